From an optimization exercise on the open Yosys and OpenROAD flow, aimed at small area, a short achievable clock period and few clock cycles; shortcuts taken in it are not production practice. RTL that was checked went through simulation tests only; none was proved equivalent to the original. The runs stand in the order in which they began. Some may have run side by side, so a run need not build on the results above it, and the first need not be the original design. Some runs may be left out. An edit can pass the tests and still lose a function that they never use. Only the layout flow was run in runs 2 to 6 and 8; the RTL was not checked for function there. No activity file was given, so power comes from the tool's default toggle rates.

==> config.mk <==
export PLATFORM = sky130hd
export DESIGN_NAME = stage0_top
export DESIGN_NICKNAME = stage0_top
export VERILOG_FILES = /design/flow/design.v
export SDC_FILE = /design/flow/constraint.sdc
export NUM_CORES = 4
export LEC_CHECK = 0
export CAP_MARGIN = 20
export CORE_MARGIN = 2
export CORE_UTILIZATION = 25
export PLACE_DENSITY = 0.3
export SLEW_MARGIN = 20
==> constraint.sdc <==
create_clock -name core_clock -period 5.5 [get_ports {clk}]
set_input_delay 1.1000 -clock core_clock [delete_from_list [all_inputs] [get_ports {clk}]]
set_output_delay 1.1000 -clock core_clock [all_outputs]
set_load 0.01 [all_outputs]
==> design.v <==
`timescale 1ns/1ps
`default_nettype none
package stage_pkg;
  localparam int BUF_ADDR_W = 7;
  typedef struct packed {
    logic signed [23:0] int_part;
    logic [7:0]         frac_part;
  } sample_t;
  typedef enum logic [0:0] {
    PASS_FORWARD = 1'b0,
    PASS_ERROR   = 1'b1
  } pass_e;
  typedef enum logic [1:0] {
    SEQ_IDLE = 2'd0,
    SEQ_READ = 2'd1,
    SEQ_NEXT = 2'd2
  } seq_state_e;
  typedef struct packed {
    logic                  valid;
    logic                  write;
    logic [BUF_ADDR_W-1:0] address;
    sample_t               data;
  } buf_req_t;
  typedef struct packed {
    sample_t    data;
    logic [3:0] tap_address;
    logic [3:0] bias_address;
    pass_e      kind;
    logic       last;     
  } out_beat_t;
endpackage
`default_nettype wire
`timescale 1ns/1ps
`timescale 1ns/1ps
`timescale 1ns/1ps
`timescale 1ns/1ps
`timescale 1ns/1ps
`default_nettype none
module stage0_top #(
  parameter int LEN_W   = 3,
  parameter int DEPTH_W = 4,
  parameter int WORD_W  = 32
) (
  input  wire                  clk,
  input  wire                  reset,
  input  wire [WORD_W-1:0]     in_data,
  input  wire                  in_valid,
  input  wire [LEN_W-1:0]      load_length,
  input  wire [DEPTH_W-1:0]    load_depth,
  input  wire [1:0]            state_length,
  input  wire                  learn,
  output logic                 in_ready,
  output logic                 out_valid,
  output logic [WORD_W+9:0]    out_beat
);
  localparam int SLOTS = 2 ** LEN_W;
  logic [WORD_W-1:0] mem [0:SLOTS-1];
  logic              ready_q;      
  logic [LEN_W-1:0]  wr_w;         
  logic              rd_act;       
  logic              nxt_full;     
  logic [LEN_W-1:0]  rd_w;         
  logic [2:0]        rd_p;         
  logic              ov_q;
  logic [WORD_W-1:0] od_q;
  logic [LEN_W-1:0]  tap_q;
  logic [2:0]        bias_q;
  logic              kind_q;
  logic              last_q;
  logic [2:0] pm1;           
  logic       len1;          
  logic       depth1;
  logic       take;
  logic       wr_last;
  logic       last_w;
  logic       last_p;
  logic       rd_go;
  logic       blk_end;
  assign pm1     = {1'b0, state_length} + {2'b00, learn};
  assign len1    = (load_length == '0);
  assign depth1  = (load_depth == DEPTH_W'(1));
  assign take    = in_valid & ready_q;
  assign wr_last = (wr_w == load_length);
  assign last_w  = (rd_w == load_length);
  assign last_p  = (rd_p == pm1);
  assign rd_go   = rd_act | (take & wr_last & ~len1);
  assign blk_end = rd_go & last_w & last_p;
  logic [LEN_W-1:0] wr_w_n;
  logic             rd_act_n;
  logic             nxt_full_n;
  logic [LEN_W-1:0] rd_w_n;
  logic [2:0]       rd_p_n;
  logic             fp_n;
  logic             free_n;
  logic             cap_n;
  always_comb begin
    wr_w_n = wr_w;
    if (take) wr_w_n = wr_last ? '0 : wr_w + LEN_W'(1);
    rd_w_n = rd_w;
    rd_p_n = rd_p;
    if (rd_go) begin
      if (last_w) begin
        rd_w_n = '0;
        rd_p_n = last_p ? 3'd0 : rd_p + 3'd1;
      end else begin
        rd_w_n = rd_w + LEN_W'(1);
      end
    end
    if (!rd_act) begin
      rd_act_n   = take & wr_last;
      nxt_full_n = 1'b0;
    end else if (blk_end) begin
      rd_act_n   = nxt_full | (take & wr_last);
      nxt_full_n = 1'b0;
    end else begin
      rd_act_n   = 1'b1;
      nxt_full_n = nxt_full | (take & wr_last);
    end
    fp_n   = (rd_p_n == pm1);
    free_n = ~rd_act_n | (~nxt_full_n & fp_n & (wr_w_n <= rd_w_n));
    cap_n  = ~depth1 | (wr_w_n != '0) | ~rd_act_n;
  end
  always_ff @(posedge clk) begin
    if (reset) begin
      ready_q  <= 1'b1;
      wr_w     <= '0;
      rd_act   <= 1'b0;
      nxt_full <= 1'b0;
      rd_w     <= '0;
      rd_p     <= '0;
      ov_q     <= 1'b0;
    end else begin
      ready_q  <= free_n & cap_n;
      wr_w     <= wr_w_n;
      rd_act   <= rd_act_n;
      nxt_full <= nxt_full_n;
      rd_w     <= rd_w_n;
      rd_p     <= rd_p_n;
      ov_q     <= rd_go;
    end
  end
  always_ff @(posedge clk) begin
    for (int i = 0; i < SLOTS; i++) begin
      if (ready_q && wr_w == LEN_W'(i)) mem[i] <= in_data;
    end
  end
  always_ff @(posedge clk) begin
    od_q   <= mem[rd_w];
    tap_q  <= rd_w;
    bias_q <= rd_p;
    kind_q <= (rd_p > {1'b0, state_length});
    last_q <= last_w;
  end
  assign in_ready  = ready_q;
  assign out_valid = ov_q;
  assign out_beat  = {od_q, 1'b0, tap_q, 1'b0, bias_q, kind_q, last_q};
endmodule
`default_nettype wire
==> run.sh <==
#!/bin/bash
# synth_recipe.tcl (not shown) runs the flow's synth.tcl, then flattens the netlist and writes it again
# the make line also repeats each setting of config.mk as NAME=value (left out here)
make -C /OpenROAD-flow-scripts/flow DESIGN_CONFIG=/design/flow/config.mk WORK_HOME=/design/flow/orfs CLKGATE_MAP_FILE= SYNTH_SCRIPT=/design/flow/synth_recipe.tcl finish
==> flow_summary.yaml, run 1 <==
status:
  status: "complete, no violations"
global_route:
  use_met3_pct: 2.87
  grt.total_usage_pct: 12.9
  grt_max_degree: 42
  grt_pass1_wl_um: 44900
  grt_antenna_before_repair: 0
  grtUsageMet1_pct: 16.8
  grt.busiest_layer: "met2"
  grt_use_met2_pct: 21.4
  grt_pass1_vias: 6926
  grt-ovfl-total: 0
final_layout:
  drive_gt1_share_pct: 18.5
  nFillCells: 4491
  num_antenna_cells: 0
  area_growth_pct: 24.1
  final_nets: 868
  layout.cells.non_filler: 1431
  multi_input_area_sq_um: 2610
  seqCellArea_sq_um: 8750
worst_setup_path:
  cp-endpoint: "ready_q"
  critPathLaunch: "load_length[1]"
  worstPathRequired_ps: 5940
  crit_path_cell_trace: "clkdlybuf4s50_1 > xor2_1 > nor4_4 > a21oi_2 > nor3b_1 > a21oi_1 > ha_1 > nor2b_1 > o21a_1 > o21ai_0 > nand3_1 > o41ai_2"
  critical_path.slowest_cell: "clkdlybuf4s50_1"
  timing.rr.start: "ready_q"
  cp-end-kind: "flip-flop"
  crit_type: "in -> reg"
  ff2ff_path_depth: 11
  arrival_ps: 3950
  path_max_fanout: 8
  max_stage_delay_ps: 540
  r2r-end: "ready_q"
  cp-start-kind: "primary input"
  rrSetupSlack_ps: 2590
synthesis:
  syn_area_per_cell_sq_um: 16.5
  syn_inst: 702
  synth_seq_area_share_pct: 75.6
  synth_most_common_cell: "edfxtp_1"
  synth_enable_flop_cells: 256
  syn_area_sq_um: 11600
  ys_ff_latch: 309
  async_flop_share_pct: 0
  synthTopCellsByCount: "edfxtp_1 (256), nand2_1 (71), mux2_2 (62), dfxtp_1 (53), nor2_1 (43)"
  synth_area_leaders: "edfxtp_1 (66%), dfxtp_1 (9.2%), mux2_2 (6.0%)"
  synth_top_area_share_pct: 66.5
  yosys_warnings: 2
  synth_ff_type: "edfxtp_1"
  yosys.cell_types.count: 48
  synth_top_area_cell: "edfxtp_1"
cts:
  cts_buffers: 39
  ctsHtreeMaxLevel: 2
  cts-root-buf: "clkbuf_16"
  clkSinkCount: 309
  clk_latency_ps: 540
  clock_path_buffers: 3
  cts_hold_buf: 0
  post-cts-setup-buffer-count: 0
  cts_tree: "built"
  cts_resized: 0
  cts.clk_slew.worst_paths_ps: 50
place:
  gp_congestion: 0.708
  io_buffer_count: 86
  hpwl_um: 15500
  dp.cells: 1362
  dp_slack_ps: 1430
detailed_routing:
  vias: 6341
  antenna_left: 0
  vias_per_cell: 4.43
  dr.first_iter.drc_count: 442
  drtPass1Iterations: 5
  totalWireLength_um: 29900
  drcViolationCount: 0
  wire_per_inst_um: 20.9
pwr:
  p_leak_nw: 4.61
  power.switching_mw: 1.23
  swShare_pct: 22.0
  p_int_mw: 4.37
  p_comb_share_pct: 8.3
  p_seq_share_pct: 48.6
  p_per_area_nw_per_um2: 390
  peakVddDrop_uv: 154
  power_frac_clock_pct: 43.1
floorplanning:
  core_sq_um: 45500
  die_h_um: 219
  start_util_pct: 25.4
  io-pin-count: 89
  die_x_um: 219
  rows: 78
  die_area_sq_um: 48000
sta:
  slew_viol_final: 0
  fin_skew_ps: 7.30
  setup_viol: 0
  post-route-period-util_pct: 63.8
  fin_crit_ps: 3510
  relSlewSlack_pct: 48.9
  worst_pin_slew_ps: 764
  setup_slack_ps: 1990
  hold_viol_final: 0
  finalSetupTns_ps: 0
  rsz0062_at_grt: "false"
  fmax_ghz: 0.285
  worst_hold_slack_ps: 427
worst_hold_path:
  hold_class: "reg -> reg"
flow_run:
  maxCapViolations: 0
[state kept, by name, summed over array words and instances (netlist names)]
name / count
bias_q: 3
kind_q: 1
wr_w: 3
last_q: 1
od_q: 32
rd_p: 3
rd_act: 1
nxt_full: 1
ready_q: 1
tap_q: 3
rd_w: 3
mem: 256
ov_q: 1
[how the worst min path moves through the flow]
stage / startpoint / to / slack [ps] / cells past startpoint
final: rd_p[2] / bias_q[2] / 430 / 0
after CTS: rd_p[2] / bias_q[2] / 440 / 0
after global routing: rd_p[2] / bias_q[2] / 450 / 0
after detailed placement: rd_p[2] / bias_q[2] / 430 / 0
after global placement: rd_p[2] / bias_q[2] / 420 / 0
after floorplan: rd_w[2] / tap_q[2] / 350 / 0
[critical path, delay by kind of cell]
kind,cells,cell delay [ps]
xor+xnor,1,250
buf+inv,1,540
simple gates,4,840
fa+ha+maj,1,320
compound gates,5,890
[power groups by stage]
stage,Sequential [mW],Clock [mW],Combinational (mW)
final,2.72,2.41,0.466
after global routing,2.74,2.59,0.516
after CTS,2.73,2.50,0.482
after detailed placement,2.77,0,0.479
after global placement,2.77,0,0.478
after floorplan,2.79,0,0.187
[cells in the final DEF (no fill, tap or decap), drive strengths merged, types with 6 or more instances in the layout]
master,count
edfxtp,256
clkdlybuf4s50,86
nand2,71
mux2,62
clkbuf,58
dfxtp,53
nor2,44
a222oi,32
a41oi,32
ha,20
buf,15
inv,12
xnor2,8
a21oi,8
clkinv,8
xor2,7
nor3,7
and2,7
nor2b,6
[per-layer routing]
layer / wire length, um / part of all wire (%)
met3: 1280 / 4.3
met1: 13700 / 46
met2: 14200 / 48
met5: 0 / 0
met4: 678 / 2.3
[logic make-up (layout without fill, tap and decap cells)]
group | Yosys count | count (layout) | synth area share, %
flops | 309 | 309 | 75.6
compound gates | 90 | 90 | 6.87
simple gates | 150 | 150 | 5.85
buf+inv | 53 | 181 | 1.98
xor+xnor | 15 | 15 | 1.14
fa+ha+maj | 20 | 20 | 2.16
mux | 64 | 64 | 6.32
other cells | 1 | 2 | 0.0324
[through the flow]
| step | instance area (sq um) | util [%] | power, mW |
|---|---|---|---|
| final | 14400 | 31.6 | 5.60 |
| after global routing | 14400 | 31.6 | 5.85 |
| after CTS | 14400 | 31.6 | 5.71 |
| after detailed placement | 13100 | 28.9 | 3.25 |
| after global placement | 13100 | 28.9 | 3.25 |
| after floorplan | 11600 | - | 2.97 |
[cell type report]
cell class,instances,share of cell area [%]
inverters,11,0.288
clock buffers,58,7.71
clock inverters,11,0.732
repair buffers,101,6.87
flip-flops and latches,309,61.0
well taps,600,5.23
multi-input cells,341,18.2
Testbench counts, summed over its fixed seeds: cycles 32,039.
==> run 2, diff against run 1 <==
==> design.v (replaced) <==
`timescale 1ns/1ps
`default_nettype none
package stage_pkg;
  localparam int BUF_ADDR_W = 7;
  typedef struct packed {
    logic signed [23:0] int_part;
    logic [7:0]         frac_part;
  } sample_t;
  typedef enum logic [0:0] {
    PASS_FORWARD = 1'b0,
    PASS_ERROR   = 1'b1
  } pass_e;
  typedef enum logic [1:0] {
    SEQ_IDLE = 2'd0,
    SEQ_READ = 2'd1,
    SEQ_NEXT = 2'd2
  } seq_state_e;
  typedef struct packed {
    logic                  valid;
    logic                  write;
    logic [BUF_ADDR_W-1:0] address;
    sample_t               data;
  } buf_req_t;
  typedef struct packed {
    sample_t    data;
    logic [3:0] tap_address;
    logic [3:0] bias_address;
    pass_e      kind;
    logic       last;     
  } out_beat_t;
endpackage
`default_nettype wire
`timescale 1ns/1ps
`timescale 1ns/1ps
`timescale 1ns/1ps
`timescale 1ns/1ps
`timescale 1ns/1ps
`default_nettype none
module stage0_top #(
  parameter int LEN_W   = 3,
  parameter int DEPTH_W = 4,
  parameter int WORD_W  = 32
) (
  input  wire                  clk,
  input  wire                  reset,
  input  wire [WORD_W-1:0]     in_data,
  input  wire                  in_valid,
  input  wire [LEN_W-1:0]      load_length,
  input  wire [DEPTH_W-1:0]    load_depth,
  input  wire [1:0]            state_length,
  input  wire                  learn,
  output logic                 in_ready,
  output logic                 out_valid,
  output logic [WORD_W+9:0]    out_beat
);
  localparam int SLOTS = 2 ** LEN_W;
  logic [LEN_W-1:0] len_q;       
  logic [2:0]       pm1_q;       
  logic             len1_q;      
  logic             depth1_q;
  logic             learn_q;
  always_ff @(posedge clk) begin
    len_q    <= load_length;
    pm1_q    <= {1'b0, state_length} + {2'b00, learn};
    len1_q   <= (load_length == '0);
    depth1_q <= (load_depth == DEPTH_W'(1));
    learn_q  <= learn;
  end
  typedef struct packed {
    logic             rdy;     
    logic [LEN_W-1:0] ww;      
    logic             act;     
    logic             nf;      
    logic [LEN_W-1:0] rw;      
    logic [2:0]       rp;      
    logic             go;      
  } st_t;
  st_t               s;
  logic [WORD_W-1:0] mem [0:SLOTS-1];
  logic [WORD_W-1:0] od_q;
  logic [LEN_W-1:0]  tap_q;
  logic [2:0]        bias_q;
  logic              kind_q;
  logic              last_q;
  logic wr_last;
  logic last_w;
  logic last_p;
  assign wr_last = (s.ww == len_q);
  assign last_w  = (s.rw == len_q);
  assign last_p  = (s.rp == pm1_q);
  function automatic st_t next_state(input logic t);
    st_t  n;
    logic tl;
    logic fp;
    logic free;
    logic cap;
    tl   = t & wr_last;
    n.go = s.act | (tl & ~len1_q);
    n.ww = s.ww;
    if (t) n.ww = wr_last ? '0 : s.ww + LEN_W'(1);
    n.rw = s.rw;
    n.rp = s.rp;
    if (n.go) begin
      if (last_w) begin
        n.rw = '0;
        n.rp = last_p ? 3'd0 : s.rp + 3'd1;
      end else begin
        n.rw = s.rw + LEN_W'(1);
      end
    end
    if (!s.act) begin
      n.act = tl;
      n.nf  = 1'b0;
    end else if (last_w && last_p) begin
      n.act = s.nf | tl;
      n.nf  = 1'b0;
    end else begin
      n.act = 1'b1;
      n.nf  = s.nf | tl;
    end
    fp    = (n.rp == pm1_q);
    free  = ~n.act | (~n.nf & fp & (n.ww <= n.rw));
    cap   = ~depth1_q | (n.ww != '0) | ~n.act;
    n.rdy = free & cap;
    next_state = n;
  endfunction
  st_t s_t0;
  st_t s_t1;
  st_t s_n;
  assign s_t0 = next_state(1'b0);
  assign s_t1 = next_state(1'b1);
  assign s_n  = (in_valid & s.rdy) ? s_t1 : s_t0;
  always_ff @(posedge clk) begin
    if (reset) begin
      s     <= '0;
      s.rdy <= 1'b1;
    end else begin
      s     <= s_n;
    end
  end
  always_ff @(posedge clk) begin
    for (int i = 0; i < SLOTS; i++) begin
      if (s.rdy && s.ww == LEN_W'(i)) mem[i] <= in_data;
    end
  end
  logic [WORD_W-1:0] rd_data;
  always_comb begin
    rd_data = '0;
    for (int i = 0; i < SLOTS; i++) begin
      rd_data = rd_data | (mem[i] & {WORD_W{s.rw == LEN_W'(i)}});
    end
  end
  always_ff @(posedge clk) begin
    od_q   <= rd_data;
    tap_q  <= s.rw;
    bias_q <= s.rp;
    kind_q <= learn_q & last_p;
    last_q <= last_w;
  end
  assign in_ready  = s.rdy;
  assign out_valid = s.go;
  assign out_beat  = {od_q, 1'b0, tap_q, 1'b0, bias_q, kind_q, last_q};
endmodule
`default_nettype wire
==> run 2 against run 1 <==
Combinational power increased by 54%. Cell area increased by 0.42%. Core utilization rose by 0.064 points. Register-to-register slack lost 180 ps. Maximum frequency is 14% higher. Sequential share of layout area up 0.97 points. Power is 8.3% higher.
==> flow_summary.yaml, run 2 <==
worst_setup_path:
  crit_path_cell_trace: "inv_2 > buf_4 > ha_2 > nor3_1 > a21oi_1 > ha_1 > o21ai_0 > o21ai_0 > a21oi_1 > o2111ai_1 > o311ai_2"
  ff2ff_path_depth: 11
  cp-end-kind: "flip-flop"
  crit_buf_inv: 2
  path_max_fanout: 33
  crit_type: "reg -> reg"
  crit_family: "compound AO/OA/AOI/OAI gates"
  path_depth: 11
  worstPathRequired_ps: 5950
  arrival_ps: 3540
  max_stage_delay_ps: 630
  cp-start-kind: "flip-flop"
  critical_path.slowest_cell: "buf_4"
final_layout:
  area_growth_pct: 24.2
  final_cell_mix: "edfxtp_1 (256), clkdlybuf4s50_1 (86), a222oi_1 (64), dfxtp_1 (62)"
  drive_gt1_share_pct: 12.2
  largest_reg_flops: 256
  layout.cells.non_filler: 1385
  top_regs: "mem (256), od_q (32), s (13)"
  top_register: "mem"
  utilization_pct: 31.6
  stdcell_area_sq_um: 14400
  final_nets: 820
  final_common_cell: "edfxtp_1"
worst_hold_path:
  whs_path_depth: 1
  hold_class: "reg -> reg"
synthesis:
  syn_area_sq_um: 11600
  yosys_warnings: 2
  synth_most_common_cell: "edfxtp_1"
  yosys.cell_types.count: 52
  synth_top_area_share_pct: 66.2
  synth_seq_area_share_pct: 76.9
  syn_inst: 655
  ys_ff_latch: 318
  synth_area_leaders: "edfxtp_1 (66%), dfxtp_1 (11%), a222oi_1 (5.5%)"
  synthTopCellsByCount: "edfxtp_1 (256), a222oi_1 (64), dfxtp_1 (62), mux2i_1 (40), a221o_1 (32)"
  synth_ff_type: "edfxtp_1"
  synth_top_area_cell: "edfxtp_1"
  synth_enable_flop_cells: 256
  async_flop_share_pct: 0
  syn_area_per_cell_sq_um: 17.7
cts:
  cts_tree: "built"
  cts_resized: 0
  clk_latency_ps: 550
  cts.clk_slew.worst_paths_ps: 50
  ctsHtreeMaxLevel: 2
  clock_path_buffers: 3
  cts_hold_buf: 0
  cts_buffers: 39
  cts-root-buf: "clkbuf_16"
  clkSinkCount: 318
  post-cts-setup-buffer-count: 0
global_route:
  grt.total_usage_pct: 13.0
  grt_antenna_before_repair: 1
  grt-ovfl-total: 0
  grt_pass1_vias: 6768
  grt_pass1_wl_um: 44900
  grt_max_degree: 65
sta:
  setup_viol: 0
  fin_skew_ps: 15.0
  hold_viol_final: 0
  worst_hold_slack_ps: 443
  relSlewSlack_pct: 38.0
  fin_crit_ps: 3090
  setup_slack_ps: 2410
  slew_viol_final: 0
  fmax_ghz: 0.324
  finalSetupTns_ps: 0
  rsz0062_at_grt: "false"
  post-route-period-util_pct: 56.2
  worst_pin_slew_ps: 929
floorplanning:
  die_h_um: 219
  rows: 78
  die_x_um: 219
  io-pin-count: 89
  start_util_pct: 25.5
  die_area_sq_um: 48200
  core_sq_um: 45600
place:
  hpwl_um: 15900
  place_area_sq_um: 13100
  dp.cells: 1313
  gp_congestion: 0.744
  dp_slack_ps: 2390
  io_buffer_count: 86
pwr:
  p_per_area_nw_per_um2: 421
  peakVddDrop_uv: 156
  p_leak_nw: 4.91
  power_mw: 6.07
detailed_routing:
  totalWireLength_um: 30700
  vias: 6353
  drcViolationCount: 0
  drtPass1Iterations: 7
  vias_per_cell: 4.59
  antenna_left: 0
  wire_per_inst_um: 22.1
  dr.first_iter.drc_count: 551
status:
  status: "complete, no violations"
flow_run:
  maxCapViolations: 0
## run 2: changes by cell type in the layout (fill, tap and decap cells not counted), sizes merged, moves of 6 or more
cell	before	now
mux2	62	2
a222oi	32	64
a41oi	32	1
a221o	0	32
a21oi	8	14
mux2i	2	40
nand2	71	14
dfxtp	53	62
nor2	44	14
## run 2: path summary, 6_finish.rpt
| kind | slack (ps) | end | from |
|---|---|---|---|
| max | 2410 | s[12] | s[6] |
| max reg2reg | 2410 | s[12] | s[6] |
| min | 440 | kind_q | learn_q |
| min reg2reg | 440 | kind_q | learn_q |
## run 2: power by group
group	switching (mW)	internal, mW
sequential	0.0611	2.76
combinational	0.380	0.336
clock	0.975	1.55
total	1.42	4.65
## run 2: cells by family (layout without fill, tap and decap cells)
group / after synthesis / count (layout) / share of synthesized area [%]
flops: 318 / 318 / 76.9
compound gates: 136 / 136 / 10.7
simple gates: 66 / 66 / 2.98
buf+inv: 57 / 185 / 2.19
mux: 42 / 42 / 3.64
fa+ha+maj: 21 / 21 / 2.26
xor+xnor: 14 / 14 / 1.25
other cells: 1 / 3 / 0.0323
## run 2: layout make-up
type,count,area (sq um)
tap,600,751
clock inverter,18,199
antenna,1,2.50
inverter,14,52.6
timing repair buffer,100,966
sequential,318,8930
clock buffer,53,1070
multi-input combinational,281,2450
fill,4397,31200
## run 2: metal layers
metal	GRT usage, %	wire, um	vias to the layer above
li1	-	-	2910
met1	16.5	13700	3241
met2	21.7	14800	158
met3	2.80	1510	44
met4	4.77	676	0
met5	0	0	-
==> run 3, diff against run 2 <==
--- a/config.mk
+++ b/config.mk
@@ -7,6 +7,7 @@
 export LEC_CHECK = 0
 export CAP_MARGIN = 20
 export CORE_MARGIN = 2
-export CORE_UTILIZATION = 25
-export PLACE_DENSITY = 0.3
+export CORE_UTILIZATION = 60
+export PLACE_DENSITY = 0.65
+export SETUP_SLACK_MARGIN = 2.5
 export SLEW_MARGIN = 20
==> run 3 against run 2 <==
Still clean on timing, DRC and antenna. Critical path depth is the same. First-iteration DRC count up 24%. Die area down 57%. Wire length decreased by 24%. Hold slack got worse by 5.3 ps. Sequential share of layout area increased by 3.1 points. Power is 6.8% lower. Clock power shrank 15%. Register-to-register slack improved by 400 ps. Combinational power is 4.9% lower. Cell area shrank 4.8%. Largest cell class unchanged. Largest power group unchanged. Highest routed layer unchanged.
==> flow_summary.yaml, run 3 <==
cts:
  cts.clk_slew.worst_paths_ps: 60
  post-cts-setup-buffer-count: 0
  clkSinkCount: 318
  ctsHtreeMaxLevel: 1
  cts_buffers: 31
  clock_path_buffers: 3
  clk_latency_ps: 550
  cts_tree: "built"
  cts-root-buf: "clkbuf_16"
pwr:
  p_per_area_nw_per_um2: 412
  power_mw: 5.65
  p_leak_nw: 4.76
  peakVddDrop_uv: 306
worst_setup_path:
  ff2ff_path_depth: 11
  crit_buf_inv: 1
  arrival_ps: 3150
  crit_family: "compound AO/OA/AOI/OAI gates"
  critical_path.slowest_cell: "dfxtp_1"
  worstPathRequired_ps: 5960
  critPathLaunch: "s[4]"
  max_stage_delay_ps: 510
  path_max_fanout: 8
  r2r-end: "s[12]"
  rrSetupSlack_ps: 2810
  cp-end-kind: "flip-flop"
  cp-start-kind: "flip-flop"
  timing.rr.start: "s[4]"
  crit_type: "reg -> reg"
  crit_path_cell_trace: "inv_1 > ha_2 > nand2_1 > mux2_2 > ha_1 > nor2b_1 > o21ai_0 > a32oi_1 > a311oi_1 > nand4_1 > o311ai_2"
final_layout:
  drive_gt1_share_pct: 10.7
  final_cell_mix: "edfxtp_1 (256), clkdlybuf4s50_1 (86), a222oi_1 (64), dfxtp_1 (62), mux2i_1 (40)"
  top_register: "mem"
  largest_reg_flops: 256
  layout.cells.non_filler: 1023
  num_antenna_cells: 0
  top_regs: "mem (256), od_q (32), s (13)"
  final_nets: 804
  area_growth_pct: 18.3
  final_common_cell: "edfxtp_1"
synthesis:
  syn_inst: 655
  async_flop_share_pct: 0
  syn_area_per_cell_sq_um: 17.7
  synth_most_common_cell: "edfxtp_1"
  synthTopCellsByCount: "edfxtp_1 (256), a222oi_1 (64), dfxtp_1 (62), mux2i_1 (40), a221o_1 (32)"
  ys_ff_latch: 318
  synth_top_area_share_pct: 66.2
  syn_area_sq_um: 11600
  synth_top_area_cell: "edfxtp_1"
  yosys_warnings: 2
  synth_area_leaders: "edfxtp_1 (66%), dfxtp_1 (11%), a222oi_1 (5.5%)"
  synth_ff_type: "edfxtp_1"
  yosys.cell_types.count: 52
  synth_seq_area_share_pct: 76.9
  synth_enable_flop_cells: 256
sta:
  setup_slack_ps: 2810
  slew_viol_final: 0
  post-route-period-util_pct: 48.9
  worst_pin_slew_ps: 1040
  fmax_ghz: 0.371
  hold_viol_final: 0
  relSlewSlack_pct: 30.6
  fin_crit_ps: 2690
  rsz0062_at_grt: "false"
  fin_skew_ps: 11.0
  setup_viol: 0
  finalSetupTns_ps: 0
place:
  dp.cells: 965
  io_buffer_count: 86
  gp_congestion: 0.821
  dp_slack_ps: 2650
  hpwl_um: 12100
floorplanning:
  die_h_um: 143
  rows: 50
  die_area_sq_um: 20500
  core_sq_um: 18800
  start_util_pct: 61.6
  io-pin-count: 89
  die_x_um: 143
global_route:
  grt.total_usage_pct: 22.6
  grt-ovfl-total: 0
  grt_antenna_before_repair: 0
  grt_max_degree: 65
  grt_pass1_vias: 6394
  grt_pass1_wl_um: 34700
worst_hold_path:
  hold_class: "reg -> reg"
  whs_path_depth: 0
  holdPathEnd: "tap_q[2]"
  hold_start: "s[6]"
status:
  status: "complete, no violations"
flow_run:
  maxCapViolations: 0
detailed_routing:
  vias: 6335
  drcViolationCount: 0
  antenna_left: 0
  wire_per_inst_um: 22.7
  drtPass1Iterations: 8
  totalWireLength_um: 23200
  dr.first_iter.drc_count: 684
  vias_per_cell: 6.19
## run 3: cell families (layout without fill, tap and decap cells)
| logic type | count (synthesis) | after routing | share of synthesized area [%] |
|---|---|---|---|
| DFF | 318 | 318 | 76.9 |
| AOI/OAI and AO/OA | 136 | 136 | 10.7 |
| and+or+nand+nor | 66 | 66 | 2.98 |
| buffers and inverters | 57 | 164 | 2.19 |
| muxes | 42 | 42 | 3.64 |
| adders and majority gates | 21 | 21 | 2.26 |
| xor gates and xnor gates | 14 | 14 | 1.25 |
| other | 1 | 2 | 0.0323 |
## run 3: repair_timing
item	CTS	global route
resized for setup	0	1
endpoints found under the setup margin	0	1
hold buffers	0	0
## run 3: layout make-up
cell class	instances	area [sq um]
sequential	318	8930
fill	1148	5110
multi-input combinational	281	2440
timing repair buffer	92	910
clock buffer	38	832
tap	260	325
clock inverter	20	233
inverter	14	52.6
## run 3: worst max-delay path by stage
stage                       end  slack (ps)  cells after the start
final                     s[12]        2810                     11
after global routing      s[12]        2590                     12
after CTS                 s[12]        2640                     11
after detailed placement  s[12]        2650                     11
after global placement    s[12]        2720                     11
after floorplan           s[12]        2930                     11
## run 3: report_power, final
group | internal, mW | switching, mW
Combinational | 0.332 | 0.348
Clock | 1.31 | 0.848
Sequential | 2.76 | 0.0581
## run 3: worst register-to-register path, delay by kind of cell, from the launching register on
| family | cells | cell delay (ps) |
|---|---|---|
| flops | 1 | 510 |
| mux | 1 | 290 |
| buf+inv | 1 | 150 |
| simple gates | 3 | 360 |
| compound gates | 4 | 670 |
| fa+ha+maj | 2 | 620 |
## run 3: stage by stage
stage,util (%),instance area [sq um],hold slack (ps)
2_1_floorplan,-,11600,326
3_3_place_gp,67.2,12700,419
3_5_place_dp,67.2,12700,437
4_1_cts,72.9,13700,441
5_1_grt,72.9,13700,457
6_report,72.9,13700,438
## run 3: per-layer routing
metal  vias to the layer above  part of all wire, %  track usage, %
met5                         -                    0               0
met4                         0                  2.7            7.45
met3                        45                  6.5            3.45
met2                       254                   50            38.8
met1                      3161                   41            29.8
li1                       2875                    -               -
==> run 4, diff against run 3 <==
--- a/design.v
+++ b/design.v
@@ -54,25 +54,33 @@
   output logic [WORD_W+9:0]    out_beat
 );
   localparam int SLOTS = 2 ** LEN_W;
-  logic [LEN_W-1:0] len_q;       
-  logic [2:0]       pm1_q;       
-  logic             len1_q;      
+  logic [LEN_W-1:0] lenm1_q;     
+  logic             len0_q;      
+  logic [2:0]       pm1m1_q;     
+  logic             pm0_q;       
   logic             depth1_q;
   logic             learn_q;
+  logic [2:0]       pm1;
+  assign pm1 = {1'b0, state_length} + {2'b00, learn};
   always_ff @(posedge clk) begin
-    len_q    <= load_length;
-    pm1_q    <= {1'b0, state_length} + {2'b00, learn};
-    len1_q   <= (load_length == '0);
+    lenm1_q  <= load_length - LEN_W'(1);
+    len0_q   <= (load_length == '0);
+    pm1m1_q  <= pm1 - 3'd1;
+    pm0_q    <= (pm1 == 3'd0);
     depth1_q <= (load_depth == DEPTH_W'(1));
     learn_q  <= learn;
   end
   typedef struct packed {
     logic             rdy;     
     logic [LEN_W-1:0] ww;      
+    logic             wl;      
+    logic             wnz;     
     logic             act;     
     logic             nf;      
     logic [LEN_W-1:0] rw;      
+    logic             lw;      
     logic [2:0]       rp;      
+    logic             fp;      
     logic             go;      
   } st_t;
   st_t               s;
@@ -82,46 +90,44 @@
   logic [2:0]        bias_q;
   logic              kind_q;
   logic              last_q;
-  logic wr_last;
-  logic last_w;
-  logic last_p;
-  assign wr_last = (s.ww == len_q);
-  assign last_w  = (s.rw == len_q);
-  assign last_p  = (s.rp == pm1_q);
+  logic ww_at_m1;
+  logic rw_at_m1;
+  logic rp_at_m1;
+  assign ww_at_m1 = (s.ww == lenm1_q);
+  assign rw_at_m1 = (s.rw == lenm1_q);
+  assign rp_at_m1 = (s.rp == pm1m1_q);
   function automatic st_t next_state(input logic t);
     st_t  n;
     logic tl;
-    logic fp;
-    logic free;
-    logic cap;
-    tl   = t & wr_last;
-    n.go = s.act | (tl & ~len1_q);
-    n.ww = s.ww;
-    if (t) n.ww = wr_last ? '0 : s.ww + LEN_W'(1);
-    n.rw = s.rw;
-    n.rp = s.rp;
+    logic pass_end;
+    logic blk_end;
+    tl       = t & s.wl;
+    n.go     = s.act | (tl & ~len0_q);
+    n.ww     = s.ww;
+    n.wl     = s.wl;
+    n.wnz    = s.wnz;
+    if (t) begin
+      n.ww   = s.wl ? '0 : s.ww + LEN_W'(1);
+      n.wl   = s.wl ? len0_q : ww_at_m1;
+      n.wnz  = ~s.wl;
+    end
+    pass_end = n.go & s.lw;
+    n.rw     = s.rw;
+    n.lw     = s.lw;
     if (n.go) begin
-      if (last_w) begin
-        n.rw = '0;
-        n.rp = last_p ? 3'd0 : s.rp + 3'd1;
-      end else begin
-        n.rw = s.rw + LEN_W'(1);
-      end
+      n.rw   = s.lw ? '0 : s.rw + LEN_W'(1);
+      n.lw   = s.lw ? len0_q : rw_at_m1;
     end
-    if (!s.act) begin
-      n.act = tl;
-      n.nf  = 1'b0;
-    end else if (last_w && last_p) begin
-      n.act = s.nf | tl;
-      n.nf  = 1'b0;
-    end else begin
-      n.act = 1'b1;
-      n.nf  = s.nf | tl;
+    n.rp     = s.rp;
+    n.fp     = s.fp;
+    if (pass_end) begin
+      n.rp   = s.fp ? 3'd0 : s.rp + 3'd1;
+      n.fp   = s.fp ? pm0_q : rp_at_m1;
     end
-    fp    = (n.rp == pm1_q);
-    free  = ~n.act | (~n.nf & fp & (n.ww <= n.rw));
-    cap   = ~depth1_q | (n.ww != '0) | ~n.act;
-    n.rdy = free & cap;
+    blk_end  = s.act & s.lw & s.fp;
+    n.act    = s.act ? (~blk_end | s.nf | tl) : tl;
+    n.nf     = s.act & ~blk_end & (s.nf | tl);
+    n.rdy    = (~n.act | (~n.nf & n.fp)) & (~depth1_q | n.wnz | ~n.act);
     next_state = n;
   endfunction
   st_t s_t0;
@@ -134,6 +140,9 @@
     if (reset) begin
       s     <= '0;
       s.rdy <= 1'b1;
+      s.wl  <= (load_length == '0);
+      s.lw  <= (load_length == '0);
+      s.fp  <= (pm1 == 3'd0);
     end else begin
       s     <= s_n;
     end
@@ -154,8 +163,8 @@
     od_q   <= rd_data;
     tap_q  <= s.rw;
     bias_q <= s.rp;
-    kind_q <= learn_q & last_p;
-    last_q <= last_w;
+    kind_q <= learn_q & s.fp;
+    last_q <= s.lw;
   end
   assign in_ready  = s.rdy;
   assign out_valid = s.go;
--- a/config.mk
+++ b/config.mk
@@ -9,5 +9,5 @@
 export CORE_MARGIN = 2
 export CORE_UTILIZATION = 60
 export PLACE_DENSITY = 0.65
-export SETUP_SLACK_MARGIN = 2.5
+export SETUP_SLACK_MARGIN = 3.5
 export SLEW_MARGIN = 20
==> run 4 against run 3 <==
Critical path depth shrank 10. Sequential share of layout area grew 1.2 points. Non-clock buffer count grew 9. Critical path type is now reg -> out.
==> flow_summary.yaml, run 4 <==
worst_setup_path:
  worstPathRequired_ps: 4400
  rrSetupSlack_ps: 3560
  arrival_ps: 1020
  max_stage_delay_ps: 360
  crit_buf_inv: 1
  cp-end-kind: "primary output"
  crit_type: "reg -> out"
  crit_path_cell_trace: "buf_6"
  crit_family: "flip-flops"
  critical_path.slowest_cell: "dfxtp_4"
  path_max_fanout: 2
  timing.rr.start: "s[6]"
  cp-start-kind: "flip-flop"
  critPathLaunch: "s[16]"
detailed_routing:
  dr.first_iter.drc_count: 615
  vias_per_cell: 6.30
  wire_per_inst_um: 23.9
  antenna_left: 0
  drtPass1Iterations: 6
  drcViolationCount: 0
  vias: 6159
  totalWireLength_um: 23400
cts:
  cts_buffers: 31
  cts-root-buf: "clkbuf_16"
  cts_tree: "built"
  clock_path_buffers: 3
  clk_latency_ps: 560
  ctsHtreeMaxLevel: 1
  clkSinkCount: 323
  cts.clk_slew.worst_paths_ps: 60
final_layout:
  final_nets: 783
  stdcell_area_sq_um: 13700
  final_common_cell: "edfxtp_1"
  layout.cells.non_filler: 978
  final_cell_mix: "edfxtp_1 (258), a222oi_1 (64), clkdlybuf4s50_1 (40), dfxtp_1 (37)"
  top_register: "mem"
  num_antenna_cells: 0
  top_regs: "mem (256), od_q (32), s (17)"
  drive_gt1_share_pct: 21.5
  area_growth_pct: 20.4
  largest_reg_flops: 256
synthesis:
  synth_ff_type: "edfxtp_1"
  ys_ff_latch: 323
  syn_area_per_cell_sq_um: 18.3
  yosys_warnings: 2
  synth_seq_area_share_pct: 79.4
  syn_area_sq_um: 11400
  yosys.cell_types.count: 43
  synth_most_common_cell: "edfxtp_1"
  synth_top_area_share_pct: 68.0
  async_flop_share_pct: 0
  syn_inst: 624
  synth_top_area_cell: "edfxtp_1"
  synthTopCellsByCount: "edfxtp_1 (258), dfxtp_1 (65), a222oi_1 (64), a221o_1 (32), mux2i_1 (32)"
  synth_enable_flop_cells: 258
  synth_area_leaders: "edfxtp_1 (68%), dfxtp_1 (11%), a222oi_1 (5.6%)"
worst_hold_path:
  hold_class: "reg -> reg"
  hold_start: "s[3]"
global_route:
  grt.total_usage_pct: 23.3
  grt-ovfl-total: 0
  grt_max_degree: 41
  grt_pass1_vias: 6292
  grt_pass1_wl_um: 35200
  grt_antenna_before_repair: 0
sta:
  fmax_ghz: 0.473
  fin_skew_ps: 18.4
  post-route-period-util_pct: 38.5
  hold_viol_final: 0
  finalSetupTns_ps: 0
  fin_crit_ps: 2120
  worst_pin_slew_ps: 710
  relSlewSlack_pct: 52.6
  slew_viol_final: 0
  rsz0062_at_grt: "true"
  setup_viol: 0
place:
  io_buffer_count: 86
  place_area_sq_um: 12500
  hpwl_um: 11600
  gp_congestion: 0.781
  dp.cells: 912
floorplanning:
  io-pin-count: 89
  die_area_sq_um: 20100
  core_sq_um: 18700
  rows: 50
  start_util_pct: 60.9
  die_h_um: 142
  die_x_um: 142
flow_run:
  maxCapViolations: 0
pwr:
  peakVddDrop_uv: 284
  p_leak_nw: 5.10
  p_per_area_nw_per_um2: 401
status:
  status: "complete, no violations"
-- run 4: cell count changes after synthesis, sizes merged, moves of 4 or more --
cell,before,now
clkbuf,23,17
inv,14,20
mux2i,40,32
nand2,14,8
nand2b,1,6
nand3,5,1
nor2,14,6
nor3,7,2
nor4,0,4
xnor2,10,0
xor2,4,9
-- run 4: cells by family after synthesis --
kind of cell,count (synthesis),share of synthesized area [%]
AOI/OAI and AO/OA,127,10.1
buffers and inverters,60,2.26
DFF,323,79.4
xor gates and xnor gates,9,0.692
muxes,32,2.81
and+or+nand+nor,53,2.69
adders and majority gates,19,2.09
other,1,0.0329
-- run 4: stage by stage --
step | hold slack (ps) | total power [mW] | util [%] | setup WS, ps
finish | 406 | 5.50 | 73.4 | 3380
global route | 416 | 5.68 | 73.4 | 3370
CTS | 401 | 5.50 | 72.6 | 3370
detailed placement | 393 | 3.37 | 66.8 | 2810
global placement | 398 | 3.35 | 66.8 | 2880
floorplan | 366 | 3.13 | - | 3440
-- run 4: where the power goes --
part	switching [mW]	leakage (nW)	total, mW	internal [mW]
clock network	0.857	0.535	2.17	1.31
logic	0.251	1.65	0.484	0.233
registers	0.0583	2.92	2.85	2.79
total	1.17	5.10	5.50	4.33
-- run 4: layout make-up --
cell class              instances  area [sq um]
flip-flops and latches        323          9090
well taps                     234           293
multi-input cells             242          2230
clock inverters                18           193
clock buffers                  40           881
repair buffers                101           963
inverters                      20          75.1
fillers                      1136          4980
-- run 4: final timing paths --
check	to	cells after the start
hold / removal	bias_q[1]	0
hold reg to reg	bias_q[1]	0
setup reg to reg	od_q[27]	6
setup / recovery	in_ready	1
-- run 4: metal layers --
| layer | GRT usage, % | vias to the layer above | share of wire, % |
|---|---|---|---|
| met5 | 0 | - | 0 |
| met4 | 5.79 | 0 | 1.8 |
| met3 | 3.75 | 35 | 7.3 |
| met2 | 38.3 | 281 | 48 |
| met1 | 33.2 | 3073 | 42 |
| li1 | - | 2770 | - |
-- run 4: repair_timing --
item | in CTS | in global routing
endpoints found under the setup margin | 185 | 92
hold buffers | 0 | 0
hold endpoints to repair | 0 | 0
pin swaps | 3 | 4
resized for setup | 219 | 33
setup buffers | 5 | 3
==> run 5, diff against run 4 <==
--- a/config.mk
+++ b/config.mk
@@ -8,6 +8,7 @@
 export CAP_MARGIN = 20
 export CORE_MARGIN = 2
 export CORE_UTILIZATION = 60
+export CTS_BUF_LIST = sky130_fd_sc_hd__clkbuf_4 sky130_fd_sc_hd__clkbuf_8
 export PLACE_DENSITY = 0.65
 export SETUP_SLACK_MARGIN = 3.5
 export SLEW_MARGIN = 20
==> run 5 against run 4 <==
Critical endpoint unchanged. Still clean on timing, DRC and antenna. Critical path type unchanged. Clock power fell by 9%. Maximum frequency about the same. Sequential share of layout area is 0.27 points higher. Worst setup slack got worse by 1.4 ps. Hold slack got worse by 4.6 ps.
==> flow_summary.yaml, run 5 <==
worst_setup_path:
  path_max_fanout: 2
  crit_family: "flip-flops"
  crit_type: "reg -> out"
  rrSetupSlack_ps: 3570
  cp-start-kind: "flip-flop"
  max_stage_delay_ps: 350
  cp-end-kind: "primary output"
  worstPathRequired_ps: 4400
  arrival_ps: 1020
  critical_path.slowest_cell: "dfxtp_4"
  crit_path_cell_trace: "buf_6"
  crit_buf_inv: 1
synthesis:
  yosys.cell_types.count: 43
  synth_top_area_share_pct: 68.0
  synth_seq_area_share_pct: 79.4
  synthTopCellsByCount: "edfxtp_1 (258), dfxtp_1 (65), a222oi_1 (64), a221o_1 (32), mux2i_1 (32)"
  synth_ff_type: "edfxtp_1"
  synth_most_common_cell: "edfxtp_1"
  syn_inst: 624
  yosys_warnings: 2
  syn_area_per_cell_sq_um: 18.3
  synth_area_leaders: "edfxtp_1 (68%), dfxtp_1 (11%), a222oi_1 (5.6%)"
  synth_enable_flop_cells: 258
  synth_top_area_cell: "edfxtp_1"
  syn_area_sq_um: 11400
  ys_ff_latch: 323
  async_flop_share_pct: 0
global_route:
  grt_antenna_before_repair: 0
  grt_pass1_vias: 6444
  grt_max_degree: 41
  grt-ovfl-total: 0
  grt_pass1_wl_um: 35700
  grt.total_usage_pct: 23.8
final_layout:
  final_common_cell: "edfxtp_1"
  final_nets: 804
  largest_reg_flops: 256
  top_register: "mem"
  area_growth_pct: 19.9
  top_regs: "mem (256), od_q (32), s (17)"
  drive_gt1_share_pct: 24.5
  num_antenna_cells: 0
  final_cell_mix: "edfxtp_1 (258), a222oi_1 (64), clkbuf_8 (54), clkdlybuf4s50_1 (41), dfxtp_1 (38)"
detailed_routing:
  drtPass1Iterations: 9
  wire_per_inst_um: 23.3
  vias_per_cell: 6.15
  drcViolationCount: 0
  antenna_left: 0
  totalWireLength_um: 23600
  vias: 6238
  dr.first_iter.drc_count: 494
floorplanning:
  core_sq_um: 18700
  die_x_um: 142
  die_h_um: 142
  io-pin-count: 89
  start_util_pct: 60.9
  die_area_sq_um: 20100
  rows: 50
sta:
  slew_viol_final: 0
  worst_pin_slew_ps: 1020
  hold_viol_final: 0
  fin_skew_ps: 13.7
  post-route-period-util_pct: 38.5
  worst_hold_slack_ps: 402
  rsz0062_at_grt: "true"
  fmax_ghz: 0.472
  fin_crit_ps: 2120
  finalSetupTns_ps: 0
  setup_viol: 0
  relSlewSlack_pct: 31.8
place:
  hpwl_um: 11600
  gp_congestion: 0.781
  io_buffer_count: 86
pwr:
  p_leak_nw: 5.11
  p_per_area_nw_per_um2: 388
  peakVddDrop_uv: 224
cts:
  cts-root-buf: "clkbuf_8"
  cts.clk_slew.worst_paths_ps: 60
  clkSinkCount: 323
  clk_latency_ps: 560
  cts_buffers: 49
  cts_tree: "built"
  cts_hold_buf: 0
  ctsHtreeMaxLevel: 2
  clock_path_buffers: 3
status:
  status: "complete, no violations"
flow_run:
  maxCapViolations: 0
worst_hold_path:
  hold_class: "reg -> reg"
[run 5: cell types whose count changed in the layout (fill, tap and decap cells not counted), sizes merged]
cell / change
inv: -1
clkinv: +6
buf: +3
bufinv: -2
clkbuf: +29
clkdlybuf4s50: +1
dlymetal6s2s: -1
clkinvlp: +1
[run 5: metal layers]
layer  vias to the layer above  track usage (%)  wire, um
met5                         -                0         0
met4                         0             7.37       426
met3                        43             4.49      1520
met2                       246             38.7     11600
met1                      3128             33.1     10100
li1                       2821                -         -
[run 5: report_power, final]
part | internal (mW) | switching (mW)
combinational | 0.234 | 0.252
sequential | 2.79 | 0.0570
clock | 1.10 | 0.878
[run 5: repair_timing]
action | 4_1_cts | 5_1_grt
cloned | 0 | 0
setup endpoints to repair | 174 | 127
resized for setup | 220 | 27
pin swaps | 2 | 7
setup buffers | 3 | 8
[run 5: area by class of cell]
cell class                 instances  area [sq um]
timing repair buffer             104           976
fill                            1173          5030
inverter                          20          75.1
sequential                       323          9090
clock inverter                    22           153
multi-input combinational        242          2230
clock buffer                      69           856
tap                              234           293
[run 5: worst paths after layout]
path          from        end  cells past startpoint
max          s[16]   in_ready                      1
min           s[3]  bias_q[1]                      0
max reg2reg   s[6]   od_q[27]                      6
min reg2reg   s[3]  bias_q[1]                      0
[run 5: logic make-up after synthesis]
logic type	Yosys count	synth area share, %
compound gates	127	10.1
flops	323	79.4
simple gates	53	2.69
fa+ha+maj	19	2.09
mux	32	2.81
xor+xnor	9	0.692
buf+inv	60	2.26
other cells	1	0.0329
[run 5: metrics by stage]
stage	instances	utilization [%]	cell area (sq um)	setup slack [ps]	power (mW)
after floorplan	625	-	11500	3440	3.13
after global placement	912	66.8	12500	2880	3.35
after detailed placement	912	66.8	12500	2810	3.37
after CTS	1006	72.3	13500	3350	5.32
after global routing	1014	73.1	13700	3350	5.50
final	1014	73.1	13700	3380	5.31
==> run 6, diff against run 5 <==
--- a/config.mk
+++ b/config.mk
@@ -8,7 +8,9 @@
 export CAP_MARGIN = 20
 export CORE_MARGIN = 2
 export CORE_UTILIZATION = 60
-export CTS_BUF_LIST = sky130_fd_sc_hd__clkbuf_4 sky130_fd_sc_hd__clkbuf_8
+export CTS_BUF_LIST = sky130_fd_sc_hd__clkbuf_8 sky130_fd_sc_hd__clkbuf_16
+export CTS_CLUSTER_DIAMETER = 60
+export CTS_CLUSTER_SIZE = 25
 export PLACE_DENSITY = 0.65
-export SETUP_SLACK_MARGIN = 3.5
+export SETUP_SLACK_MARGIN = 4.0
 export SLEW_MARGIN = 20
==> run 6 against run 5 <==
Area after synthesis did not move. Cell count rose by 5.4%. Largest cell class unchanged. Worst setup slack got worse by 120 ps. Via count rose by 14%. Non-clock buffer count rose by 102. Critical path type is now reg -> reg. First-iteration DRC count rose by 140%.
==> flow_summary.yaml, run 6 <==
synthesis:
  syn_area_per_cell_sq_um: 18.3
  synth_seq_area_share_pct: 79.4
  synth_enable_flop_cells: 258
  syn_inst: 624
  synth_top_area_cell: "edfxtp_1"
  synth_area_leaders: "edfxtp_1 (68%), dfxtp_1 (11%), a222oi_1 (5.6%)"
  yosys_warnings: 2
  syn_area_sq_um: 11400
  synthTopCellsByCount: "edfxtp_1 (258), dfxtp_1 (65), a222oi_1 (64), a221o_1 (32), mux2i_1 (32)"
  synth_top_area_share_pct: 68.0
  async_flop_share_pct: 0
  ys_ff_latch: 323
  synth_ff_type: "edfxtp_1"
  yosys.cell_types.count: 43
  synth_most_common_cell: "edfxtp_1"
worst_setup_path:
  path_max_fanout: 8
  crit_type: "reg -> reg"
  arrival_ps: 2650
  rrSetupSlack_ps: 3260
  critPathLaunch: "s[6]"
  ff2ff_path_depth: 8
  worstPathRequired_ps: 5910
  cp-end-kind: "flip-flop"
  cp-start-kind: "flip-flop"
  timing.rr.start: "s[6]"
floorplanning:
  rows: 50
  die_area_sq_um: 20100
  io-pin-count: 89
  die_x_um: 142
  die_h_um: 142
  start_util_pct: 60.9
  core_sq_um: 18700
sta:
  rsz0062_at_grt: "true"
  fin_crit_ps: 2240
  finalSetupTns_ps: 0
  slew_viol_final: 0
  fin_skew_ps: 17.2
  hold_viol_final: 0
  post-route-period-util_pct: 40.7
  fmax_ghz: 0.446
  setup_viol: 0
detailed_routing:
  wire_per_inst_um: 29.7
  dr.first_iter.drc_count: 1166
  drtPass1Iterations: 6
  vias: 7106
  vias_per_cell: 6.65
  antenna_left: 0
  drcViolationCount: 0
  totalWireLength_um: 31700
worst_hold_path:
  hold_class: "reg -> reg"
  hold_start: "s[4]"
  whs_path_depth: 0
pwr:
  p_per_area_nw_per_um2: 339
  p_seq_share_pct: 54.5
  p_int_mw: 3.93
  power_mw: 5.21
  peakVddDrop_uv: 262
  power_frac_clock_pct: 31.3
  p_comb_share_pct: 14.2
  swShare_pct: 24.5
  p_leak_nw: 5.78
  power.switching_mw: 1.28
cts:
  cts.clk_slew.worst_paths_ps: 100
  cts_buffers: 20
  clk_latency_ps: 530
  clock_path_buffers: 3
  cts-root-buf: "clkbuf_16"
  cts_tree: "built"
  clkSinkCount: 323
  ctsHtreeMaxLevel: 1
global_route:
  grt_max_degree: 35
  grt_antenna_before_repair: 0
  grt.total_usage_pct: 30.0
  grt_pass1_wl_um: 43200
  grt_pass1_vias: 6946
  grt-ovfl-total: 0
final_layout:
  final_cell_mix: "edfxtp_1 (258), a222oi_1 (64), buf_6 (47), buf_12 (46), buf_4 (36)"
  largest_reg_flops: 256
  num_antenna_cells: 0
  drive_gt1_share_pct: 34.9
  final_nets: 885
  utilization_pct: 82.1
  top_regs: "mem (256), od_q (32), s (17)"
  area_growth_pct: 34.6
  nFillCells: 899
  top_register: "mem"
  final_common_cell: "edfxtp_1"
place:
  gp_congestion: 0.740
  hpwl_um: 11500
  io_buffer_count: 86
status:
  status: "complete, no violations"
flow_run:
  maxCapViolations: 0
[run 6: cell types whose count changed in the layout (fill, tap and decap cells not counted), moves of 14 or more]
cell       previous run  this run
clkbuf_4             15         0
clkbuf_8             54         2
buf_12                2        46
clkbuf_16             0        23
buf_4                12        36
buf_6                27        47
buf_16                0        14
[run 6: through the flow]
stage	worst slack, ps	std cells	hold WS [ps]	area [sq um]
2_1_floorplan	3440	625	366	11800
3_3_place_gp	2740	910	390	12600
3_5_place_dp	2670	910	398	12600
4_1_cts	3410	1048	411	14900
5_1_grt	3260	1069	423	15300
6_report	3260	1069	417	15300
[run 6: layer usage]
metal / GRT usage [%] / wire, um
met4: 10.5 / 709
met5: 0 / 0
met1: 40.3 / 11700
met2: 50.2 / 16100
met3: 4.96 / 3180
[run 6: final timing paths]
path                     to
hold / removal    bias_q[2]
hold reg to reg   bias_q[2]
setup reg to reg   od_q[16]
setup / recovery   od_q[16]
[run 6: kinds of logic (layout without fill, tap and decap cells)]
group | count (synthesis) | count (layout) | synth area share (%)
DFF | 323 | 323 | 79.4
AOI/OAI and AO/OA | 127 | 127 | 10.1
adders and majority gates | 19 | 19 | 2.09
xor gates and xnor gates | 9 | 9 | 0.692
muxes | 32 | 32 | 2.81
and+or+nand+nor | 53 | 61 | 2.69
buffers and inverters | 60 | 262 | 2.26
other | 1 | 2 | 0.0329
[run 6: final cells by class]
| class | instances | area, sq um | share of cell area [%] |
|---|---|---|---|
| Timing Repair Buffer | 206 | 2680 | 17.5 |
| Tap cell | 234 | 293 | 1.91 |
| Clock inverter | 13 | 130 | 0.848 |
| Clock buffer | 23 | 553 | 3.60 |
| Sequential cell | 323 | 9100 | 59.3 |
| Inverter | 20 | 109 | 0.709 |
| Multi-Input combinational cell | 250 | 2480 | 16.2 |
[run 6: repair_timing]
action	4_1_cts	5_1_grt
pin swaps	36	20
gates resized for setup	309	56
setup buffers	81	17
endpoints found under the hold margin	0	0
endpoints found under the setup margin	355	274
hold buffers	0	0
cloned	21	4
[run 6: power groups by stage]
| stage | sequential [mW] | combinational, mW | clock (mW) |
|---|---|---|---|
| global route | 2.85 | 0.777 | 1.72 |
| finish | 2.84 | 0.740 | 1.63 |
| detailed placement | 2.89 | 0.490 | 0 |
| floorplan | 2.89 | 0.266 | 0 |
| CTS | 2.83 | 0.648 | 1.61 |
| global placement | 2.88 | 0.478 | 0 |
[run 6: worst max-delay path, stage by stage, from the launching register on]
cell and delay [ps]:
dfxtp_4 370, buf_6 120, ha_4 200, buf_12 170
buf_12 130, buf_16 150, a222oi_1 480, mux2i_1 180
a221o_1 320
==> run 7, diff against run 6 <==
--- a/design.v
+++ b/design.v
@@ -72,12 +72,11 @@
   end
   typedef struct packed {
     logic             rdy;     
-    logic [LEN_W-1:0] ww;      
+    logic [SLOTS-1:0] ww;      
     logic             wl;      
-    logic             wnz;     
     logic             act;     
     logic             nf;      
-    logic [LEN_W-1:0] rw;      
+    logic [SLOTS-1:0] rw;      
     logic             lw;      
     logic [2:0]       rp;      
     logic             fp;      
@@ -93,8 +92,8 @@
   logic ww_at_m1;
   logic rw_at_m1;
   logic rp_at_m1;
-  assign ww_at_m1 = (s.ww == lenm1_q);
-  assign rw_at_m1 = (s.rw == lenm1_q);
+  assign ww_at_m1 = s.ww[lenm1_q];
+  assign rw_at_m1 = s.rw[lenm1_q];
   assign rp_at_m1 = (s.rp == pm1m1_q);
   function automatic st_t next_state(input logic t);
     st_t  n;
@@ -105,17 +104,15 @@
     n.go     = s.act | (tl & ~len0_q);
     n.ww     = s.ww;
     n.wl     = s.wl;
-    n.wnz    = s.wnz;
     if (t) begin
-      n.ww   = s.wl ? '0 : s.ww + LEN_W'(1);
+      n.ww   = s.wl ? SLOTS'(1) : {s.ww[SLOTS-2:0], 1'b0};
       n.wl   = s.wl ? len0_q : ww_at_m1;
-      n.wnz  = ~s.wl;
     end
     pass_end = n.go & s.lw;
     n.rw     = s.rw;
     n.lw     = s.lw;
     if (n.go) begin
-      n.rw   = s.lw ? '0 : s.rw + LEN_W'(1);
+      n.rw   = s.lw ? SLOTS'(1) : {s.rw[SLOTS-2:0], 1'b0};
       n.lw   = s.lw ? len0_q : rw_at_m1;
     end
     n.rp     = s.rp;
@@ -127,7 +124,7 @@
     blk_end  = s.act & s.lw & s.fp;
     n.act    = s.act ? (~blk_end | s.nf | tl) : tl;
     n.nf     = s.act & ~blk_end & (s.nf | tl);
-    n.rdy    = (~n.act | (~n.nf & n.fp)) & (~depth1_q | n.wnz | ~n.act);
+    n.rdy    = (~n.act | (~n.nf & n.fp)) & (~depth1_q | ~n.ww[0] | ~n.act);
     next_state = n;
   endfunction
   st_t s_t0;
@@ -140,6 +137,8 @@
     if (reset) begin
       s     <= '0;
       s.rdy <= 1'b1;
+      s.ww  <= SLOTS'(1);
+      s.rw  <= SLOTS'(1);
       s.wl  <= (load_length == '0);
       s.lw  <= (load_length == '0);
       s.fp  <= (pm1 == 3'd0);
@@ -149,19 +148,26 @@
   end
   always_ff @(posedge clk) begin
     for (int i = 0; i < SLOTS; i++) begin
-      if (s.rdy && s.ww == LEN_W'(i)) mem[i] <= in_data;
+      if (s.rdy && s.ww[i]) mem[i] <= in_data;
     end
   end
   logic [WORD_W-1:0] rd_data;
   always_comb begin
     rd_data = '0;
     for (int i = 0; i < SLOTS; i++) begin
-      rd_data = rd_data | (mem[i] & {WORD_W{s.rw == LEN_W'(i)}});
+      rd_data = rd_data | (mem[i] & {WORD_W{s.rw[i]}});
+    end
+  end
+  logic [LEN_W-1:0] rd_idx;
+  always_comb begin
+    rd_idx = '0;
+    for (int i = 0; i < SLOTS; i++) begin
+      rd_idx = rd_idx | ({LEN_W{s.rw[i]}} & LEN_W'(i));
     end
   end
   always_ff @(posedge clk) begin
     od_q   <= rd_data;
-    tap_q  <= s.rw;
+    tap_q  <= rd_idx;
     bias_q <= s.rp;
     kind_q <= learn_q & s.fp;
     last_q <= s.lw;
==> config.mk (replaced) <==
export PLATFORM = sky130hd
export DESIGN_NAME = stage0_top
export DESIGN_NICKNAME = stage0_top
export VERILOG_FILES = /design/flow/design.v
export SDC_FILE = /design/flow/constraint.sdc
export NUM_CORES = 4
export LEC_CHECK = 0
export CAP_MARGIN = 20
export CORE_MARGIN = 2
export CORE_UTILIZATION = 60
export CTS_BUF_LIST = sky130_fd_sc_hd__clkbuf_4 sky130_fd_sc_hd__clkbuf_8
export PLACE_DENSITY = 0.65
export SETUP_SLACK_MARGIN = 3.5
export SLEW_MARGIN = 20
==> run 7 against run 6 <==
Still clean. Critical path depth shrank 7. Core utilization shrank 9.6 points. Sequential power grew 2%. Synthesized cell count grew 6.9%. Non-clock buffer count shrank 111. Die area grew 0.40%. Critical endpoint is now in_ready. Highest routed layer unchanged.
==> flow_summary.yaml, run 7 <==
status:
  status: "complete, no violations"
floorplanning:
  core_sq_um: 18700
  die_x_um: 142
  io-pin-count: 89
  die_h_um: 142
  die_area_sq_um: 20200
  start_util_pct: 61.2
  rows: 50
sta:
  post-route-period-util_pct: 38.3
  relSlewSlack_pct: 24.9
  setup_viol: 0
  fmax_ghz: 0.475
  hold_viol_final: 0
  fin_skew_ps: 19.8
  slew_viol_final: 0
  rsz0062_at_grt: "true"
  finalSetupTns_ps: 0
  fin_crit_ps: 2110
  worst_pin_slew_ps: 1130
detailed_routing:
  dr.first_iter.drc_count: 492
  vias_per_cell: 6.02
  wire_per_inst_um: 23.1
  vias: 6317
  totalWireLength_um: 24200
  drcViolationCount: 0
  antenna_left: 0
  drtPass1Iterations: 5
pwr:
  p_int_mw: 4.08
  swShare_pct: 21.9
  power_mw: 5.23
  p_seq_share_pct: 55.4
  p_comb_share_pct: 6.8
  power.switching_mw: 1.15
  p_per_area_nw_per_um2: 386
  power_frac_clock_pct: 37.7
  p_leak_nw: 4.57
  peakVddDrop_uv: 236
synthesis:
  muxShareOfSynthArea_pct: 0.765
  synth_comb_area_leader: "compound AO/OA/AOI/OAI gates"
  synth_compound_area_share_pct: 10.7
  yosys.area_share.simple_pct: 4.90
  synth_top_area_cell: "edfxtp_1"
  synth_most_common_cell: "edfxtp_1"
  syn_area_sq_um: 11400
  synthTopCellsByCount: "edfxtp_1 (258), a22oi_1 (128), dfxtp_1 (74), clkbuf_1 (39), nand4_1 (32)"
  ys_ff_latch: 332
  synth_seq_area_share_pct: 80.6
  syn_inst: 667
  syn_area_per_cell_sq_um: 17.2
  synthXorXnorAreaFrac_pct: 0.230
  synthAdderAreaFrac_pct: 0.765
  yosys.cell_types.count: 41
  synth_area_leaders: "edfxtp_1 (68%), dfxtp_1 (13%), a22oi_1 (8.4%)"
  synth_ff_type: "edfxtp_1"
  synth_top_area_share_pct: 67.7
  yosys_warnings: 2
  async_flop_share_pct: 0
  synth_enable_flop_cells: 258
cts:
  clock_path_buffers: 3
  ctsHtreeMaxLevel: 2
  cts-root-buf: "clkbuf_8"
  cts_buffers: 51
  cts_tree: "built"
  cts.clk_slew.worst_paths_ps: 60
  clkSinkCount: 332
  clk_latency_ps: 570
global_route:
  grt_pass1_vias: 6428
  grt_max_degree: 38
  grt_antenna_before_repair: 0
  grt.total_usage_pct: 24.3
  grt-ovfl-total: 0
  grt_pass1_wl_um: 36600
worst_setup_path:
  path_max_fanout: 2
  max_stage_delay_ps: 340
  cp-end-kind: "primary output"
  crit_family: "flip-flops"
  worstPathRequired_ps: 4400
  rrSetupSlack_ps: 3680
  crit_type: "reg -> out"
  cp-start-kind: "flip-flop"
  critical_path.slowest_cell: "dfxtp_4"
  arrival_ps: 1010
  crit_path_cell_trace: "buf_6"
  crit_buf_inv: 1
final_layout:
  nFillCells: 1201
  area_growth_pct: 18.4
  drive_gt1_share_pct: 22.5
  layout.cells.non_filler: 1049
  largest_reg_flops: 256
  num_antenna_cells: 0
  top_register: "mem"
  final_common_cell: "edfxtp_1"
  final_cell_mix: "edfxtp_1 (258), a22oi_1 (128), clkbuf_8 (58), dfxtp_1 (48), clkdlybuf4s50_1 (40)"
  top_regs: "mem (256), od_q (32), s (26)"
  final_nets: 824
flow_run:
  maxCapViolations: 0
place:
  gp_congestion: 0.768
  dp.cells: 951
  io_buffer_count: 86
  hpwl_um: 12200
worst_hold_path:
  hold_class: "reg -> reg"
run 7: cell types whose count changed in the layout (fill, tap and decap cells not counted), moves of 15 or more:
cell,delta
nand4_1,+32
clkbuf_8,+56
clkbuf_4,+17
mux2i_1,-30
clkinv_1,+15
a22oi_1,+128
a222oi_1,-64
a221o_1,-32
buf_12,-46
buf_6,-26
clkbuf_16,-23
buf_4,-27
run 7: layout make-up:
cell class / count / area [sq um] / area share [%]
clock inverter: 21 / 96.3 / 0.711
clock buffer: 75 / 926 / 6.83
sequential: 332 / 9260 / 68.4
multi-input combinational: 278 / 2080 / 15.3
timing repair buffer: 95 / 841 / 6.20
inverter: 14 / 52.6 / 0.388
tap: 234 / 293 / 2.16
run 7: kinds of logic (layout without fill, tap and decap cells):
group / count (synthesis) / count (layout)
simple gates: 93 / 93
other cells: 1 / 2
fa+ha+maj: 7 / 7
xor+xnor: 3 / 3
buf+inv: 58 / 205
mux: 5 / 5
flops: 332 / 332
compound gates: 168 / 168
run 7: metal layers:
layer | routed length (um) | part of all wire, % | global-route usage (%) | vias to the layer above
met5 | 0 | 0 | 0 | -
met4 | 350 | 1.4 | 6.68 | 0
met3 | 1540 | 6.3 | 5.01 | 34
met2 | 12000 | 50 | 40.0 | 197
met1 | 10300 | 43 | 33.7 | 3193
li1 | - | - | - | 2893
run 7: repair_timing:
item / CTS / global route
pin swaps: 2 / 0
setup endpoints to repair: 59 / 51
setup buffers: 2 / 0
hold buffers: 0 / 0
resized for setup: 200 / 26
run 7: path summary, 6_finish.rpt:
path / startpoint / endpoint / depth (start not counted)
max: s[25] / in_ready / 1
min: s[3] / bias_q[1] / 0
max reg2reg: s[7] / s[5] / 4
min reg2reg: s[3] / bias_q[1] / 0
run 7: through the flow:
step / util (%) / hold slack [ps] / setup slack (ps) / cell area (sq um)
floorplan: - / 367 / 3410 / 11500
global placement: 67.1 / 394 / 2650 / 12500
detailed placement: 67.1 / 400 / 2600 / 12500
CTS: 72.1 / 405 / 3260 / 13500
global route: 72.4 / 392 / 3350 / 13600
finish: 72.4 / 401 / 3390 / 13600
run 7: worst register-to-register path, stage by stage, from the launching register on:
cell and delay, ps:
dfxtp_2 490, buf_4 320, mux4_2 480, o2111ai_1 190
a21oi_1 90
run 7: power groups by stage:
stage	clock [mW]	combinational (mW)	sequential (mW)
floorplan	0	0.160	2.94
global placement	0	0.364	2.94
detailed placement	0	0.374	2.94
CTS	2.01	0.349	2.89
global route	2.12	0.390	2.91
finish	1.98	0.357	2.90
Testbench counts for the RTL of run 7, summed over its fixed seeds: cycles 32,039.
==> run 8, diff against run 7 <==
==> design.v: back to that of run 4 <==
==> flow/run.sh (new file) <==
#!/bin/bash
# Standard ORFS layout with two changes: the port buffers are buf_2 cells rather than the cell
# buffer_ports picks by default, and the output of every step is kept in flow_make.log.
set -euo pipefail
export BUFFER_PORTS_ARGS="-buffer_cell sky130_fd_sc_hd__buf_2"
bash standard.sh > flow_make.log 2>&1
==> standard.sh (new file) <==
#!/bin/bash
# synth_recipe.tcl (not shown) runs the flow's synth.tcl, then flattens the netlist and writes it again
# the make line also repeats each setting of config.mk as NAME=value (left out here)
make -C /OpenROAD-flow-scripts/flow DESIGN_CONFIG=/design/flow/config.mk WORK_HOME=/design/flow/orfs CLKGATE_MAP_FILE= SYNTH_SCRIPT=/design/flow/synth_recipe.tcl "${@:-finish}"
removed: run.sh
==> run 8 against run 7 <==
Combinational power grew 27%. First-iteration DRC count is 25% higher. Still clean on timing, DRC and antenna. Core utilization is 1.1 points lower. Sequential power decreased by 2%. Maximum frequency fell by 0.54%. Largest cell class unchanged. Non-clock buffer count increased by 6. Worst setup slack got worse by 11 ps. Clock skew shrank 3.7 ps.
==> flow_summary.yaml, run 8 <==
floorplanning:
  die_h_um: 142
  start_util_pct: 60.9
  die_x_um: 142
  core_sq_um: 18700
  io-pin-count: 89
  rows: 50
  die_area_sq_um: 20100
detailed_routing:
  vias: 6245
  drcViolationCount: 0
  totalWireLength_um: 23400
  antenna_left: 0
  dr.first_iter.drc_count: 616
  wire_per_inst_um: 23.1
  drtPass1Iterations: 8
  vias_per_cell: 6.18
sta:
  slew_viol_final: 0
  hold_viol_final: 0
  finalSetupTns_ps: 0
  rsz0062_at_grt: "true"
  fin_skew_ps: 16.0
  relSlewSlack_pct: 28.6
  worst_hold_slack_ps: 405
  fin_crit_ps: 2120
  post-route-period-util_pct: 38.5
  fmax_ghz: 0.472
  worst_pin_slew_ps: 1070
  setup_viol: 0
final_layout:
  area_growth_pct: 17.1
  top_regs: "mem (256), od_q (32), s (17)"
  drive_gt1_share_pct: 28.7
  top_register: "mem"
  largest_reg_flops: 256
  final_common_cell: "edfxtp_1"
  final_nets: 800
  num_antenna_cells: 0
  layout.cells.non_filler: 1010
  final_cell_mix: "edfxtp_1 (258), buf_2 (65), a222oi_1 (64), clkbuf_8 (57), dfxtp_1 (42)"
cts:
  cts_buffers: 48
  cts_tree: "built"
  cts.clk_slew.worst_paths_ps: 70
  clk_latency_ps: 550
  clkSinkCount: 323
  clock_path_buffers: 3
  cts-root-buf: "clkbuf_8"
  cts_hold_buf: 0
  ctsHtreeMaxLevel: 2
pwr:
  p_leak_nw: 5.06
  peakVddDrop_uv: 298
  p_per_area_nw_per_um2: 389
worst_setup_path:
  crit_path_cell_trace: "buf_6"
  ff2ff_path_depth: 4
  crit_type: "reg -> out"
  crit_buf_inv: 1
  max_stage_delay_ps: 350
  path_max_fanout: 2
  crit_family: "flip-flops"
  cp-end-kind: "primary output"
  cp-start-kind: "flip-flop"
  worstPathRequired_ps: 4400
  path_depth: 1
  arrival_ps: 1020
  critical_path.slowest_cell: "dfxtp_4"
worst_hold_path:
  whs_path_depth: 0
  hold_class: "reg -> reg"
synthesis:
  syn_area_per_cell_sq_um: 18.3
  synth_top_area_share_pct: 68.0
  synth_area_leaders: "edfxtp_1 (68%), dfxtp_1 (11%), a222oi_1 (5.6%)"
  async_flop_share_pct: 0
  syn_inst: 624
  yosys_warnings: 2
  synth_seq_area_share_pct: 79.4
  synth_most_common_cell: "edfxtp_1"
  synth_enable_flop_cells: 258
  ys_ff_latch: 323
  synth_ff_type: "edfxtp_1"
  syn_area_sq_um: 11400
  yosys.cell_types.count: 43
  synth_top_area_cell: "edfxtp_1"
  synthTopCellsByCount: "edfxtp_1 (258), dfxtp_1 (65), a222oi_1 (64), a221o_1 (32), mux2i_1 (32)"
place:
  dp.cells: 911
  gp_congestion: 0.774
  hpwl_um: 11100
  io_buffer_count: 86
flow_run:
  maxCapViolations: 0
global_route:
  grt_max_degree: 43
  grt_pass1_wl_um: 34900
  grt_pass1_vias: 6270
  grt_antenna_before_repair: 0
  grt-ovfl-total: 0
  grt.total_usage_pct: 23.3
status:
  status: "complete, no violations"
## run 8: cell count changes in the layout (fill, tap and decap cells not counted), sizes merged, moves of 6 or more
cell	delta
a221o	+32
a222oi	+64
a22o	-7
a22oi	-128
buf	+50
clkdlybuf4s50	-40
dfxtp	-9
ha	+12
mux2i	+30
nand4	-32
nor3b	-6
xor2	+6
## run 8: area by class of cell
type	count	area, sq um
tap	234	293
fill	1235	5350
clock inverter	18	80.1
timing repair buffer	101	711
inverter	20	75.1
clock buffer	72	897
multi-input combinational	242	2210
sequential	323	9080
## run 8: final timing paths
path / slack, ps / from / to
max: 3380 / s[16] / in_ready
min: 400 / s[3] / bias_q[1]
max reg2reg: 3410 / s[16] / mem[1][17]
min reg2reg: 400 / s[3] / bias_q[1]
## run 8: cells by family after synthesis
kind of cell	Yosys count	synth area share, %
fa+ha+maj	19	2.09
flops	323	79.4
xor+xnor	9	0.692
mux	32	2.81
simple gates	53	2.69
other cells	1	0.0329
buf+inv	60	2.26
compound gates	127	10.1
## run 8: layer usage
| layer | GRT usage, % | up-vias | routed length (um) |
|---|---|---|---|
| met2 | 37.1 | 270 | 11200 |
| li1 | - | 2813 | - |
| met4 | 7.26 | 0 | 328 |
| met1 | 32.8 | 3135 | 10100 |
| met3 | 5.13 | 27 | 1740 |
| met5 | 0 | - | 0 |
## run 8: repair_timing
action,in CTS,in global routing
gates resized for setup,45,19
endpoints found under the hold margin,0,0
setup buffers,4,5
endpoints found under the setup margin,127,203
pin swaps,1,4
## run 8: power by group
| group | total (mW) | internal, mW | switching (mW) |
|---|---|---|---|
| Combinational | 0.453 | 0.205 | 0.247 |
| Sequential | 2.84 | 2.79 | 0.0562 |
| Clock | 1.90 | 1.04 | 0.857 |
## run 8: through the flow
step	util (%)	power, mW	setup slack (ps)	instance area (sq um)
global route	71.4	5.38	3340	13400
detailed placement	64.5	3.29	3210	12100
finish	71.4	5.20	3380	13400
floorplan	-	3.13	3440	11500
CTS	70.8	5.22	3350	13200
global placement	64.5	3.28	3290	12100
==> run 9, diff against run 8 <==
==> design.v: back to that of run 7 <==
==> flow/run.sh (replaced) <==
#!/bin/bash
# Standard ORFS layout with the port buffers as buf_2 cells and the clock tree built with the
# arguments below; the output of every step is kept in flow_make.log.
set -euo pipefail
export BUFFER_PORTS_ARGS="-buffer_cell sky130_fd_sc_hd__buf_2"
export CTS_ARGS="-sink_clustering_enable -repair_clock_nets -buf_list {sky130_fd_sc_hd__clkbuf_8 sky130_fd_sc_hd__clkbuf_16} -sink_clustering_size 20 -sink_clustering_max_diameter 50 -dont_use_dummy_load"
bash standard.sh > flow_make.log 2>&1
==> run 9 against run 8 <==
Critical path depth unchanged. Cell count down 3.1%. Largest power group unchanged. Highest routed layer unchanged. First-iteration DRC count down 28%. Still clean on timing, DRC and antenna. Worst setup slack better by 1.1 ps. Sequential power up 2%.
==> flow_summary.yaml, run 9 <==
worst_setup_path:
  cp-start-kind: "flip-flop"
  crit_family: "flip-flops"
  cp-end-kind: "primary output"
  path_max_fanout: 1
  r2r-end: "s[16]"
  critical_path.slowest_cell: "dfxtp_2"
  timing.rr.start: "lenm1_q[1]"
  crit_path_cell_trace: "buf_6"
  rrSetupSlack_ps: 3630
  critPathLaunch: "od_q[31]"
  max_stage_delay_ps: 370
  worstPathRequired_ps: 4400
  crit_buf_inv: 1
  arrival_ps: 1020
  crit_type: "reg -> out"
  ff2ff_path_depth: 4
pwr:
  p_comb_share_pct: 6.8
  power.switching_mw: 1.02
  p_per_area_nw_per_um2: 378
  peakVddDrop_uv: 279
  p_int_mw: 3.87
  p_seq_share_pct: 59.3
  power_frac_clock_pct: 33.9
  swShare_pct: 20.8
  power_mw: 4.89
  p_leak_nw: 4.35
worst_hold_path:
  hold_start: "s[4]"
  holdPathEnd: "bias_q[2]"
  hold_class: "reg -> reg"
  whs_path_depth: 0
cts:
  cts-root-buf: "clkbuf_16"
  ctsHtreeMaxLevel: 1
  cts_buffers: 28
  cts_tree: "built"
  cts.clk_slew.worst_paths_ps: 80
  cts_hold_buf: 0
  clk_latency_ps: 550
  clock_path_buffers: 3
  clkSinkCount: 332
detailed_routing:
  top_layer: "met4"
  drtPass1Iterations: 5
  wirelength_met1_um: 10200
  antenna_left: 0
  wl_met2_um: 11700
  vias: 6188
  wl_met3_um: 1320
  dr.first_iter.drc_count: 441
  drcViolationCount: 0
  totalWireLength_um: 23700
  wire_per_inst_um: 24.2
  vias_per_cell: 6.32
floorplanning:
  io-pin-count: 89
  die_h_um: 142
  rows: 50
  start_util_pct: 61.2
  core_sq_um: 18700
  die_area_sq_um: 20200
  die_x_um: 142
final_layout:
  top_regs: "mem (256), od_q (32), s (26)"
  top_register: "mem"
  seqCellArea_sq_um: 9260
  area_growth_pct: 13.0
  final_cell_mix: "edfxtp_1 (258), a22oi_1 (128), buf_2 (70), dfxtp_1 (52), nand4_1 (32)"
  multi_input_area_sq_um: 2050
  largest_reg_flops: 256
  drive_gt1_share_pct: 22.0
  final_nets: 798
  nFillCells: 1272
  final_common_cell: "edfxtp_1"
synthesis:
  async_flop_share_pct: 0
  ys_ff_latch: 332
  yosys.cell_types.count: 41
  syn_area_per_cell_sq_um: 17.2
  synth_area_leaders: "edfxtp_1 (68%), dfxtp_1 (13%), a22oi_1 (8.4%)"
  synth_enable_flop_cells: 258
  synthTopCellsByCount: "edfxtp_1 (258), a22oi_1 (128), dfxtp_1 (74), clkbuf_1 (39), nand4_1 (32)"
  syn_area_sq_um: 11400
  synth_top_area_share_pct: 67.7
  synth_ff_type: "edfxtp_1"
  synth_seq_area_share_pct: 80.6
  syn_inst: 667
  synth_most_common_cell: "edfxtp_1"
  synth_top_area_cell: "edfxtp_1"
  yosys_warnings: 2
place:
  io_buffer_count: 86
  gp_congestion: 0.748
  hpwl_um: 11900
status:
  status: "complete, no violations"
sta:
  rsz0062_at_grt: "true"
  post-route-period-util_pct: 38.5
  relSlewSlack_pct: 25.9
  fin_crit_ps: 2120
  setup_viol: 0
  worst_pin_slew_ps: 1110
  fin_skew_ps: 35.3
  slew_viol_final: 0
  finalSetupTns_ps: 0
  hold_viol_final: 0
  fmax_ghz: 0.472
global_route:
  grt_pass1_wl_um: 35700
  grt_pass1_vias: 6211
  grt-ovfl-total: 0
  grt.total_usage_pct: 23.6
  grt_max_degree: 38
  grt_antenna_before_repair: 1
flow_run:
  maxCapViolations: 0
## run 9: final cells by class
class,instances,share of cell area [%]
flip-flops and latches,332,71.6
clock buffers,28,5.42
inverters,14,0.406
diodes,1,0.0193
well taps,234,2.26
multi-input cells,278,15.9
repair buffers,92,4.45
## run 9: what timing repair did
item | 4_1_cts | 5_1_grt
endpoints found under the setup margin | 43 | 43
gates resized for setup | 25 | 10
setup buffers | 1 | 0
pin swaps | 0 | 0
## run 9: logic make-up (layout without fill, tap and decap cells)
| kind of cell | after synthesis | in the layout | share of synthesized area, % |
|---|---|---|---|
| mux | 5 | 5 | 0.765 |
| other cells | 1 | 3 | 0.0328 |
| buf+inv | 58 | 134 | 2.03 |
| xor+xnor | 3 | 3 | 0.230 |
| compound gates | 168 | 168 | 10.7 |
| fa+ha+maj | 7 | 7 | 0.765 |
| simple gates | 93 | 93 | 4.90 |
| flops | 332 | 332 | 80.6 |
## run 9: metrics by stage
stage	hold slack, ps	utilization [%]	cells	instance area, sq um	worst slack (ps)
after floorplan	367	-	668	11500	3410
after global placement	394	64.7	949	12100	3250
after detailed placement	397	64.7	949	12100	3180
after CTS	407	68.9	978	12900	3390
after global routing	419	69.2	978	12900	3370
final	406	69.2	979	12900	3380
## run 9: worst max-delay path by stage
stage	to	slack, ps	cells past startpoint
global route	out_beat[41]	3370	1
finish	out_beat[41]	3380	1
detailed placement	s[4]	3180	5
global placement	s[4]	3250	5
floorplan	s[4]	3410	4
CTS	out_beat[41]	3390	1
## run 9: per-layer routing
layer	vias up	track usage, %
met5	-	0
met4	0	6.05
met3	47	3.40
met2	192	39.7
met1	3146	32.9
li1	2803	-
## run 9: power by group through the flow
| stage | clock network (mW) | logic [mW] | registers (mW) |
|---|---|---|---|
| floorplan | 0 | 0.160 | 2.94 |
| global placement | 0 | 0.301 | 2.94 |
| detailed placement | 0 | 0.310 | 2.94 |
| CTS | 1.68 | 0.331 | 2.89 |
| global route | 1.76 | 0.363 | 2.91 |
| finish | 1.66 | 0.333 | 2.90 |
Testbench counts for the RTL of run 9, summed over its fixed seeds: cycles 32,039.
==> run 10, diff against run 9 <==
==> flow/run.sh (replaced) <==
#!/bin/bash
# Standard ORFS layout with the port buffers as buf_2 cells and the clock tree built with the
# arguments below; the output of every step is kept in flow_make.log.
set -euo pipefail
export BUFFER_PORTS_ARGS="-buffer_cell sky130_fd_sc_hd__buf_2"
export CTS_ARGS="-sink_clustering_enable -repair_clock_nets -buf_list {sky130_fd_sc_hd__clkbuf_16} -root_buf sky130_fd_sc_hd__clkbuf_16 -sink_clustering_size 30 -sink_clustering_max_diameter 80 -dont_use_dummy_load -distance_between_buffers 1000 -branching_point_buffers_distance 1000"
bash standard.sh > flow_make.log 2>&1
==> run 10 against run 9 <==
Still clean on timing, DRC and antenna. Clock skew is 4.6 ps lower. Global-route usage decreased by 0.37 points. Flip-flop and latch count is the same. Critical path type unchanged. Critical endpoint unchanged. Largest cell class unchanged.
==> flow_summary.yaml, run 10 <==
pwr:
  p_per_area_nw_per_um2: 349
  p_int_mw: 3.47
  p_comb_share_pct: 7.6
  power.switching_mw: 0.934
  power_mw: 4.40
  p_seq_share_pct: 65.7
  power_frac_clock_pct: 26.8
  p_leak_nw: 4.19
  swShare_pct: 21.2
  peakVddDrop_uv: 364
sta:
  hold_viol_final: 0
  relSlewSlack_pct: 25.5
  post-route-period-util_pct: 38.2
  worst_pin_slew_ps: 1120
  fmax_ghz: 0.476
  setup_viol: 0
  rsz0062_at_grt: "true"
  fin_skew_ps: 30.7
  finalSetupTns_ps: 0
  fin_crit_ps: 2100
  setup_slack_ps: 3400
  worst_hold_slack_ps: 410
  slew_viol_final: 0
floorplanning:
  rows: 50
  die_h_um: 142
  die_area_sq_um: 20200
  io-pin-count: 89
  start_util_pct: 61.2
  core_sq_um: 18700
  die_x_um: 142
cts:
  clk_latency_ps: 510
  cts-root-buf: "clkbuf_16"
  cts_buffers: 15
  cts_tree: "built"
  clock_path_buffers: 3
  ctsHtreeMaxLevel: 1
  clkSinkCount: 332
  cts.clk_slew.worst_paths_ps: 100
  cts_hold_buf: 0
place:
  io_buffer_count: 86
  gp_congestion: 0.748
  dp_slack_ps: 3180
  place_area_sq_um: 12100
  hpwl_um: 11900
  dp.cells: 949
final_layout:
  nFillCells: 1312
  final_nets: 785
  top_register: "mem"
  drive_gt1_share_pct: 20.7
  final_common_cell: "edfxtp_1"
  final_cell_mix: "edfxtp_1 (258), a22oi_1 (128), buf_2 (70), dfxtp_1 (52), nand4_1 (32)"
  stdcell_area_sq_um: 12600
  utilization_pct: 67.4
  layout.cells.non_filler: 967
  area_growth_pct: 10.2
  largest_reg_flops: 256
  top_regs: "mem (256), od_q (32), s (26)"
synthesis:
  synth_area_leaders: "edfxtp_1 (68%), dfxtp_1 (13%), a22oi_1 (8.4%)"
  syn_area_sq_um: 11400
  syn_area_per_cell_sq_um: 17.2
  synth_enable_flop_cells: 258
  yosys_warnings: 2
  synth_ff_type: "edfxtp_1"
  ys_ff_latch: 332
  syn_inst: 667
  synth_top_area_cell: "edfxtp_1"
  yosys.cell_types.count: 41
  synth_top_area_share_pct: 67.7
  synth_seq_area_share_pct: 80.6
  synth_most_common_cell: "edfxtp_1"
  synthTopCellsByCount: "edfxtp_1 (258), a22oi_1 (128), dfxtp_1 (74), clkbuf_1 (39), nand4_1 (32)"
  async_flop_share_pct: 0
detailed_routing:
  wire_per_inst_um: 24.3
  antenna_left: 0
  drcViolationCount: 0
  vias: 6134
  vias_per_cell: 6.34
  dr.first_iter.drc_count: 479
  drtPass1Iterations: 4
  totalWireLength_um: 23500
global_route:
  grt_pass1_vias: 6028
  grt-ovfl-total: 0
  grt_pass1_wl_um: 35000
  grt_antenna_before_repair: 1
  grt.total_usage_pct: 23.2
  grt_max_degree: 38
worst_setup_path:
  crit_type: "reg -> out"
  arrival_ps: 1000
  path_depth: 1
  timing.rr.start: "lenm1_q[1]"
  ff2ff_path_depth: 4
  cp-end-kind: "primary output"
  cp-start-kind: "flip-flop"
  critPathLaunch: "od_q[31]"
  path_max_fanout: 1
  worstPathRequired_ps: 4400
  crit_path_cell_trace: "buf_6"
  crit_family: "flip-flops"
  crit_buf_inv: 1
  critical_path.slowest_cell: "dfxtp_2"
  max_stage_delay_ps: 380
flow_run:
  maxCapViolations: 0
worst_hold_path:
  hold_class: "reg -> reg"
  hold_start: "s[4]"
  whs_path_depth: 0
status:
  status: "complete, no violations"
run 10: area by class of cell:
class                      instances  area [sq um]  share of cell area (%)
antenna                            2          5.00                  0.0397
clock buffer                      15           375                    2.98
inverter                          14          52.6                   0.417
multi-input combinational        278          2050                    16.3
sequential                       332          9260                    73.4
tap                              234           293                    2.32
timing repair buffer              92           576                    4.56
run 10: timing repair:
action                     in CTS  in global routing
setup endpoints to repair      43                 43
setup buffers                   1                  0
pin swaps                       0                  0
gates resized for setup        26                  9
run 10: worst reg2reg max path: stages (launching register included):
cell	delay, ps
dfxtp_1	470
mux4_2	530
nor2b_1	150
a211oi_1	360
o41ai_1	100
run 10: worst paths after layout:
path                       end  slack, ps
setup / recovery  out_beat[41]       3400
hold / removal       bias_q[2]        410
hold reg to reg      bias_q[2]        410
setup reg to reg         s[16]       3630
run 10: power groups by stage:
stage	clock (mW)	sequential [mW]	combinational, mW
final	1.18	2.89	0.333
after global routing	1.27	2.90	0.363
after CTS	1.20	2.89	0.331
after detailed placement	0	2.94	0.310
after global placement	0	2.94	0.301
after floorplan	0	2.94	0.160
run 10: cells by family (layout without fill, tap and decap cells):
kind of cell               Yosys count  count (layout)  share of synthesized area [%]
other                                1               4                         0.0328
muxes                                5               5                          0.765
buffers and inverters               58             121                           2.03
adders and majority gates            7               7                          0.765
DFF                                332             332                           80.6
and+or+nand+nor                     93              93                           4.90
AOI/OAI and AO/OA                  168             168                           10.7
xor gates and xnor gates             3               3                          0.230
run 10: layer usage:
layer / part of all wire [%] / GRT usage, % / vias up
met3: 6.2 / 3.06 / 36
met4: 1.5 / 5.00 / 0
met5: 0 / 0 / -
li1: - / - / 2778
met1: 43 / 32.6 / 3136
met2: 49 / 39.6 / 184
==> run 11, diff against run 10 <==
==> flow/run.sh (replaced) <==
#!/bin/bash
# Standard ORFS layout with the port buffers as buf_2 cells and the clock tree built with the
# arguments below; the output of every step is kept in flow_make.log.
set -euo pipefail
export BUFFER_PORTS_ARGS="-buffer_cell sky130_fd_sc_hd__buf_2"
export CTS_ARGS="-repair_clock_nets -buf_list {sky130_fd_sc_hd__clkbuf_16} -root_buf sky130_fd_sc_hd__clkbuf_16 -dont_use_dummy_load"
bash standard.sh > flow_make.log 2>&1
==> run 11 against run 10 <==
Highest routed layer unchanged. Sequential power is essentially flat. Via count grew 3.0%. Register-to-register slack is essentially flat.
==> flow_summary.yaml, run 11 <==
status:
  status: "complete, no violations"
place:
  io_buffer_count: 86
  hpwl_um: 11900
  gp_congestion: 0.748
sta:
  setup_viol: 0
  fin_skew_ps: 22.9
  worst_pin_slew_ps: 1120
  slew_viol_final: 0
  post-route-period-util_pct: 38.5
  fin_crit_ps: 2110
  rsz0062_at_grt: "true"
  hold_viol_final: 0
  finalSetupTns_ps: 0
  relSlewSlack_pct: 25.2
  fmax_ghz: 0.473
detailed_routing:
  wire_per_inst_um: 24.3
  drcViolationCount: 0
  dr.first_iter.drc_count: 495
  antenna_left: 0
  vias: 6320
  vias_per_cell: 6.32
  totalWireLength_um: 24300
  drtPass1Iterations: 5
global_route:
  grt.total_usage_pct: 24.6
  grt_pass1_vias: 6491
  grt_pass1_wl_um: 36500
  grt_max_degree: 38
  grtUsageMet1_pct: 33.6
  use_met3_pct: 5.48
  grt_antenna_before_repair: 1
  grt.busiest_layer: "met2"
  grt-ovfl-total: 0
  grt_use_met2_pct: 39.9
synthesis:
  synth_seq_area_share_pct: 80.6
  synthTopCellsByCount: "edfxtp_1 (258), a22oi_1 (128), dfxtp_1 (74), clkbuf_1 (39), nand4_1 (32)"
  synth_enable_flop_cells: 258
  synth_area_leaders: "edfxtp_1 (68%), dfxtp_1 (13%), a22oi_1 (8.4%)"
  syn_inst: 667
  synth_ff_type: "edfxtp_1"
  async_flop_share_pct: 0
  synth_top_area_share_pct: 67.7
  synth_most_common_cell: "edfxtp_1"
  yosys_warnings: 2
  syn_area_sq_um: 11400
  syn_area_per_cell_sq_um: 17.2
  synth_top_area_cell: "edfxtp_1"
  ys_ff_latch: 332
  yosys.cell_types.count: 41
floorplanning:
  start_util_pct: 61.2
  rows: 50
  core_sq_um: 18700
  die_h_um: 142
  die_x_um: 142
  die_area_sq_um: 20200
  io-pin-count: 89
worst_setup_path:
  r2r-end: "s[16]"
  cp-start-kind: "flip-flop"
  rrSetupSlack_ps: 3640
  cp-end-kind: "primary output"
  timing.rr.start: "lenm1_q[1]"
  crit_type: "reg -> out"
  worstPathRequired_ps: 4400
  crit_path_cell_trace: "buf_6"
  ff2ff_path_depth: 4
  crit_family: "flip-flops"
  path_max_fanout: 1
  critical_path.slowest_cell: "dfxtp_2"
  crit_buf_inv: 1
  max_stage_delay_ps: 360
  arrival_ps: 1010
cts:
  ctsHtreeMaxLevel: 5
  clk_latency_ps: 560
  cts_buffers: 49
  cts.clk_slew.worst_paths_ps: 50
  clock_path_buffers: 3
  cts_tree: "built"
  clkSinkCount: 332
  cts-root-buf: "clkbuf_16"
worst_hold_path:
  whs_path_depth: 0
  hold_class: "reg -> reg"
  hold_start: "s[4]"
  holdPathEnd: "bias_q[2]"
final_layout:
  area_growth_pct: 17.6
  final_common_cell: "edfxtp_1"
  final_nets: 819
  final_cell_mix: "edfxtp_1 (258), a22oi_1 (128), buf_2 (70), dfxtp_1 (51), clkbuf_16 (49)"
  largest_reg_flops: 256
  top_regs: "mem (256), od_q (32), s (26)"
  drive_gt1_share_pct: 24.3
  top_register: "mem"
pwr:
  p_leak_nw: 4.61
  peakVddDrop_uv: 265
  power_mw: 5.67
  p_per_area_nw_per_um2: 421
flow_run:
  maxCapViolations: 0
run 11: cell counts after synthesis:
Identical to the previous run, type by type.
run 11: worst max path at each step:
stage,cells after the start,slack (ps),endpoint,start
final,1,3390,out_beat[41],od_q[31]
after global routing,1,3370,out_beat[27],od_q[17]
after CTS,1,3380,in_ready,s[25]
after detailed placement,5,3180,s[4],in_valid
after global placement,5,3250,s[4],in_valid
after floorplan,4,3410,s[4],in_valid
run 11: cell type report:
class	count	area (sq um)
Timing Repair Buffer	92	576
Antenna cell	1	2.50
Sequential cell	332	9260
Fill cell	1209	5240
Multi-Input combinational cell	278	2050
Inverter	14	52.6
Tap cell	234	293
Clock buffer	49	1230
run 11: per-stage QoR:
stage	instance area (sq um)	util, %	cells	setup WS (ps)	hold slack [ps]
global placement	12100	64.7	949	3250	394
floorplan	11500	-	668	3410	367
finish	13500	72.0	1000	3390	397
detailed placement	12100	64.7	949	3180	397
CTS	13400	71.8	999	3380	399
global route	13500	72.0	999	3370	414
run 11: kinds of logic after synthesis:
kind of cell               Yosys count  synth area share, %
xor gates and xnor gates             3                0.230
AOI/OAI and AO/OA                  168                 10.7
and+or+nand+nor                     93                 4.90
adders and majority gates            7                0.765
buffers and inverters               58                 2.03
other                                1               0.0328
DFF                                332                 80.6
muxes                                5                0.765
run 11: power breakdown:
part / leakage, nW / total, mW / internal, mW / switching [mW]
Clock: 0.604 / 2.44 / 1.55 / 0.886
Sequential: 2.98 / 2.90 / 2.84 / 0.0619
Combinational: 1.02 / 0.335 / 0.144 / 0.191
run 11: repair_timing:
item | in CTS | in global routing
hold buffers | 0 | 0
setup buffers | 1 | 0
resized for setup | 25 | 11
setup endpoints to repair | 42 | 43
run 11: metal layers:
layer,share of wire (%),up-vias,wire length (um)
li1,-,2852,-
met1,43,3187,10300
met2,49,230,11900
met3,6.4,51,1560
met4,2.0,0,474
met5,0,-,0
==> run 12, diff against run 11 <==
==> flow/run.sh (replaced) <==
#!/bin/bash
# Standard ORFS layout with the port buffers as buf_2 cells and the clock tree built with the
# arguments below; the output of every step is kept in flow_make.log.
set -euo pipefail
export BUFFER_PORTS_ARGS="-buffer_cell sky130_fd_sc_hd__buf_2"
export CTS_ARGS="-sink_clustering_enable -repair_clock_nets -buf_list {sky130_fd_sc_hd__clkbuf_16} -root_buf sky130_fd_sc_hd__clkbuf_16 -sink_clustering_size 30 -sink_clustering_max_diameter 80 -dont_use_dummy_load -sink_clustering_levels 1"
bash standard.sh > flow_make.log 2>&1
==> run 12 against run 11 <==
Still clean. First-iteration DRC count fell by 3.2%. Worst setup slack improved by 14 ps. Maximum frequency rose by 0.66%. Largest cell class unchanged.
==> flow_summary.yaml, run 12 <==
status:
  status: "complete, no violations"
global_route:
  grt.total_usage_pct: 23.2
  grt_pass1_wl_um: 35000
  grt_antenna_before_repair: 1
  grt_pass1_vias: 6028
  grt-ovfl-total: 0
  grt_max_degree: 38
final_layout:
  utilization_pct: 67.4
  final_nets: 785
  top_register: "mem"
  final_cell_mix: "edfxtp_1 (258), a22oi_1 (128), buf_2 (70), dfxtp_1 (52), nand4_1 (32)"
  multi_input_area_sq_um: 2050
  area_growth_pct: 10.2
  top_regs: "mem (256), od_q (32), s (26)"
  largest_reg_flops: 256
  nFillCells: 1312
  drive_gt1_share_pct: 20.7
  seqCellArea_sq_um: 9260
  final_common_cell: "edfxtp_1"
floorplanning:
  io-pin-count: 89
  rows: 50
  die_x_um: 142
  die_h_um: 142
  core_sq_um: 18700
  start_util_pct: 61.2
  die_area_sq_um: 20200
worst_hold_path:
  hold_start: "s[4]"
  hold_class: "reg -> reg"
synthesis:
  yosys.cell_types.count: 41
  syn_area_sq_um: 11400
  synth_enable_flop_cells: 258
  syn_area_per_cell_sq_um: 17.2
  synth_seq_area_share_pct: 80.6
  synth_top_area_cell: "edfxtp_1"
  syn_inst: 667
  synth_area_leaders: "edfxtp_1 (68%), dfxtp_1 (13%), a22oi_1 (8.4%)"
  ys_ff_latch: 332
  synthTopCellsByCount: "edfxtp_1 (258), a22oi_1 (128), dfxtp_1 (74), clkbuf_1 (39), nand4_1 (32)"
  synth_most_common_cell: "edfxtp_1"
  synth_ff_type: "edfxtp_1"
  yosys_warnings: 2
  synth_top_area_share_pct: 67.7
  async_flop_share_pct: 0
detailed_routing:
  totalWireLength_um: 23500
  wire_per_inst_um: 24.3
  dr.first_iter.drc_count: 479
  vias_per_cell: 6.34
  vias: 6134
  drtPass1Iterations: 4
  antenna_left: 0
  wirelength_met1_um: 10100
  wl_met2_um: 11600
  top_layer: "met4"
  wl_met3_um: 1460
  drcViolationCount: 0
worst_setup_path:
  timing.rr.start: "lenm1_q[1]"
  cp-end-kind: "primary output"
  crit_family: "flip-flops"
  path_max_fanout: 1
  crit_path_cell_trace: "buf_6"
  critical_path.slowest_cell: "dfxtp_2"
  crit_type: "reg -> out"
  critPathLaunch: "od_q[31]"
  worstPathRequired_ps: 4400
  cp-start-kind: "flip-flop"
  max_stage_delay_ps: 380
  arrival_ps: 1000
  crit_buf_inv: 1
flow_run:
  maxCapViolations: 0
pwr:
  peakVddDrop_uv: 364
  p_per_area_nw_per_um2: 349
  p_leak_nw: 4.19
cts:
  ctsHtreeMaxLevel: 1
  cts.clk_slew.worst_paths_ps: 100
  cts-root-buf: "clkbuf_16"
  clk_latency_ps: 510
  clkSinkCount: 332
  clock_path_buffers: 3
  cts_tree: "built"
  cts_buffers: 15
  cts_hold_buf: 0
sta:
  setup_slack_ps: 3400
  post-route-period-util_pct: 38.2
  fin_crit_ps: 2100
  fin_skew_ps: 30.7
  fmax_ghz: 0.476
  relSlewSlack_pct: 25.5
  hold_viol_final: 0
  worst_pin_slew_ps: 1120
  finalSetupTns_ps: 0
  slew_viol_final: 0
  setup_viol: 0
  rsz0062_at_grt: "true"
place:
  io_buffer_count: 86
  hpwl_um: 11900
  gp_congestion: 0.748
  dp_slack_ps: 3180
run 12: cell type report:
type                       count  area share, %
tap                          234           2.32
inverter                      14          0.417
timing repair buffer          92           4.56
multi-input combinational    278           16.3
antenna                        2         0.0397
clock buffer                  15           2.98
sequential                   332           73.4
run 12: metrics by stage:
stage / cells / hold slack, ps / power [mW] / instance area [sq um]
finish: 967 / 410 / 4.40 / 12600
global route: 965 / 423 / 4.54 / 12600
detailed placement: 949 / 397 / 3.25 / 12100
CTS: 965 / 412 / 4.42 / 12600
floorplan: 668 / 367 / 3.10 / 11500
global placement: 949 / 394 / 3.24 / 12100
run 12: worst reg2reg max path: stages, from the launching register on:
cell      delay (ps)
dfxtp_1          470
mux4_2           530
nor2b_1          150
a211oi_1         360
o41ai_1          100
run 12: per-layer routing:
layer  vias up  global-route usage, %
met5         -                      0
met4         0                   5.00
met3        36                   3.06
met2       184                   39.6
met1      3136                   32.6
li1       2778                      -
run 12: timing repair:
item | CTS | global route
resized for setup | 26 | 9
setup endpoints to repair | 43 | 43
setup buffers | 1 | 0
run 12: worst paths after layout:
path	to	slack, ps	cells past startpoint
setup / recovery	out_beat[41]	3400	1
hold / removal	bias_q[2]	410	0
setup reg to reg	s[16]	3630	4
hold reg to reg	bias_q[2]	410	0
run 12: cell families (layout without fill, tap and decap cells):
kind of cell,count (synthesis),in the layout,share of synthesized area (%)
mux,5,5,0.765
xor+xnor,3,3,0.230
other cells,1,4,0.0328
buf+inv,58,121,2.03
compound gates,168,168,10.7
fa+ha+maj,7,7,0.765
flops,332,332,80.6
simple gates,93,93,4.90
run 12: where the power goes:
group          internal, mW  leakage, nW  switching, mW
sequential             2.83         2.98         0.0606
clock                 0.494        0.185          0.684
combinational         0.144         1.02          0.189
total                  3.47         4.19          0.934
==> run 13, diff against run 12 <==
==> flow/run.sh (replaced) <==
#!/bin/bash
# Standard ORFS layout with the port buffers as buf_2 cells and the clock tree built with the
# arguments below; the output of every step is kept in flow_make.log.
set -euo pipefail
export BUFFER_PORTS_ARGS="-buffer_cell sky130_fd_sc_hd__buf_2"
export CTS_ARGS="-sink_clustering_enable -repair_clock_nets -buf_list {sky130_fd_sc_hd__clkbuf_16} -root_buf sky130_fd_sc_hd__clkbuf_16 -sink_clustering_size 30 -sink_clustering_max_diameter 80 -dont_use_dummy_load"
bash standard.sh > flow_make.log 2>&1
==> run 13 against run 12 <==
Via count stayed put. Sequential share of layout area is the same. Maximum frequency stayed put. First-iteration DRC count is the same. Cell area did not move. Area after synthesis unchanged. Sequential power is essentially flat. Cell count unchanged. Global-route usage unchanged. Critical endpoint unchanged. Largest cell class unchanged.
==> flow_summary.yaml, run 13 <==
status:
  status: "complete, no violations"
synthesis:
  synth_top_area_cell: "edfxtp_1"
  ys_ff_latch: 332
  synth_ff_type: "edfxtp_1"
  async_flop_share_pct: 0
  yosys.cell_types.count: 41
  syn_inst: 667
  synth_seq_area_share_pct: 80.6
  synth_most_common_cell: "edfxtp_1"
  synthTopCellsByCount: "edfxtp_1 (258), a22oi_1 (128), dfxtp_1 (74), clkbuf_1 (39), nand4_1 (32)"
  synth_top_area_share_pct: 67.7
  yosys_warnings: 2
  syn_area_per_cell_sq_um: 17.2
  synth_area_leaders: "edfxtp_1 (68%), dfxtp_1 (13%), a22oi_1 (8.4%)"
  syn_area_sq_um: 11400
  synth_enable_flop_cells: 258
final_layout:
  stdcell_area_sq_um: 12600
  final_cell_mix: "edfxtp_1 (258), a22oi_1 (128), buf_2 (70), dfxtp_1 (52), nand4_1 (32)"
  drive_gt1_share_pct: 20.7
  top_regs: "mem (256), od_q (32), s (26)"
  area_growth_pct: 10.2
  final_nets: 785
  top_register: "mem"
  final_common_cell: "edfxtp_1"
  largest_reg_flops: 256
  utilization_pct: 67.4
  layout.cells.non_filler: 967
  nFillCells: 1312
detailed_routing:
  drcViolationCount: 0
  vias_per_cell: 6.34
  vias: 6134
  wire_per_inst_um: 24.3
  dr.first_iter.drc_count: 479
  totalWireLength_um: 23500
  antenna_left: 0
  drtPass1Iterations: 4
worst_setup_path:
  r2r-end: "s[16]"
  crit_family: "flip-flops"
  timing.rr.start: "lenm1_q[1]"
  max_stage_delay_ps: 380
  crit_type: "reg -> out"
  path_max_fanout: 1
  cp-start-kind: "flip-flop"
  arrival_ps: 1000
  critical_path.slowest_cell: "dfxtp_2"
  ff2ff_path_depth: 4
  rrSetupSlack_ps: 3630
  crit_buf_inv: 1
  worstPathRequired_ps: 4400
  path_depth: 1
  crit_path_cell_trace: "buf_6"
  cp-end-kind: "primary output"
sta:
  worst_pin_slew_ps: 1120
  fin_skew_ps: 30.7
  hold_viol_final: 0
  finalSetupTns_ps: 0
  fmax_ghz: 0.476
  rsz0062_at_grt: "true"
  post-route-period-util_pct: 38.2
  slew_viol_final: 0
  relSlewSlack_pct: 25.5
  setup_viol: 0
  fin_crit_ps: 2100
flow_run:
  maxCapViolations: 0
cts:
  cts_buffers: 15
  cts_tree: "built"
  clk_latency_ps: 510
  cts_hold_buf: 0
  ctsHtreeMaxLevel: 1
  clock_path_buffers: 3
  cts.clk_slew.worst_paths_ps: 100
  cts-root-buf: "clkbuf_16"
  clkSinkCount: 332
floorplanning:
  die_area_sq_um: 20200
  die_x_um: 142
  rows: 50
  die_h_um: 142
  io-pin-count: 89
  start_util_pct: 61.2
  core_sq_um: 18700
global_route:
  grt-ovfl-total: 0
  grt_pass1_wl_um: 35000
  grt_antenna_before_repair: 1
  grt_max_degree: 38
  grt.total_usage_pct: 23.2
  grt_pass1_vias: 6028
pwr:
  swShare_pct: 21.2
  peakVddDrop_uv: 364
  p_leak_nw: 4.19
  p_comb_share_pct: 7.6
  power.switching_mw: 0.934
  power_frac_clock_pct: 26.8
  p_per_area_nw_per_um2: 349
  p_int_mw: 3.47
  p_seq_share_pct: 65.7
place:
  gp_congestion: 0.748
  dp.cells: 949
  place_area_sq_um: 12100
  hpwl_um: 11900
  io_buffer_count: 86
worst_hold_path:
  holdPathEnd: "bias_q[2]"
  whs_path_depth: 0
  hold_class: "reg -> reg"
  hold_start: "s[4]"
run 13: cell counts after synthesis:
Identical to the previous run, type by type.
run 13: worst max path at each step:
stage	from	to	slack, ps
after global routing	od_q[31]	out_beat[41]	3380
after detailed placement	in_valid	s[4]	3180
after CTS	od_q[31]	out_beat[41]	3410
after floorplan	in_valid	s[4]	3410
final	od_q[31]	out_beat[41]	3400
after global placement	in_valid	s[4]	3250
run 13: logic make-up after synthesis:
group,Yosys count,share of synthesized area [%]
xor+xnor,3,0.230
mux,5,0.765
other cells,1,0.0328
simple gates,93,4.90
flops,332,80.6
compound gates,168,10.7
fa+ha+maj,7,0.765
buf+inv,58,2.03
run 13: power by group through the flow:
stage | combinational [mW] | sequential, mW | clock, mW
after floorplan | 0.160 | 2.94 | 0
after global placement | 0.301 | 2.94 | 0
after detailed placement | 0.310 | 2.94 | 0
after CTS | 0.331 | 2.89 | 1.20
after global routing | 0.363 | 2.90 | 1.27
final | 0.333 | 2.89 | 1.18
run 13: per-stage QoR:
stage                     power (mW)  setup WS [ps]  hold slack, ps
after floorplan                 3.10           3410             367
after global placement          3.24           3250             394
after detailed placement        3.25           3180             397
after CTS                       4.42           3410             412
after global routing            4.54           3380             423
final                           4.40           3400             410
run 13: routing by layer:
| layer | routed length (um) | vias up | track usage, % |
|---|---|---|---|
| met5 | 0 | - | 0 |
| met4 | 363 | 0 | 5.00 |
| met3 | 1460 | 36 | 3.06 |
| met2 | 11600 | 184 | 39.6 |
| met1 | 10100 | 3136 | 32.6 |
| li1 | - | 2778 | - |
run 13: timing repair:
item / in CTS / in global routing
setup buffers: 1 / 0
endpoints found under the setup margin: 43 / 43
hold endpoints to repair: 0 / 0
gates resized for setup: 26 / 9
run 13: layout make-up:
type / count / area [sq um] / share of cell area, %
clock buffers: 15 / 375 / 2.98
multi-input cells: 278 / 2050 / 16.3
inverters: 14 / 52.6 / 0.417
flip-flops and latches: 332 / 9260 / 73.4
diodes: 2 / 5.00 / 0.0397
well taps: 234 / 293 / 2.32
repair buffers: 92 / 576 / 4.56

port drivers added, routing unchanged:
In the flow no input, the clock included, has a driving cell. The finished layouts below were timed again as built, in two steps.
Step 1 assumes that a clkbuf_16 drives the clock port and a buf_2 every other input.
Step 2 adds t to the input delays and takes it off the output delays; t is the mean of the earliest and latest rising clock arrival at the registers after step 1. Input paths then give back, and output paths get back, about the clock's delay inside the block.
a / b / c = ideal / step 1 / step 2; a / b = the first two.
run	t, ns	slack for setup (ns)	worst hold slack (ns)	worst register clock-pin slew, ns	worst data-port slew with drivers (ns)
run 1	0.585	1.989 / 2.020 / 1.435	0.427 / 0.427 / 0.427	0.06 / 0.06	0.10
run 2	0.596	2.411 / 2.411 / 2.411	0.443 / 0.443 / 0.443	0.06 / 0.06	0.10
run 3	0.583	2.808 / 2.782 / 2.738	0.438 / 0.438 / 0.438	0.06 / 0.06	0.06
run 4	0.596	3.384 / 3.334 / 3.037	0.406 / 0.406 / 0.406	0.06 / 0.06	0.06
run 5	0.591	3.382 / 3.343 / 2.919	0.402 / 0.402 / 0.402	0.07 / 0.07	0.06
run 6	0.565	3.260 / 3.260 / 3.241	0.417 / 0.417 / 0.417	0.10 / 0.10	0.06
run 7	0.596	3.394 / 3.354 / 2.978	0.401 / 0.401 / 0.401	0.06 / 0.06	0.06
run 8	0.586	3.382 / 3.342 / 3.262	0.405 / 0.405 / 0.405	0.07 / 0.07	0.05
run 9	0.572	3.383 / 3.339 / 3.134	0.406 / 0.406 / 0.406	0.08 / 0.08	0.06
run 10	0.539	3.399 / 3.355 / 3.147	0.410 / 0.410 / 0.410	0.11 / 0.11	0.06
run 11	0.588	3.385 / 3.343 / 3.145	0.397 / 0.397 / 0.397	0.06 / 0.06	0.06
run 12	0.539	3.399 / 3.355 / 3.147	0.410 / 0.410 / 0.410	0.11 / 0.11	0.06
run 13	0.539	3.399 / 3.355 / 3.147	0.410 / 0.410 / 0.410	0.11 / 0.11	0.06
After both steps setup and hold are still met in every run listed. The setup slack of run 1, which loses most, moves by +0.031 ns with the drivers and by -0.554 ns with both steps.
